Context: an optimization exercise on an open-source flow, tuned for small area. The choices shown serve that exercise and are no tape-out recipe. Where RTL was checked, it was by simulation tests only, not by an equivalence proof against the original. The runs stand in the order in which they began. Some may have run side by side, so a run need not build on the results above it, and the first need not be the original design. The series may have gaps, and a smaller design here may also do less where the tests do not look. Function not checked in runs 2 to 4: the RTL went through the layout flow alone. No activity file was given, so power comes from the tool's default toggle rates.

[flow/design.v]
`timescale 1ns/1ps
module gameTop (
    input  logic         slowclk,
    input  logic         arstN,
    input  logic [4:0]   buttons,
    input  logic         restartEnable,
    input  logic [1:0]   speed,
    output logic [149:0] view
);
    function automatic logic [12:0] add12(input logic [11:0] a, input logic [11:0] b, input logic ci);
        logic        c;
        logic [11:0] r;
        c = ci;
        for (int i = 0; i < 12; i++)
        begin
            r[i] = a[i] ^ b[i] ^ c;
            c    = (a[i] & b[i]) | (c & (a[i] ^ b[i]));
        end
        add12 = {c, r};
    endfunction
    function automatic logic [11:0] sub12(input logic [11:0] a, input logic [11:0] b);
        logic [12:0] t;
        t = add12(a, ~b, 1'b1);
        sub12 = t[11:0];
    endfunction
    function automatic logic ge12(input logic [11:0] a, input logic [11:0] b);
        logic [12:0] t;
        t = add12(a, ~b, 1'b1);
        ge12 = t[12];
    endfunction
    function automatic logic nearAx(input logic [11:0] d, input logic [7:0] rm1);
        logic        neg;
        logic [12:0] t;
        neg = d[11];
        t   = add12({4'd0, rm1}, {4'd0, d[7:0] ^ {8{~neg}}}, ~neg);
        nearAx = (d[11:8] == {4{neg}}) & t[8];
    endfunction
    logic [10:1] pxH;
    logic [9:1]  pyH;
    logic [10:0] fx;
    logic [9:0]  fy;
    logic [10:0] c1x, c2x;
    logic [9:0]  c1y, c2y;
    logic [9:1]  w1yH, w2yH;
    logic [7:0]  score, hiscore;
    logic [10:0] spx;
    logic [9:0]  spy;
    logic [11:0] px, py, w1y, w2y;
    logic [11:0] fx12, fy12, c1x12, c1y12, c2x12, c2y12;
    assign px    = {1'b0, pxH, 1'b0};
    assign py    = {2'd0, pyH, 1'b0};
    assign w1y   = {2'd0, w1yH, 1'b0};
    assign w2y   = {2'd0, w2yH, 1'b1};
    assign fx12  = {1'b0, fx};
    assign fy12  = {2'd0, fy};
    assign c1x12 = {1'b0, c1x};
    assign c1y12 = {2'd0, c1y};
    assign c2x12 = {1'b0, c2x};
    assign c2y12 = {2'd0, c2y};
    logic [12:0] t3s, tsz;
    logic [7:0]  size;
    logic [11:0] h;
    assign t3s  = add12({4'd0, score}, {3'd0, score, 1'b0}, 1'b0);
    assign tsz  = add12({4'd0, t3s[7:0]}, 12'd32, 1'b0);
    assign size = tsz[7:0];
    assign h    = {5'd0, size[7:1]};
    logic [12:0] t10, t8, t16, t50;
    logic [7:0]  r10m1, r8m1, r16m1, r50m1;
    assign t10   = add12(h, 12'd9, 1'b0);
    assign t8    = add12(h, 12'd7, 1'b0);
    assign t16   = add12(h, 12'd15, 1'b0);
    assign t50   = add12(h, 12'd49, 1'b0);
    assign r10m1 = t10[7:0];
    assign r8m1  = t8[7:0];
    assign r16m1 = t16[7:0];
    assign r50m1 = t50[7:0];
    logic hazards, awake1, awake2;
    assign hazards = |score[7:2];
    assign awake1  = |score;
    assign awake2  = (|score[7:3]) | (score[2] & score[1]);
    logic [11:0] d1x, d2x, d1y, d2y;
    assign d1x = sub12(px, c1x12);
    assign d2x = sub12(px, c2x12);
    assign d1y = sub12(py, c1y12);
    assign d2y = sub12(py, c2y12);
    logic seekTouch;
    assign seekTouch = (nearAx(d1x, r10m1) & nearAx(d1y, r10m1)) |
                       (nearAx(d2x, r10m1) & nearAx(d2y, r10m1));
    logic        pSel;
    logic [11:0] ex, ey;
    assign pSel = ge12(px, 12'd676);
    assign ex   = sub12(px, pSel ? 12'd1000 : 12'd350);
    assign ey   = sub12(py, pSel ? w2y : w1y);
    logic sweepTouch;
    assign sweepTouch = hazards & nearAx(ex, r16m1) & nearAx(ey, r50m1);
    logic [12:0] pxh, pyh;
    logic wall;
    assign pxh  = add12(px, h, 1'b0);
    assign pyh  = add12(py, h, 1'b0);
    assign wall = ge12({4'd0, r10m1}, px) | ge12({4'd0, r10m1}, py) |
                  ge12(pxh[11:0], 12'd1430) | ge12(pyh[11:0], 12'd890);
    logic respawn;
    assign respawn = (buttons[0] & restartEnable) | wall | seekTouch | sweepTouch;
    logic [11:0] fdx, fdy;
    logic eat;
    assign fdx = sub12(px, fx12);
    assign fdy = sub12(py, fy12);
    assign eat = ~respawn & nearAx(fdx, r8m1) & nearAx(fdy, r8m1);
    logic k1r1, k1r2, k2r1, k2r2;
    assign k1r1 = ge12(c1x12, 12'd325) & ~ge12(c1x12, 12'd376);
    assign k1r2 = ge12(c1x12, 12'd975) & ~ge12(c1x12, 12'd1026);
    assign k2r1 = ge12(c2x12, 12'd325) & ~ge12(c2x12, 12'd376);
    assign k2r2 = ge12(c2x12, 12'd975) & ~ge12(c2x12, 12'd1026);
    logic [11:0] k1d, k2d;
    assign k1d = sub12(c1y12, k1r2 ? w2y : w1y);
    assign k2d = sub12(c2y12, k2r2 ? w2y : w1y);
    logic knock1, knock2;
    assign knock1 = hazards & (k1r1 | k1r2) & nearAx(k1d, 8'd59);
    assign knock2 = hazards & (k2r1 | k2r2) & nearAx(k2d, 8'd59);
    logic [11:0] step1, step2;
    assign step1 = {9'd0, (speed == 2'd3), speed + 2'd1};
    assign step2 = {9'd0, speed[1], ~speed[1], speed[0]};
    function automatic logic [11:0] towards(input logic [11:0] pos, input logic [11:0] d,
                                             input logic go, input logic [11:0] st);
        logic [12:0] t;
        if (!go || d == 12'd0)
            towards = pos;
        else
        begin
            t = d[11] ? add12(pos, ~st, 1'b1) : add12(pos, st, 1'b0);
            towards = t[11:0];
        end
    endfunction
    logic [11:0] c1xN, c2xN, c1yN, c2yN;
    assign c1xN = towards(c1x12, d1x, awake1, step1);
    assign c1yN = towards(c1y12, d1y, awake1, step1);
    assign c2xN = towards(c2x12, d2x, awake2, step2);
    assign c2yN = towards(c2y12, d2y, awake2, step2);
    logic [12:0] pxN, pyN;
    logic        mr, ml, md, mu;
    assign mr  = buttons[1] & ~buttons[2];
    assign ml  = buttons[2] & ~buttons[1];
    assign md  = buttons[3] & ~buttons[4];
    assign mu  = buttons[4] & ~buttons[3];
    assign pxN = add12({2'd0, pxH}, {{10{ml}}, mr, mr | ml}, 1'b0);
    assign pyN = add12({3'd0, pyH}, {{10{mu}}, md, md | mu}, 1'b0);
    logic [11:0] wst;
    logic [12:0] w1N, w2N;
    logic        w1home, w2home;
    assign wst    = {9'd0, hazards, hazards & speed[1], hazards & speed[0]};
    assign w1N    = add12({3'd0, w1yH}, wst, 1'b0);
    assign w2N    = add12({3'd0, w2yH}, ~wst, 1'b1);
    assign w1home = respawn | (hazards & ge12({3'd0, w1yH}, 12'd445));
    assign w2home = respawn | (hazards & ~ge12({3'd0, w2yH}, 12'd5));
    logic [12:0] spxN, spyN;
    assign spxN = add12({1'b0, spx}, 12'd17, 1'b0);
    assign spyN = add12({2'd0, spy}, 12'd29, 1'b0);
    logic [12:0] scN, hiN;
    assign scN = add12({4'd0, score}, 12'd0, 1'b1);
    assign hiN = add12({4'd0, hiscore}, 12'd0, 1'b1);
    always_ff @(posedge slowclk or negedge arstN)
    begin
        if (!arstN)
        begin
            pxH     <= 10'd360;
            pyH     <= 9'd225;
            fx      <= 11'd700;
            fy      <= 10'd800;
            c1x     <= 11'd150;
            c1y     <= 10'd0;
            c2x     <= 11'd1250;
            c2y     <= 10'd0;
            w1yH    <= 9'd30;
            w2yH    <= 9'd419;
            score   <= 8'd0;
            hiscore <= 8'd0;
            spx     <= 11'd70;
            spy     <= 10'd70;
        end
        else
        begin
            spx <= ge12({1'b0, spx}, 12'd1401) ? 11'd70 : spxN[10:0];
            spy <= ge12({2'd0, spy}, 12'd871) ? 10'd70 : spyN[9:0];
            if (respawn)
            begin
                pxH   <= 10'd360;
                pyH   <= 9'd225;
                fx    <= 11'd700;
                fy    <= 10'd800;
                score <= 8'd0;
            end
            else
            begin
                pxH <= pxN[9:0];
                pyH <= pyN[8:0];
                if (eat)
                begin
                    fx    <= spx;
                    fy    <= spy;
                    score <= scN[7:0];
                end
            end
            if (eat && (score == hiscore))
                hiscore <= hiN[7:0];
            if (respawn || knock1)
            begin
                c1x <= 11'd150;
                c1y <= 10'd0;
            end
            else
            begin
                c1x <= c1xN[10:0];
                c1y <= c1yN[9:0];
            end
            if (respawn || knock2)
            begin
                c2x <= 11'd1250;
                c2y <= 10'd0;
            end
            else
            begin
                c2x <= c2xN[10:0];
                c2y <= c2yN[9:0];
            end
            w1yH <= w1home ? 9'd30 : w1N[8:0];
            w2yH <= w2home ? 9'd419 : w2N[8:0];
        end
    end
    assign view = {px[10:0], py[9:0], size, fx, fy, c1x, c1y, c2x, c2y,
                   11'd350, w1y[9:0], 11'd1000, w2y[9:0], score, hiscore};
endmodule
[flow/run.sh]
#!/bin/bash
# synth_recipe.tcl (not shown) runs the flow's synth.tcl, then flattens the netlist and writes it again
# the make line also repeats each setting of config.mk as NAME=value (left out here)
make -C /OpenROAD-flow-scripts/flow DESIGN_CONFIG=/design/flow/config.mk WORK_HOME=/design/flow/orfs CLKGATE_MAP_FILE= SYNTH_SCRIPT=/design/flow/synth_recipe.tcl finish
[flow/config.mk]
export PLATFORM = sky130hd
export DESIGN_NAME = gameTop
export DESIGN_NICKNAME = gameTop
export VERILOG_FILES = /design/flow/design.v
export SDC_FILE = /design/flow/constraint.sdc
export NUM_CORES = 4
export LEC_CHECK = 0
export CAP_MARGIN = 20
export CORE_MARGIN = 2
export CORE_UTILIZATION = 40
export SLEW_MARGIN = 20
[flow/constraint.sdc]
create_clock -name core_clock -period 10.0 [get_ports {slowclk}]
set_input_delay 2.0000 -clock core_clock [delete_from_list [all_inputs] [get_ports {slowclk}]]
set_output_delay 2.0000 -clock core_clock [all_outputs]
set_load 0.01 [all_outputs]
==> impl_metrics.tcl, run 1 <==
set metrics [dict create \
    synth_top_cell_area_share 0.1966 \
    comb_power_share 0.590 \
    p_leak_uw 0.007957 \
    critPathLaunchType "flop" \
    grt_pass1_wl_um 65980 \
    synth_cell_type_count 68 \
    crit_path_frequent_cell "fa_1" \
    syn_area_per_cell_um2 10.02 \
    synthFlopType "dfrtp_1" \
    grt_util_met1 0.3101 \
    cts_max_level 4 \
    totalWireLength_um 41320 \
    worst_ep_arrival_time_ns 9.24 \
    port_buffers 133 \
    post_cts_buffers 0 \
    cts.sinks 137 \
    finalSetupTns_ns 0 \
    chipHeight_um 195.7 \
    synth_cells 1467 \
    postRouteAntennaNets 0 \
    cts_tree "done" \
    numCtsBuffers 17 \
    clock_skew_ns 0.01269 \
    clock-root-buffer "clkbuf_16" \
    grtUsageMet2 0.3672 \
    dp_hpwl_um 32350 \
    crit_family "adder cells" \
    start_util 0.4035 \
    setup_violations 0 \
    clk_latency_ns 0.46 \
    ios 160 \
    synth_top_cell_by_area "ha_1" \
    synth_area_um2 14700 \
    postPlaceCellArea_um2 16470 \
    drive_above_1_share 0.07731 \
    maxSlewViolCount 0 \
    switching_share 0.4596 \
    clockBufferDepth 2 \
    synth-edff-count 0 \
    place_congestion 0.8688 \
    fp-row-count 70 \
    viasPerCell 5.292 \
    ir_drop_mv 0.2095 \
    synthArstFlopShare 1.000 \
    max_slew_margin 0.2469 \
    fin_crit_ns 8.856 \
    num_vias 10966 \
    outcome "finished clean" \
    coreArea_um2 36430 \
    syn_to_final_growth_pct 15.99 \
    rsz0062_at_grt "false" \
    design_area_um2 17050 \
    worstPathRequired_ns 10.38 \
    worst_slew_pin_slew_ns 1.126 \
    gr-total-overflow 0 \
    synth_area_leaders "ha_1, fa_1, dfrtp_1" \
    dr.pass1.iters 5 \
    cts_hold_buf 0 \
    wl_per_cell_um 19.94 \
    critPathMaxStageDelay_ns 0.64 \
    yosysWarnings 1 \
    worst-path-buf-inv 5 \
    drv_cap 0 \
    final_cell_mix "ha_1, inv_1, fa_1" \
    clkTransAtPathRegs_ns 0.07 \
    ys_ff_latch 137 \
    period_share 0.8856 \
    drc 0 \
    path_class "reg -> reg" \
    power.share.sequential 0.212 \
    power.total_uw 3230 \
    die_x_um 195.7 \
    endpoint_kind "flop" \
    num_antenna_cells 0 \
    pwr_density_cell_nw_per_um2 189.4 \
    grt_antenna_before_repair 0 \
    critPathSlowestCell "and2_1" \
    layout_commonest_cell "ha_1" \
    fmax_ghz 0.1129 \
    p_switching_uw 1485 \
    grt_pass1_vias 11351 \
    min_path_type "reg -> reg" \
    grtUsageTotal 0.2274 \
    fin_nets 1971 \
    die_area_um2 38300 \
    gr-max-usage-layer "met2" \
    power_frac_clock 0.198 \
    power.internal_uw 1746 \
    crit_fanout 19 \
    cts-resized-gates 0 \
    grt_max_degree 75 \
    use_met3 0.03662 \
    drtIter0Drc 613 \
    seq_area_frac_synth 0.2367 \
    hold_violations 0 \
]
## worst reg2reg max path, delay by kind of cell, from the launching register on
kind,cells,cell delay (ns)
fa+ha+maj,10,3.86
compound gates,6,1.63
simple gates,4,1.50
buf+inv,5,1.02
flops,1,0.54
xor+xnor,1,0.25
## worst paths after layout
| path | startpoint | endpoint | slack [ns] | cells past startpoint |
|---|---|---|---|---|
| max in group asynchronous | arstN | c2y[1] | 7.05 | 2 |
| worst max-delay path | pxH[10] | w1yH[2] | 1.14 | 26 |
| worst min register to register | spy[0] | spy[0] | 0.48 | 1 |
| worst max register to register | pxH[10] | w1yH[2] | 1.14 | 26 |
| worst min-delay path | spy[0] | spy[0] | 0.48 | 1 |
| min in group asynchronous | arstN | hiscore[1] | 1.54 | 1 |
## stage by stage
step | hold slack, ns | instances | utilization | worst slack [ns]
after floorplan | 0.4320 | 1491 | - | 2.184
after global placement | 0.4595 | 2040 | 0.4521 | 1.248
after detailed placement | 0.4632 | 2040 | 0.4521 | 1.172
after CTS | 0.4736 | 2072 | 0.4680 | 1.139
after global routing | 0.5039 | 2072 | 0.4680 | 0.5700
final | 0.4754 | 2072 | 0.4680 | 1.144
## state kept, by name, summed over array words and instances, names as in the netlist
register	flops
c1x	11
c2x	11
fx	11
spx	11
c1y	10
c2y	10
fy	10
pxH	10
spy	10
pyH	9
w1yH	9
w2yH	9
hiscore	8
score	8
## cell families after synthesis
group,synth area share
muxes,0.04698
other,0.0005108
and+or+nand+nor,0.1241
DFF,0.2367
xor gates and xnor gates,0.04826
adders and majority gates,0.3859
buffers and inverters,0.08315
AOI/OAI and AO/OA,0.07447
## cell type report
type,count,area (um2)
clock buffer,17,425.4
clock inverter,15,153.9
tap,468,585.6
multi-input combinational,1067,10120
fill,3460,19380
inverter,215,807.0
sequential,137,3480
timing repair buffer,153,1483
## routing by layer
metal / routed length (um) / up-vias
met3: 1601 / 63
li1: - / 5151
met1: 19240 / 5487
met4: 1168 / 0
met2: 19310 / 265
met5: 0 / -
## synthesized netlist by cell type (3+ instances only)
cell	count
o21a_1	5
o211ai_1	11
nor4bb_1	4
xor2_1	28
or4_1	14
nand3b_1	3
mux2i_1	51
nand3_1	18
a41oi_1	6
clkbuf_1	21
and3_1	7
nor3_1	24
mux2_2	16
buf_1	7
inv_1	214
dfstp_2	41
a2111oi_0	3
nor4_1	41
o22ai_1	4
nand2b_1	16
a21o_1	4
buf_4	31
a211oi_1	5
buf_2	10
ha_1	231
xnor2_1	53
nand2_1	81
dfrtp_1	96
nor2b_1	11
nand4_1	11
fa_1	139
nor2_1	87
nor3b_1	5
o21ai_0	54
nor4b_1	5
and2_1	7
or3_1	3
a211o_1	7
a21oi_1	53
## power by group through the flow
stage	combinational (uW)	clock (uW)	sequential, uW
after floorplan	1370	0	671
after global placement	1860	0	693
after detailed placement	1890	0	695
after CTS	1910	658	685
after global routing	2170	680	690
final	1910	640	684
==> run 2: changes to the inputs <==
--- a/flow/design.v
+++ b/flow/design.v
@@ -20,18 +20,28 @@
     endfunction
-    function automatic logic [11:0] sub12(input logic [11:0] a, input logic [11:0] b);
+    function automatic logic cy12(input logic [11:0] a, input logic [11:0] b, input logic ci);
+        logic c;
+        c = ci;
+        for (int i = 0; i < 12; i++)
+            c = (a[i] & b[i]) | (c & (a[i] | b[i]));
+        cy12 = c;
+    endfunction
+    function automatic logic cy8(input logic [7:0] a, input logic [7:0] b, input logic ci);
+        logic c;
+        c = ci;
+        for (int i = 0; i < 8; i++)
+            c = (a[i] & b[i]) | (c & (a[i] | b[i]));
+        cy8 = c;
+    endfunction
+    function automatic logic ge12(input logic [11:0] a, input logic [11:0] b);
+        ge12 = cy12(a, ~b, 1'b1);
+    endfunction
+    function automatic logic [11:0] dif12(input logic [11:0] b, input logic [11:0] na);
         logic [12:0] t;
-        t = add12(a, ~b, 1'b1);
-        sub12 = t[11:0];
-    endfunction
-    function automatic logic ge12(input logic [11:0] a, input logic [11:0] b);
-        logic [12:0] t;
-        t = add12(a, ~b, 1'b1);
-        ge12 = t[12];
+        t = add12(b, na, 1'b1);
+        dif12 = t[11:0];
     endfunction
     function automatic logic nearAx(input logic [11:0] d, input logic [7:0] rm1);
-        logic        neg;
-        logic [12:0] t;
+        logic neg;
         neg = d[11];
-        t   = add12({4'd0, rm1}, {4'd0, d[7:0] ^ {8{~neg}}}, ~neg);
-        nearAx = (d[11:8] == {4{neg}}) & t[8];
+        nearAx = (d[11:8] == {4{neg}}) & cy8(rm1, d[7:0] ^ {8{~neg}}, ~neg);
     endfunction
@@ -81,6 +91,9 @@
     logic [11:0] d1x, d2x, d1y, d2y;
-    assign d1x = sub12(px, c1x12);
-    assign d2x = sub12(px, c2x12);
-    assign d1y = sub12(py, c1y12);
-    assign d2y = sub12(py, c2y12);
+    logic [11:0] npx, npy;
+    assign npx = ~px;
+    assign npy = ~py;
+    assign d1x = dif12(c1x12, npx);
+    assign d2x = dif12(c2x12, npx);
+    assign d1y = dif12(c1y12, npy);
+    assign d2y = dif12(c2y12, npy);
     logic seekTouch;
@@ -91,4 +104,4 @@
     assign pSel = ge12(px, 12'd676);
-    assign ex   = sub12(px, pSel ? 12'd1000 : 12'd350);
-    assign ey   = sub12(py, pSel ? w2y : w1y);
+    assign ex   = dif12(pSel ? 12'd1000 : 12'd350, npx);
+    assign ey   = dif12(pSel ? w2y : w1y, npy);
     logic sweepTouch;
@@ -105,4 +118,4 @@
     logic eat;
-    assign fdx = sub12(px, fx12);
-    assign fdy = sub12(py, fy12);
+    assign fdx = dif12(fx12, npx);
+    assign fdy = dif12(fy12, npy);
     assign eat = ~respawn & nearAx(fdx, r8m1) & nearAx(fdy, r8m1);
@@ -114,4 +127,4 @@
     logic [11:0] k1d, k2d;
-    assign k1d = sub12(c1y12, k1r2 ? w2y : w1y);
-    assign k2d = sub12(c2y12, k2r2 ? w2y : w1y);
+    assign k1d = dif12(c1y12, ~(k1r2 ? w2y : w1y));
+    assign k2d = dif12(c2y12, ~(k2r2 ? w2y : w1y));
     logic knock1, knock2;
@@ -125,9 +138,7 @@
         logic [12:0] t;
-        if (!go || d == 12'd0)
-            towards = pos;
-        else
-        begin
-            t = d[11] ? add12(pos, ~st, 1'b1) : add12(pos, st, 1'b0);
-            towards = t[11:0];
-        end
+        logic        en, dn;
+        en = go & (d != 12'd0);
+        dn = en & ~d[11];
+        t  = add12(pos, (st & {12{en}}) ^ {12{dn}}, dn);
+        towards = t[11:0];
     endfunction
==> flow/flow/run.sh (new file) <==
#!/bin/bash
# Standard layout, with the port buffers made from the smallest plain buffer.
set -euo pipefail
bash standard.sh "BUFFER_PORTS_ARGS=-buffer_cell sky130_fd_sc_hd__buf_1" finish > flow_make.log 2>&1
==> flow/standard.sh (new file) <==
#!/bin/bash
# synth_recipe.tcl (not shown) runs the flow's synth.tcl, then flattens the netlist and writes it again
# the make line also repeats each setting of config.mk as NAME=value (left out here)
make -C /OpenROAD-flow-scripts/flow DESIGN_CONFIG=/design/flow/config.mk WORK_HOME=/design/flow/orfs CLKGATE_MAP_FILE= SYNTH_SCRIPT=/design/flow/synth_recipe.tcl "${@:-finish}"
--- a/flow/config.mk
+++ b/flow/config.mk
@@ -7,5 +7,7 @@
 export LEC_CHECK = 0
+export ABC_AREA = 1
 export CAP_MARGIN = 20
 export CORE_MARGIN = 2
-export CORE_UTILIZATION = 40
+export CORE_UTILIZATION = 60
+export CTS_BUF_LIST = sky130_fd_sc_hd__clkbuf_4 sky130_fd_sc_hd__clkbuf_8
 export SLEW_MARGIN = 20
removed: flow/run.sh
==> run 2 against run 1 <==
Against the previous run:
- still clean
- die area shrank 40%
- first-iteration DRC count shrank 6.5%
- design area shrank 17%
- synthesized cell count grew 2.5%
- critical path type unchanged
- largest cell class unchanged
- highest routed layer unchanged
==> impl_metrics.tcl, run 2 <==
set metrics [dict create \
    endpoint "c1x[10]" \
    cts_tree "done" \
    synthArstFlopShare 1.000 \
    cts_hold_buf 0 \
    min_path_type "reg -> reg" \
    layout_commonest_cell "inv_1" \
    num_antenna_cells 0 \
    crit_start "pxH[1]" \
    r2r_cells 35 \
    critPathLaunchType "flop" \
    synth_cells 1504 \
    synthMostInstantiatedCell "inv_1" \
    gr-total-overflow 0 \
    critPathSlowestCell "fa_1" \
    worst-path-buf-inv 6 \
    fmax_ghz 0.1105 \
    crit_family "adder cells" \
    critPathMaxStageDelay_ns 0.63 \
    place_congestion 0.8981 \
    die_area_um2 23130 \
    synth_xor_area_frac 0.05526 \
    synth_area_um2 13160 \
    drtIter0Drc 573 \
    cts-resized-gates 0 \
    grtUsageTotal 0.2961 \
    grt_antenna_before_repair 0 \
    cts_max_level 4 \
    post_cts_buffers 0 \
    ios 160 \
    synthFlopType "dfrtp_1" \
    synth_top_cell_area_share 0.2267 \
    synth_mux_area_frac 0 \
    numCtsBuffers 17 \
    worst-r2r-setup-slack_ns 0.95 \
    period_share 0.9053 \
    outcome "finished clean" \
    num_vias 9953 \
    synth_top_cell_by_area "fa_1" \
    yosysWarnings 1 \
    chipHeight_um 152.1 \
    clock-root-buffer "clkbuf_8" \
    grt_max_degree 72 \
    synth-edff-count 0 \
    coreArea_um2 21690 \
    endpoint_kind "flop" \
    finalSetupTns_ns 0 \
    final_cell_mix "inv_1, nand2_1, fa_1" \
    ys_top_cells_by_count "inv_1, nand2_1, fa_1, nor2_1, ha_1" \
    seq_area_frac_synth 0.2645 \
    path_class "reg -> reg" \
    synthAdderAreaFrac 0.3257 \
    port_buffers 133 \
    clk_latency_ns 0.48 \
    fin_nets 1895 \
    max_slew_margin 0.3977 \
    pwr_density_cell_nw_per_um2 215.5 \
    worstPathRequired_ns 10.35 \
    totalWireLength_um 32180 \
    worst_slew_pin_slew_ns 0.9034 \
    hold_violations 0 \
    syn_area_per_cell_um2 8.747 \
    clkTransAtPathRegs_ns 0.09 \
    crit_path_frequent_cell "fa_1" \
    synth_area_leaders "fa_1, dfrtp_1, ha_1" \
    syn_to_final_growth_pct 7.533 \
    grt_pass1_vias 9925 \
    wl_per_cell_um 16.71 \
    drc 0 \
    synth_cell_type_count 51 \
    drv_cap 0 \
    dp_hpwl_um 25680 \
    synth-simple-area-share 0.1633 \
    worst-path-stages 35 \
    clock_skew_ns 0.01329 \
    final_core_util 0.6522 \
    p_leak_uw 0.006843 \
    setup_violations 0 \
    die_x_um 152.1 \
    grt_pass1_wl_um 53600 \
    fin_crit_ns 9.053 \
    viasPerCell 5.170 \
    fp-row-count 54 \
    synth_comb_area_leader "adder cells" \
    dr.pass1.iters 5 \
    rsz0062_at_grt "false" \
    ys_ff_latch 137 \
    cts.sinks 137 \
    maxSlewViolCount 0 \
    postRouteAntennaNets 0 \
    r2r-end "c1x[10]" \
    ir_drop_mv 0.1499 \
    synth_compound_area_frac 0.07209 \
    worst_ep_arrival_time_ns 9.41 \
    crit_fanout 13 \
    r2r-start "pxH[1]" \
    start_util 0.6066 \
    drive_above_1_share 0.07599 \
    clockBufferDepth 2 \
]
[run 2: worst min-delay path by stage]
| stage | start | to | slack, ns | cells past startpoint |
|---|---|---|---|---|
| 4_1_cts | spx[0] | spx[0] | 0.47 | 1 |
| 2_1_floorplan | spx[0] | spx[0] | 0.43 | 1 |
| 3_3_place_gp | spx[0] | spx[0] | 0.46 | 1 |
| 6_report | spx[0] | spx[0] | 0.46 | 1 |
| 5_1_grt | spx[0] | spx[0] | 0.49 | 1 |
| 3_5_place_dp | spx[0] | spx[0] | 0.46 | 1 |
[run 2: through the flow]
stage	setup WS (ns)	std cells	power [uW]	instance area [um2]	hold WS (ns)
after global placement	1.249	1893	2522	13760	0.4573
final	0.9470	1925	3048	14150	0.4637
after global routing	0.3504	1925	3346	14150	0.4915
after detailed placement	0.8841	1893	2560	13760	0.4559
after floorplan	1.860	1528	2157	13250	0.4322
after CTS	0.9277	1925	3058	14150	0.4698
[run 2: routing by layer]
layer | share of wire | vias to the layer above | track usage
li1 | - | 4823 | -
met2 | 0.47 | 336 | 0.4702
met4 | 0.019 | 0 | 0.07610
met1 | 0.44 | 4754 | 0.4248
met3 | 0.072 | 40 | 0.05476
met5 | 0 | - | 0
[run 2: report_power, final]
| group | internal [uW] | total, uW | switching [uW] |
|---|---|---|---|
| combinational | 732 | 1840 | 1110 |
| sequential | 618 | 729 | 111 |
| clock | 207 | 481 | 274 |
| total | 1560 | 3050 | 1490 |
[run 2: kinds of logic after synthesis]
group	Yosys count
flops	137
buf+inv	369
other cells	2
simple gates	500
fa+ha+maj	253
xor+xnor	83
compound gates	160
[run 2: area by class of cell]
cell class | instances | area, um2
Clock buffer | 17 | 234.0
Clock inverter | 15 | 155.1
Fill cell | 1931 | 7542
Inverter | 318 | 1196
Multi-Input combinational cell | 1022 | 8205
Sequential cell | 137 | 3480
Tap cell | 280 | 350.3
Timing Repair Buffer | 136 | 525.5
[run 2: worst register-to-register path, delay by kind of cell (launching register included)]
family                   cells  cell delay (ns)
buffers and inverters        6             0.36
flip-flops                   1             0.58
AND/OR/NAND/NOR              5             0.80
adder cells (fa/ha/maj)     20             6.48
AO/OA/AOI/OAI                2             0.39
XOR/XNOR                     2             0.30
==> run 3: changes to the inputs <==
--- a/flow/config.mk
+++ b/flow/config.mk
@@ -10,4 +10,4 @@
 export CORE_MARGIN = 2
-export CORE_UTILIZATION = 60
-export CTS_BUF_LIST = sky130_fd_sc_hd__clkbuf_4 sky130_fd_sc_hd__clkbuf_8
+export CORE_UTILIZATION = 40
+export CTS_BUF_LIST = sky130_fd_sc_hd__clkbuf_8
 export SLEW_MARGIN = 20
==> run 3 against run 2 <==
Against the previous run:
- register-to-register slack better by 0.03 ns
- fmax up 0.33%
- sequential share of layout area fell by 0.39 points
- final cell count rose by 8.4%
- clock-buffer cell count up 1
- critical path type unchanged
- largest power group unchanged
==> impl_metrics.tcl, run 3 <==
set metrics [dict create \
    grt_pass1_vias 10018 \
    max_slew_margin 0.4330 \
    clock-root-buffer "clkbuf_8" \
    path_class "reg -> reg" \
    endpoint_kind "flop" \
    dpl.cell_count 2054 \
    cts_max_level 4 \
    gr-total-overflow 0 \
    cts_hold_buf 0 \
    grt_max_degree 74 \
    die_area_um2 34350 \
    numCtsBuffers 17 \
    clock_skew_ns 0.01822 \
    num_vias 9992 \
    wl_per_cell_um 16.37 \
    layout.cells.non_filler 2086 \
    dr.pass1.iters 6 \
    crit_fanout 13 \
    synth_top_cell_by_area "fa_1" \
    drive_above_1_share 0.07482 \
    drtIter0Drc 631 \
    seqCellArea_um2 3480 \
    fillers 3230 \
    ios 160 \
    post_cts_buffers 0 \
    critPathSlowestCell "fa_1" \
    postRouteAntennaNets 0 \
    grt_pass1_wl_um 55170 \
    clockBufferDepth 2 \
    port_buffers 133 \
    worst_ep_arrival_time_ns 9.37 \
    min_path_type "reg -> reg" \
    fin_crit_ns 9.023 \
    layout_commonest_cell "inv_1" \
    crit_path_frequent_cell "fa_1" \
    worst_slew_pin_slew_ns 0.8485 \
    synth_area_um2 13160 \
    hold_violations 0 \
    clkTransAtPathRegs_ns 0.10 \
    viasPerCell 4.790 \
    yosysWarnings 1 \
    seq_area_frac_synth 0.2645 \
    synth_cell_type_count 51 \
    synthArstFlopShare 1.000 \
    ys_top_cells_by_count "inv_1, nand2_1, fa_1, nor2_1, ha_1" \
    cts_tree "done" \
    fmax_ghz 0.1108 \
    synth_cells 1504 \
    ys_ff_latch 137 \
    die_x_um 185.4 \
    synthFlopType "dfrtp_1" \
    period_share 0.9023 \
    place_congestion 0.8647 \
    final_cell_mix "inv_1, nand2_1, fa_1" \
    synth_top_cell_area_share 0.2267 \
    num_antenna_cells 0 \
    outcome "finished clean" \
    postPlaceCellArea_um2 13950 \
    critPathMaxStageDelay_ns 0.64 \
    drc 0 \
    setup_violations 0 \
    synthMostInstantiatedCell "inv_1" \
    start_util 0.4054 \
    design_area_um2 14380 \
    multi_input_area_um2 8205 \
    totalWireLength_um 34140 \
    fp-row-count 66 \
    pwr_density_cell_nw_per_um2 213.9 \
    maxSlewViolCount 0 \
    grt_antenna_before_repair 0 \
    syn_to_final_growth_pct 9.283 \
    chipHeight_um 185.4 \
    cts.sinks 137 \
    synth-edff-count 0 \
    worstPathRequired_ns 10.34 \
    p_leak_uw 0.006850 \
    ir_drop_mv 0.1246 \
    coreArea_um2 32450 \
    grtUsageTotal 0.2120 \
    syn_area_per_cell_um2 8.747 \
    drv_cap 0 \
    critPathLaunchType "flop" \
    rsz0062_at_grt "false" \
    synth_area_leaders "fa_1, dfrtp_1, ha_1" \
    cts-resized-gates 0 \
    dp_hpwl_um 27490 \
    clk_latency_ns 0.48 \
    finalSetupTns_ns 0 \
    power.total_uw 3075 \
    fin_nets 1894 \
]
-- run 3: final timing paths --
path,end,cells after the start,slack (ns),startpoint
max in group asynchronous,spx[5],3,6.96,arstN
hold / removal,spx[0],1,0.46,spx[0]
min in group asynchronous,w1yH[8],2,1.65,arstN
setup reg to reg,c1x[10],35,0.98,pxH[1]
setup / recovery,c1x[10],35,0.98,pxH[1]
hold reg to reg,spx[0],1,0.46,spx[0]
-- run 3: power breakdown --
part           internal, uW  total [uW]  switching [uW]  leakage [uW]
Sequential              618         728             110       0.00172
Combinational           728        1840            1110       0.00493
Clock                   255         504             249      0.000203
-- run 3: cells by family (layout without fill, tap and decap cells) --
logic type	after synthesis	count (layout)	synth area share
xor+xnor	83	83	0.05526
fa+ha+maj	253	253	0.3257
compound gates	160	160	0.07209
other cells	2	26	0.0005709
buf+inv	369	485	0.1186
simple gates	500	500	0.1633
flops	137	137	0.2645
-- run 3: cell type report --
| class | count | area share |
|---|---|---|
| inverter | 318 | 0.08320 |
| tap | 442 | 0.03847 |
| clock buffer | 18 | 0.01723 |
| timing repair buffer | 135 | 0.03629 |
| clock inverter | 14 | 0.01201 |
| multi-input combinational | 1022 | 0.5708 |
| sequential | 137 | 0.2420 |
-- run 3: critical path: cells and delay by family (launching register included) --
| family | cells | cell delay [ns] |
|---|---|---|
| and+or+nand+nor | 5 | 0.80 |
| adders and majority gates | 20 | 6.48 |
| DFF | 1 | 0.55 |
| xor gates and xnor gates | 2 | 0.29 |
| AOI/OAI and AO/OA | 2 | 0.39 |
| buffers and inverters | 6 | 0.37 |
-- run 3: routing by layer --
metal  global-route usage  routed length [um]
met1               0.2920               15510
met2               0.3433               15990
met3              0.03225                1928
met4              0.06762                 707
met5                    0                   0
-- run 3: through the flow --
step	util	worst slack (ns)	hold WS, ns
global placement	0.4299	1.287	0.4459
floorplan	-	1.860	0.4322
detailed placement	0.4299	1.003	0.4496
CTS	0.4429	0.9846	0.4603
global route	0.4430	0.4586	0.4949
finish	0.4430	0.9771	0.4557
==> run 4: changes to the inputs <==
--- a/flow/config.mk
+++ b/flow/config.mk
@@ -10,4 +10,6 @@
 export CORE_MARGIN = 2
-export CORE_UTILIZATION = 40
-export CTS_BUF_LIST = sky130_fd_sc_hd__clkbuf_8
+export CORE_UTILIZATION = 60
+export CTS_BUF_LIST = sky130_fd_sc_hd__clkbuf_8 sky130_fd_sc_hd__clkbuf_16
+export CTS_CLUSTER_DIAMETER = 150
+export CTS_CLUSTER_SIZE = 30
 export SLEW_MARGIN = 20
==> run 4 against run 3 <==
Against the previous run:
- still clean
- clock skew shrank 0.0073 ns
- fmax shrank 0.35%
- synthesized area is the same
- design area shrank 0.27%
- power grew 4.6%
- worst setup slack lost 0.032 ns
- sequential share of layout area grew 0.065 points
- via count shrank 0.66%
- combinational power is essentially flat
- global-route usage grew 8.6 points
- clock-buffer cell count shrank 1
- largest power group unchanged
==> impl_metrics.tcl, run 4 <==
set metrics [dict create \
    seq_area_frac_synth 0.2645 \
    grt_pass1_vias 9944 \
    cts-resized-gates 0 \
    crit_path_frequent_cell "fa_1" \
    numCtsBuffers 17 \
    die_x_um 152.1 \
    layout_commonest_cell "inv_1" \
    coreArea_um2 21690 \
    synth_top_cell_area_share 0.2267 \
    fmax_ghz 0.1104 \
    hold_violations 0 \
    fin_ws_ns 0.9452 \
    grt_pass1_wl_um 53940 \
    clk_latency_ns 0.44 \
    grt_max_degree 72 \
    endpoint_kind "flop" \
    final_cell_mix "inv_1, nand2_1, fa_1" \
    dr.pass1.iters 5 \
    start_util 0.6066 \
    viasPerCell 5.156 \
    postRouteAntennaNets 0 \
    die_area_um2 23130 \
    worstPathRequired_ns 10.31 \
    ys_top_cells_by_count "inv_1, nand2_1, fa_1, nor2_1, ha_1" \
    cts.sinks 137 \
    drtIter0Drc 544 \
    drc 0 \
    maxSlewViolCount 0 \
    totalWireLength_um 32380 \
    setup_violations 0 \
    finalSetupTns_ns 0 \
    worst_slew_pin_slew_ns 0.9046 \
    max_slew_margin 0.3969 \
    critPathSlowestCell "fa_1" \
    chipHeight_um 152.1 \
    num_antenna_cells 0 \
    syn_to_final_growth_pct 8.988 \
    post_cts_buffers 0 \
    ios 160 \
    critPathMaxStageDelay_ns 0.63 \
    synth-edff-count 0 \
    dp_hpwl_um 25680 \
    clock_skew_ns 0.01096 \
    outcome "finished clean" \
    ir_drop_mv 0.1511 \
    port_buffers 133 \
    synth_area_leaders "fa_1, dfrtp_1, ha_1" \
    grtUsageTotal 0.2976 \
    fin_crit_ns 9.055 \
    synth_top_cell_by_area "fa_1" \
    place_congestion 0.8981 \
    synthMostInstantiatedCell "inv_1" \
    critPathLaunchType "flop" \
    fp-row-count 54 \
    synthFlopType "dfrtp_1" \
    gr-total-overflow 0 \
    cts_tree "done" \
    crit_fanout 13 \
    wl_per_cell_um 16.82 \
    path_class "reg -> reg" \
    synth_cells 1504 \
    ys_ff_latch 137 \
    rsz0062_at_grt "false" \
    pwr_density_cell_nw_per_um2 224.3 \
    yosysWarnings 1 \
    num_vias 9926 \
    syn_area_per_cell_um2 8.747 \
    worst_ep_arrival_time_ns 9.36 \
    synth_area_um2 13160 \
    clkTransAtPathRegs_ns 0.07 \
    fin_nets 1895 \
    clockBufferDepth 2 \
    p_leak_uw 0.006930 \
    period_share 0.9055 \
    synthArstFlopShare 1.000 \
    cts_max_level 4 \
    dp_slack_ns 0.8841 \
    power.total_uw 3216 \
    synth_cell_type_count 51 \
    cts_hold_buf 0 \
    min_path_type "reg -> reg" \
    grt_antenna_before_repair 0 \
    drive_above_1_share 0.07599 \
    clock-root-buffer "clkbuf_16" \
    drv_cap 0 \
]
==> run 4: logic make-up after synthesis <==
family          count (synthesis)  share of synthesized area
simple gates                  500                     0.1633
buf+inv                       369                     0.1186
fa+ha+maj                     253                     0.3257
compound gates                160                    0.07209
flops                         137                     0.2645
xor+xnor                       83                    0.05526
other cells                     2                  0.0005709
==> run 4: path summary, 6_finish.rpt <==
kind	startpoint	end	slack [ns]	depth (start not counted)
worst max register to register	pxH[1]	c1x[10]	0.95	35
max in group asynchronous	arstN	fy[3]	6.80	3
worst max-delay path	pxH[1]	c1x[10]	0.95	35
worst min register to register	spx[0]	spx[0]	0.46	1
worst min-delay path	spx[0]	spx[0]	0.46	1
min in group asynchronous	arstN	c1x[5]	1.77	2
==> run 4: worst max-delay path: cells and delay by family (launching register included) <==
family	cells	cell delay (ns)
adders and majority gates	20	6.48
buffers and inverters	6	0.36
xor gates and xnor gates	2	0.30
AOI/OAI and AO/OA	2	0.38
DFF	1	0.56
and+or+nand+nor	5	0.82
==> run 4: metrics by stage <==
stage | area (um2) | util | std cells | hold WS (ns)
after floorplan | 13250 | - | 1528 | 0.4322
after global placement | 13760 | 0.6343 | 1893 | 0.4573
after detailed placement | 13760 | 0.6343 | 1893 | 0.4559
after CTS | 14340 | 0.6611 | 1925 | 0.4652
after global routing | 14340 | 0.6611 | 1925 | 0.4870
final | 14340 | 0.6611 | 1925 | 0.4598
==> run 4: power breakdown <==
| group | internal (uW) | switching (uW) | total [uW] |
|---|---|---|---|
| clock network | 353 | 292 | 646 |
| logic | 733 | 1110 | 1840 |
| registers | 618 | 111 | 729 |
| total | 1700 | 1510 | 3220 |
==> run 4: layer usage <==
metal  track usage  wire length, um  vias up
li1              -                -     4822
met1        0.4298            14730     4785
met2        0.4734            15240      275
met3       0.05048             1838       44
met4       0.07521              573        0
met5             0                0        -
==> run 4: layout make-up <==
class,count,area [um2]
Clock buffer,17,425.4
Clock inverter,15,155.1
Fill cell,1904,7351
Inverter,318,1196
Multi-Input combinational cell,1022,8205
Sequential cell,137,3480
Tap cell,280,350.3
Timing Repair Buffer,136,525.5
==> run 5: changes to the inputs <==
--- a/flow/design.v
+++ b/flow/design.v
@@ -16,3 +16,3 @@
             r[i] = a[i] ^ b[i] ^ c;
-            c    = (a[i] & b[i]) | (c & (a[i] ^ b[i]));
+            c    = (a[i] & b[i]) | (a[i] & c) | (b[i] & c);
         end
==> flow/flow/run.sh (replaced) <==
#!/bin/bash
# Own layout flow:
#  1. the standard synthesis, unchanged;
#  2. its combinational logic re-mapped for area with ABC (resynth.ys, area.abc);
#     every register instance stays exactly as the standard synthesis made it;
#  3. the standard layout steps on that netlist, with the port buffers made
#     from the smallest plain buffer.
# Each tool's output goes to a log file of its own in this folder.
set -euo pipefail
HERE=$(pwd)
R=$HERE/orfs/results/$FLOW_PLATFORM/gameTop/base
LIB=$FLOW_HOME/platforms/$FLOW_PLATFORM/lib/sky130_fd_sc_hd__tt_025C_1v80.lib
BP="BUFFER_PORTS_ARGS=-buffer_cell sky130_fd_sc_hd__buf_1"

bash standard.sh "$BP" synth > log_1_standard_synth.log 2>&1
cp "$R/1_2_yosys.v" "$HERE/standard_synth.v"

DU=$(for c in $(cat flow/dontuse.txt); do printf -- '-dont_use %s ' "$c"; done)
sed -e "s#@LIB@#$LIB#g" -e "s#@IN@#$HERE/standard_synth.v#" -e "s#@OUT@#$HERE/resynth.v#" \
    -e "s#@ABC@#$HERE/flow/area.abc#" -e "s#@DU@#$DU#" -e "s#@TOP@#$FLOW_TOP#g" \
    flow/resynth.ys > resynth_run.ys
yosys -l log_2_resynth.log -s resynth_run.ys > /dev/null 2>&1
cp "$HERE/resynth.v" "$R/1_2_yosys.v"
touch "$R/1_2_yosys.v"

bash standard.sh "$BP" finish > log_3_standard_layout.log 2>&1
==> flow/flow/area.abc (new file) <==
strash
dc2
dc2
dch -f
amap
mfs3 -ae
strash
dch -f
amap
mfs3 -ae
==> flow/flow/dontuse.txt (new file) <==
sky130_fd_sc_hd__probe_p_8 sky130_fd_sc_hd__probec_p_8 sky130_fd_sc_hd__lpflow_bleeder_1 sky130_fd_sc_hd__lpflow_clkbufkapwr_1 sky130_fd_sc_hd__lpflow_clkbufkapwr_16 sky130_fd_sc_hd__lpflow_clkbufkapwr_2 sky130_fd_sc_hd__lpflow_clkbufkapwr_4 sky130_fd_sc_hd__lpflow_clkbufkapwr_8 sky130_fd_sc_hd__lpflow_clkinvkapwr_1 sky130_fd_sc_hd__lpflow_clkinvkapwr_16 sky130_fd_sc_hd__lpflow_clkinvkapwr_2 sky130_fd_sc_hd__lpflow_clkinvkapwr_4 sky130_fd_sc_hd__lpflow_clkinvkapwr_8 sky130_fd_sc_hd__lpflow_decapkapwr_12 sky130_fd_sc_hd__lpflow_decapkapwr_3 sky130_fd_sc_hd__lpflow_decapkapwr_4 sky130_fd_sc_hd__lpflow_decapkapwr_6 sky130_fd_sc_hd__lpflow_decapkapwr_8 sky130_fd_sc_hd__lpflow_inputiso0n_1 sky130_fd_sc_hd__lpflow_inputiso0p_1 sky130_fd_sc_hd__lpflow_inputiso1n_1 sky130_fd_sc_hd__lpflow_inputiso1p_1 sky130_fd_sc_hd__lpflow_inputisolatch_1 sky130_fd_sc_hd__lpflow_isobufsrc_1 sky130_fd_sc_hd__lpflow_isobufsrc_16 sky130_fd_sc_hd__lpflow_isobufsrc_2 sky130_fd_sc_hd__lpflow_isobufsrc_4 sky130_fd_sc_hd__lpflow_isobufsrc_8 sky130_fd_sc_hd__lpflow_isobufsrckapwr_16 sky130_fd_sc_hd__lpflow_lsbuf_lh_hl_isowell_tap_1 sky130_fd_sc_hd__lpflow_lsbuf_lh_hl_isowell_tap_2 sky130_fd_sc_hd__lpflow_lsbuf_lh_hl_isowell_tap_4 sky130_fd_sc_hd__lpflow_lsbuf_lh_isowell_4 sky130_fd_sc_hd__lpflow_lsbuf_lh_isowell_tap_1 sky130_fd_sc_hd__lpflow_lsbuf_lh_isowell_tap_2 sky130_fd_sc_hd__lpflow_lsbuf_lh_isowell_tap_4
==> flow/flow/resynth.ys (new file) <==
# Re-map the standard synthesis's combinational logic for area; every register
# instance is kept as the standard synthesis made it (same name, same cell).
read_liberty -ignore_miss_func @LIB@
read_verilog @IN@
hierarchy -top @TOP@
setattr -mod -set keep_hierarchy 1 sky130_fd_sc_hd__df*
flatten
rename -hide w:*.*
opt -purge
abc -liberty @LIB@ @DU@ -script @ABC@
opt_clean -purge
setundef -zero
hilomap -hicell sky130_fd_sc_hd__conb_1 HI -locell sky130_fd_sc_hd__conb_1 LO
opt_clean -purge
insbuf -buf sky130_fd_sc_hd__buf_4 A X
splitnets
opt_clean -purge
select @TOP@
stat -liberty @LIB@
write_verilog -noattr -nohex -nodec -selected @OUT@
--- a/flow/config.mk
+++ b/flow/config.mk
@@ -11,5 +11,3 @@
 export CORE_UTILIZATION = 60
-export CTS_BUF_LIST = sky130_fd_sc_hd__clkbuf_8 sky130_fd_sc_hd__clkbuf_16
-export CTS_CLUSTER_DIAMETER = 150
-export CTS_CLUSTER_SIZE = 30
+export CTS_BUF_LIST = sky130_fd_sc_hd__clkbuf_4 sky130_fd_sc_hd__clkbuf_8
 export SLEW_MARGIN = 20
==> run 5 against run 4 <==
Against the previous run:
- register-to-register slack gained 0.90 ns
- critical endpoint is now c1y[9]
- synthesized cell count grew 18%
- hold slack worse by 0.011 ns
==> impl_metrics.tcl, run 5 <==
set metrics [dict create \
    r2r-end "c1y[9]" \
    port_buffers 133 \
    gr-max-usage-layer "met2" \
    syn_to_final_growth_pct 12.11 \
    min_from "spy[0]" \
    ir_drop_mv 0.1103 \
    clock_skew_ns 0.01567 \
    min_path_type "reg -> reg" \
    r2r-start "pyH[2]" \
    die_area_um2 20390 \
    clock-root-buffer "clkbuf_8" \
    dp_slack_ns 2.023 \
    max_slew_margin 0.3427 \
    wl_per_cell_um 17.41 \
    cts_hold_buf 0 \
    use_met3 0.07311 \
    ios 160 \
    start_util 0.6138 \
    design_area_um2 12960 \
    totalWireLength_um 38630 \
    whs_ns 0.4489 \
    maxSlewViolCount 0 \
    comb_power_share 0.585 \
    fp-row-count 50 \
    coreArea_um2 18830 \
    endpoint_kind "flop" \
    final_core_util 0.6881 \
    clockBufferDepth 2 \
    fin_crit_ns 8.158 \
    drtIter0Drc 1282 \
    grtUsageMet2 0.6080 \
    clkTransAtPathRegs_ns 0.09 \
    switching_share 0.5203 \
    synth_cells 1778 \
    crit_path_frequent_cell "o21ai_0" \
    endpoint "c1y[9]" \
    hold_violations 0 \
    cts.sinks 137 \
    critPathMaxStageDelay_ns 0.77 \
    critPathSlowestCell "o41ai_1" \
    fin_nets 1956 \
    drc 0 \
    setup_violations 0 \
    postPlaceCellArea_um2 12510 \
    cts_max_level 4 \
    postRouteAntennaNets 0 \
    clk_latency_ns 0.47 \
    place_congestion 1.070 \
    pwr_density_cell_nw_per_um2 235.6 \
    layout_commonest_cell "nor2_1" \
    power_frac_clock 0.178 \
    post_cts_buffers 0 \
    grt_max_degree 59 \
    drive_above_1_share 0.04645 \
    grt_pass1_vias 12426 \
    worst-r2r-setup-slack_ns 1.84 \
    worst_slew_pin_slew_ns 0.9859 \
    yosysWarnings 1 \
    fmax_ghz 0.1226 \
    dr.pass1.iters 8 \
    hold_depth 1 \
    grtUsageTotal 0.3816 \
    drv_cap 0 \
    rsz0062_at_grt "false" \
    power.internal_uw 1464 \
    finalSetupTns_ns 0 \
    r2r_cells 39 \
    critPathLaunchType "flop" \
    worst_ep_arrival_time_ns 8.50 \
    syn_area_per_cell_um2 6.500 \
    power.share.sequential 0.237 \
    numCtsBuffers 17 \
    viasPerCell 6.274 \
    p_leak_uw 0.004849 \
    path_class "reg -> reg" \
    dp_hpwl_um 28870 \
    cts-resized-gates 0 \
    grt_antenna_before_repair 0 \
    crit_start "pyH[2]" \
    outcome "finished clean" \
    crit_fanout 12 \
    chipHeight_um 142.8 \
    final_cell_mix "nor2_1, clkinv_1, a21oi_1" \
    period_share 0.8158 \
    grt_util_met1 0.5051 \
    num_antenna_cells 0 \
    worstPathRequired_ns 10.34 \
    p_switching_uw 1588 \
    fillers 1720 \
    num_vias 13923 \
    die_x_um 142.8 \
    grt_pass1_wl_um 61930 \
    cts_tree "done" \
    fin_ws_ns 1.842 \
    gr-total-overflow 0 \
    synth_area_um2 11560 \
]
[run 5: worst min-delay path by stage]
| stage | end | slack (ns) |
|---|---|---|
| 2_1_floorplan | spy[0] | 0.41 |
| 3_3_place_gp | spy[0] | 0.43 |
| 3_5_place_dp | spy[0] | 0.44 |
| 4_1_cts | spy[0] | 0.45 |
| 5_1_grt | spy[0] | 0.46 |
| 6_report | spy[0] | 0.45 |
[run 5: cell type report]
cell class	count	area, um2	area share
timing repair buffer	150	630.6	0.04867
sequential	137	3480	0.2685
clock buffer	18	241.5	0.01864
multi-input combinational	1432	7289	0.5626
clock inverter	14	210.2	0.01622
tap	260	325.3	0.02511
inverter	208	780.7	0.06026
[run 5: critical path: cells and delay by family, from the launching register on]
family | cells | cell delay (ns)
AO/OA/AOI/OAI | 22 | 4.80
buffers and inverters | 7 | 1.41
flip-flops | 1 | 0.58
AND/OR/NAND/NOR | 10 | 1.21
[run 5: power by group through the flow]
stage / registers, uW / clock network (uW) / logic [uW]
2_1_floorplan: 687 / 0 / 1290
3_3_place_gp: 722 / 0 / 1690
5_1_grt: 722 / 566 / 2000
3_5_place_dp: 721 / 0 / 1720
6_report: 723 / 543 / 1790
4_1_cts: 711 / 545 / 1740
[run 5: metrics by stage]
stage          instances  power [uW]
6_report            2219        3052
5_1_grt             2219        3288
4_1_cts             2219        2992
3_5_place_dp        2187        2446
3_3_place_gp        2187        2408
2_1_floorplan       1778        1974
[run 5: metal layers]
metal	vias to the layer above	share of wire	wire length [um]
met5	-	0	0
met4	0	0.045	1746
met3	130	0.11	4281
met2	767	0.45	17230
met1	6273	0.40	15370
li1	6753	-	-
==> run 6: changes to the inputs <==
--- a/flow/design.v
+++ b/flow/design.v
@@ -49,2 +49,5 @@
     logic [9:1]  pyH;
+    logic [6:0]  fI;
+    logic [4:0]  fJ;
+    logic        fS;
     logic [10:0] fx;
@@ -55,4 +58,13 @@
     logic [7:0]  score, hiscore;
-    logic [10:0] spx;
-    logic [9:0]  spy;
+    logic [6:0]  cI;
+    logic [4:0]  cJ;
+    logic [12:0] fxa, fxb;
+    assign fxa = add12({5'd0, fI}, 12'd70, 1'b0);
+    assign fxb = add12(fxa[11:0], {1'b0, fI, 4'd0}, 1'b0);
+    logic [12:0] fy3, fy32, fyb;
+    assign fy3  = add12({6'd0, fJ, 1'b0}, {7'd0, fJ}, 1'b0);
+    assign fy32 = add12({2'd0, fJ, 5'd0}, 12'd70, 1'b0);
+    assign fyb  = add12(fy32[11:0], ~fy3[11:0], 1'b1);
+    assign fx = fS ? 11'd700 : fxb[10:0];
+    assign fy = fS ? 10'd800 : fyb[9:0];
     logic [11:0] px, py, w1y, w2y;
@@ -165,5 +177,5 @@
     assign w2home = respawn | (hazards & ~ge12({3'd0, w2yH}, 12'd5));
-    logic [12:0] spxN, spyN;
-    assign spxN = add12({1'b0, spx}, 12'd17, 1'b0);
-    assign spyN = add12({2'd0, spy}, 12'd29, 1'b0);
+    logic [12:0] cIN, cJN;
+    assign cIN = add12({5'd0, cI}, 12'd0, 1'b1);
+    assign cJN = add12({7'd0, cJ}, 12'd0, 1'b1);
     logic [12:0] scN, hiN;
@@ -177,4 +189,3 @@
             pyH     <= 9'd225;
-            fx      <= 11'd700;
-            fy      <= 10'd800;
+            fS      <= 1'b1;
             c1x     <= 11'd150;
@@ -187,4 +198,4 @@
             hiscore <= 8'd0;
-            spx     <= 11'd70;
-            spy     <= 10'd70;
+            cI      <= 7'd0;
+            cJ      <= 5'd0;
         end
@@ -192,4 +203,4 @@
         begin
-            spx <= ge12({1'b0, spx}, 12'd1401) ? 11'd70 : spxN[10:0];
-            spy <= ge12({2'd0, spy}, 12'd871) ? 10'd70 : spyN[9:0];
+            cI <= (cI == 7'd79) ? 7'd0 : cIN[6:0];
+            cJ <= (cJ == 5'd28) ? 5'd0 : cJN[4:0];
             if (respawn)
@@ -198,4 +209,3 @@
                 pyH   <= 9'd225;
-                fx    <= 11'd700;
-                fy    <= 10'd800;
+                fS    <= 1'b1;
                 score <= 8'd0;
@@ -208,4 +218,3 @@
                 begin
-                    fx    <= spx;
-                    fy    <= spy;
+                    fS    <= 1'b0;
                     score <= scN[7:0];
@@ -237,2 +246,15 @@
             w2yH <= w2home ? 9'd419 : w2N[8:0];
+        end
+    end
+    always_ff @(posedge slowclk or negedge arstN)
+    begin
+        if (!arstN)
+        begin
+            fI <= 7'd0;
+            fJ <= 5'd0;
+        end
+        else if (eat)
+        begin
+            fI <= cI;
+            fJ <= cJ;
         end
==> flow/flow/run.sh (replaced) <==
#!/bin/bash
# Own layout flow:
#  1. the standard synthesis, unchanged;
#  2. its combinational logic re-mapped for area with ABC, with a few scripts
#     (resynth.ys, area*.abc); every register instance stays exactly as the
#     standard synthesis made it (same name, same cell);
#  3. each re-mapped netlist proven equal to the standard one (eqcheck.py:
#     registers cut into free inputs and checked outputs, SAT proof), and the
#     smallest proven one kept (the standard netlist if none is proven);
#  4. the standard layout steps on that netlist, with the port buffers made
#     from the smallest plain buffer.
# Each tool's output goes to a log file of its own in this folder.
set -euo pipefail
HERE=$(pwd)
R=$HERE/orfs/results/$FLOW_PLATFORM/gameTop/base
LIB=$FLOW_HOME/platforms/$FLOW_PLATFORM/lib/sky130_fd_sc_hd__tt_025C_1v80.lib
BP="BUFFER_PORTS_ARGS=-buffer_cell sky130_fd_sc_hd__buf_1"

bash standard.sh "$BP" synth > log_1_standard_synth.log 2>&1
cp "$R/1_2_yosys.v" "$HERE/standard_synth.v"

DU=$(for c in $(cat flow/dontuse.txt); do printf -- '-dont_use %s ' "$c"; done)
resynth() {
    local n=$1
    sed -e "s#@LIB@#$LIB#g" -e "s#@IN@#$HERE/standard_synth.v#" -e "s#@OUT@#$HERE/resynth_$n.v#" \
        -e "s#@ABC@#$HERE/flow/area$n.abc#" -e "s#@DU@#$DU#" -e "s#@TOP@#$FLOW_TOP#g" \
        flow/resynth.ys > "resynth_$n.ys"
    if timeout 1500 yosys -l "log_2_resynth_$n.log" -s "resynth_$n.ys" > /dev/null 2>&1 &&
       timeout 1500 python3 flow/eqcheck.py "$LIB" "$HERE/standard_synth.v" "$HERE/resynth_$n.v" \
           "$HERE/eq_$n" > "log_3_eqcheck_$n.log" 2>&1; then
        grep -i "chip area" "log_2_resynth_$n.log" | tail -1 | awk '{print $NF}' > "area_$n.txt"
    fi
}
for n in 1 2 3; do resynth $n & done
wait

best=""; bestArea=""
for n in 1 2 3; do
    if [[ -s "area_$n.txt" ]]; then
        a=$(cat "area_$n.txt")
        if [[ -z "$best" ]] || python3 -c "import sys; sys.exit(0 if $a < $bestArea else 1)"; then
            best=$n; bestArea=$a
        fi
    fi
done
echo "chosen netlist: ${best:-standard} ${bestArea}" > log_4_choice.log
if [[ -n "$best" ]]; then
    cp "$HERE/resynth_$best.v" "$R/1_2_yosys.v"
    touch "$R/1_2_yosys.v"
fi

bash standard.sh "$BP" finish > log_5_standard_layout.log 2>&1
==> flow/flow/area1.abc (new file) <==
strash
&get -n
&deepsyn -T 60
&put
dch -f
amap
mfs3 -ae
strash
&get -n
&deepsyn -T 60
&put
dch -f
amap
mfs3 -ae
==> flow/flow/area2.abc (new file) <==
strash
&get -n
&deepsyn -T 60
&put
dch -f
amap
mfs3 -ae
strash
dch -f
amap
mfs3 -ae
==> flow/flow/area3.abc (new file) <==
strash
dc2
dch -f
amap
mfs3 -ae
strash
dc2
dch -f
amap
mfs3 -ae
strash
dch -f
amap
mfs3 -ae
==> flow/flow/eqcheck.py (new file) <==
#!/usr/bin/env python3
"""Combinational equivalence of two netlists of the same design whose registers
have the same instance names: every register is cut into a free input (its Q)
and a checked output (its D and other inputs), then Yosys's SAT solver proves the
two cut netlists equal. Usage: eqcheck.py LIB GOLD.v GATE.v WORKDIR; exit 0 when proven."""
import re, subprocess, sys, os
lib, gold, gate, wd = sys.argv[1:5]
os.makedirs(wd, exist_ok=True)
INST = re.compile(r'^\s*(sky130_fd_sc_hd__df\w+)\s+(\\\S+|\w+)\s*\((.*?)\);', re.S | re.M)
def cut(src, dst, name):
    s = open(src).read()
    regs = {}
    def repl(m):
        pins = dict((p, n.strip()) for p, n in re.findall(r'\.(\w+)\(([^()]*)\)', m.group(3)))
        regs[m.group(2)] = (m.group(1), pins)
        return ''
    s = INST.sub(repl, s)
    keys = sorted(regs)
    ports, decls, assigns = [], [], []
    for i, k in enumerate(keys):
        cell, pins = regs[k]
        for p, n in sorted(pins.items()):
            if p in ('Q', 'Q_N'):
                ports.append(f'ffq{i}_{p}'); decls.append(f'  input ffq{i}_{p};')
                assigns.append(f'  assign {n} = ffq{i}_{p};')
            elif p not in ('CLK', 'CLK_N'):
                ports.append(f'ffi{i}_{p}'); decls.append(f'  output ffi{i}_{p};')
                assigns.append(f'  assign ffi{i}_{p} = {n};')
    m = re.search(r'module\s+(\w+)\s*\((.*?)\);', s, re.S)
    s = s[:m.start()] + f'module {name}({m.group(2)}, ' + ', '.join(ports) + ');\n' + \
        '\n'.join(decls) + '\n' + '\n'.join(assigns) + '\n' + s[m.end():]
    open(dst, 'w').write(s)
    return keys
k1 = cut(gold, f'{wd}/gold_cut.v', 'gold')
k2 = cut(gate, f'{wd}/gate_cut.v', 'gate')
if k1 != k2:
    print('register sets differ'); sys.exit(1)
ys = f"""read_liberty -ignore_miss_func {lib}
read_verilog {wd}/gold_cut.v
read_verilog {wd}/gate_cut.v
flatten gold gate
miter -equiv -flatten -make_assert -ignore_gold_x gold gate miter
hierarchy -top miter
sat -verify -prove-asserts miter
"""
open(f'{wd}/eq.ys', 'w').write(ys)
r = subprocess.run(['yosys', '-q', '-l', f'{wd}/eq.log', '-s', f'{wd}/eq.ys'],
                   stdout=subprocess.DEVNULL, stderr=subprocess.DEVNULL)
print('PROVEN' if r.returncode == 0 else 'NOT PROVEN', len(k1), 'registers')
sys.exit(r.returncode)
--- a/flow/config.mk
+++ b/flow/config.mk
@@ -8,6 +8,6 @@
 export ABC_AREA = 1
-export CAP_MARGIN = 20
+export CAP_MARGIN = 5
 export CORE_MARGIN = 2
-export CORE_UTILIZATION = 60
+export CORE_UTILIZATION = 50
 export CTS_BUF_LIST = sky130_fd_sc_hd__clkbuf_4 sky130_fd_sc_hd__clkbuf_8
-export SLEW_MARGIN = 20
+export SLEW_MARGIN = 5
removed: flow/flow/area.abc
==> run 6 against run 5 <==
Against the previous run:
- via count decreased by 4.3%
- largest cell class unchanged
- clock-buffer cell count increased by 3
- global-route usage decreased by 4.8 points
- final cell count decreased by 1.9%
- worst setup slack got worse by 0.28 ns
- critical endpoint is now hiscore[7]
- design area decreased by 3.4%
- still clean
- first-iteration DRC count decreased by 2.2%
- synthesized cell count decreased by 3.6%
- flip-flop and latch count decreased by 17
- utilization decreased by 11 points
- sequential share of layout area decreased by 2.6 points
==> impl_metrics.tcl, run 6 <==
set metrics [dict create \
    ios 160 \
    grt_pass1_wl_um 62430 \
    r2r-start "pxH[10]" \
    critPathLaunchType "flop" \
    min_from "cI[0]" \
    fin_ws_ns 1.562 \
    fin_nets 1893 \
    grt_max_degree 71 \
    r2r_cells 46 \
    syn_area_per_cell_um2 6.459 \
    rsz0062_at_grt "false" \
    synth_area_um2 11070 \
    dp_hpwl_um 29750 \
    worst-r2r-setup-slack_ns 1.56 \
    max_slew_margin 0.1329 \
    grt_pass1_vias 11870 \
    maxSlewViolCount 0 \
    fmax_ghz 0.1185 \
    ir_drop_mv 0.1378 \
    num_vias 13320 \
    layout_commonest_cell "nor2_1" \
    min_path_type "reg -> reg" \
    yosysWarnings 1 \
    start_util 0.5089 \
    cts_max_level 4 \
    dr.pass1.iters 7 \
    cts-resized-gates 0 \
    die_area_um2 23350 \
    drtIter0Drc 1254 \
    viasPerCell 6.121 \
    clock-root-buffer "clkbuf_8" \
    p_leak_uw 0.004741 \
    grtUsageTotal 0.3339 \
    die_x_um 152.8 \
    switching_share 0.5318 \
    hold_violations 0 \
    wl_per_cell_um 18.12 \
    final_cell_mix "nor2_1, o21ai_0, clkinv_1" \
    num_antenna_cells 0 \
    crit_fanout 20 \
    top_regs "c1x: 11 flops, c2x: 11 flops" \
    post_cts_buffers 0 \
    syn_to_final_growth_pct 13.09 \
    drive_above_1_share 0.04219 \
    finalSetupTns_ns 0 \
    whs_ns 0.4792 \
    clkTransAtPathRegs_ns 0.08 \
    holdPathEnd "cI[0]" \
    period_share 0.8438 \
    worst_slew_pin_slew_ns 1.287 \
    coreArea_um2 21760 \
    comb_power_share 0.627 \
    drv_cap 0 \
    layout.cells.non_filler 2176 \
    endpoint_kind "flop" \
    setup_violations 0 \
    drc 0 \
    postRouteAntennaNets 0 \
    power_frac_clock 0.152 \
    dpl.cell_count 2144 \
    critPathMaxStageDelay_ns 0.77 \
    critPathSlowestCell "o21ai_0" \
    clockBufferDepth 2 \
    cts_hold_buf 0 \
    clock_skew_ns 0.01794 \
    numCtsBuffers 17 \
    fp-row-count 54 \
    synth_cells 1714 \
    grt_antenna_before_repair 0 \
    outcome "finished clean" \
    power.total_uw 3435 \
    totalWireLength_um 39420 \
    r2r-end "hiscore[7]" \
    dp_slack_ns 1.764 \
    pwr_density_cell_nw_per_um2 274.4 \
    hold_depth 1 \
    crit_path_frequent_cell "a21oi_1" \
    crit_start "pxH[10]" \
    p_switching_uw 1827 \
    chipHeight_um 152.8 \
    gr-total-overflow 0 \
    worst_ep_arrival_time_ns 8.83 \
    cts_tree "done" \
    place_congestion 1.002 \
    port_buffers 133 \
    clk_latency_ns 0.47 \
    worstPathRequired_ns 10.39 \
    power.internal_uw 1608 \
    fin_crit_ns 8.438 \
    power.share.sequential 0.221 \
    path_class "reg -> reg" \
    cts.sinks 120 \
]
==> run 6: layout make-up <==
cell class	count	area, um2
well taps	280	350.3
fillers	2149	9236
repair buffers	151	638.1
inverters	191	716.9
clock buffers	21	282.8
clock inverters	11	170.2
flip-flops and latches	120	3037
multi-input cells	1402	7325
==> run 6: power by group through the flow <==
stage | Sequential (uW) | Combinational [uW] | Clock, uW
2_1_floorplan | 714 | 1570 | 0
3_3_place_gp | 758 | 2080 | 0
3_5_place_dp | 761 | 2110 | 0
4_1_cts | 752 | 2120 | 527
5_1_grt | 770 | 2440 | 546
6_report | 759 | 2150 | 523
==> run 6: per-layer routing <==
layer | wire, um | up-vias | track usage
met1 | 17270 | 6013 | 0.4518
met5 | 0 | - | 0
li1 | - | 6594 | -
met2 | 17210 | 613 | 0.5255
met4 | 1507 | 0 | 0.1398
met3 | 3427 | 100 | 0.06342
==> run 6: stage by stage <==
step | area [um2] | utilization
floorplan | 11070 | -
global placement | 12070 | 0.5546
detailed placement | 12070 | 0.5546
CTS | 12520 | 0.5755
global route | 12520 | 0.5755
finish | 12520 | 0.5755
==> run 6: worst max path at each step <==
stage | cells after the start | end | slack [ns]
after floorplan | 43 | hiscore[7] | 2.36
after global placement | 46 | hiscore[7] | 1.85
after detailed placement | 46 | hiscore[7] | 1.76
after CTS | 46 | hiscore[7] | 1.70
after global routing | 46 | hiscore[7] | 0.52
final | 46 | hiscore[7] | 1.56
==> run 6: worst max-delay path, delay by kind of cell (launching register included) <==
family / cells / cell delay (ns)
flip-flops: 1 / 0.49
AO/OA/AOI/OAI: 20 / 3.89
buffers and inverters: 8 / 1.60
AND/OR/NAND/NOR: 18 / 2.35
==> run 7: changes to the inputs <==
==> flow/flow/area1.abc (replaced) <==
strash
dc2
dc2
dch -f
amap
mfs3 -ae
strash
dch -f
amap
mfs3 -ae
--- a/flow/config.mk
+++ b/flow/config.mk
@@ -8,3 +8,3 @@
 export ABC_AREA = 1
-export CAP_MARGIN = 5
+export CAP_MARGIN = 20
 export CORE_MARGIN = 2
@@ -12,2 +12,2 @@
 export CTS_BUF_LIST = sky130_fd_sc_hd__clkbuf_4 sky130_fd_sc_hd__clkbuf_8
-export SLEW_MARGIN = 5
+export SLEW_MARGIN = 20
==> run 7 against run 6 <==
Against the previous run:
- critical path depth up 5
- global-route usage down 0.40 points
- hold slack worse by 0.016 ns
- synthesized cell count up 1.7%
- design area about the same
- synthesized area up 0.46%
- highest routed layer unchanged
- power down 12%
- non-clock buffer count down 5
- combinational power down 16%
- largest cell class unchanged
==> impl_metrics.tcl, run 7 <==
set metrics [dict create \
    outcome "finished clean" \
    grt_max_degree 63 \
    gr-total-overflow 0 \
    place_congestion 0.9562 \
    post_cts_buffers 0 \
    p_leak_uw 0.004559 \
    top_regs "c1x: 11 flops, c2x: 11 flops" \
    cts_max_level 4 \
    crit_fanout 13 \
    power.internal_uw 1444 \
    p_switching_uw 1584 \
    synth_area_um2 11120 \
    die_area_um2 23450 \
    critPathMaxStageDelay_ns 0.49 \
    viasPerCell 5.988 \
    setup_violations 0 \
    dpl.cell_count 2168 \
    grt_pass1_vias 11844 \
    dr.pass1.iters 6 \
    syn_to_final_growth_pct 12.54 \
    power.total_uw 3028 \
    clock_skew_ns 0.01687 \
    maxSlewViolCount 0 \
    clkTransAtPathRegs_ns 0.08 \
    r2r_cells 51 \
    drtIter0Drc 1070 \
    drc 0 \
    fin_crit_ns 8.495 \
    critPathLaunchType "flop" \
    ir_drop_mv 0.1489 \
    totalWireLength_um 38820 \
    synth_cells 1743 \
    worst-r2r-setup-slack_ns 1.50 \
    layout.cells.non_filler 2200 \
    cts_hold_buf 0 \
    period_share 0.8495 \
    r2r-start "fJ[1]" \
    holdPathEnd "cJ[0]" \
    min_from "cJ[0]" \
    max_slew_margin 0.3392 \
    clock-root-buffer "clkbuf_8" \
    critPathSlowestCell "o21ai_0" \
    num_antenna_cells 0 \
    syn_area_per_cell_um2 6.381 \
    dp_hpwl_um 29740 \
    power.share.sequential 0.238 \
    grt_pass1_wl_um 62390 \
    port_buffers 133 \
    hold_violations 0 \
    pwr_density_cell_nw_per_um2 241.9 \
    clk_latency_ns 0.46 \
    grtUsageTotal 0.3299 \
    finalSetupTns_ns 0 \
    worst_slew_pin_slew_ns 0.9808 \
    final_cell_mix "nor2_1, o21ai_0, clkinv_1" \
    fp-row-count 54 \
    postPlaceCellArea_um2 12070 \
    worstPathRequired_ns 10.38 \
    hold_depth 1 \
    num_vias 13173 \
    start_util 0.5096 \
    wl_per_cell_um 17.65 \
    die_x_um 153.1 \
    rsz0062_at_grt "false" \
    yosysWarnings 1 \
    endpoint_kind "flop" \
    drive_above_1_share 0.03906 \
    layout_commonest_cell "nor2_1" \
    crit_path_frequent_cell "nor2_1" \
    grt_antenna_before_repair 0 \
    drv_cap 0 \
    switching_share 0.5231 \
    design_area_um2 12520 \
    ios 160 \
    numCtsBuffers 17 \
    worst_ep_arrival_time_ns 8.88 \
    power_frac_clock 0.167 \
    r2r-end "hiscore[7]" \
    coreArea_um2 21820 \
    clockBufferDepth 2 \
    fin_nets 1917 \
    fmax_ghz 0.1177 \
    cts_tree "done" \
    cts-resized-gates 0 \
    comb_power_share 0.594 \
    cts.sinks 120 \
    postRouteAntennaNets 0 \
    path_class "reg -> reg" \
    chipHeight_um 153.1 \
    min_path_type "reg -> reg" \
]
## run 7: worst max-delay path by stage
stage / from / end / slack [ns] / cells after the start
final: fJ[1] / hiscore[7] / 1.50 / 51
after detailed placement: fJ[1] / hiscore[7] / 1.64 / 51
after CTS: fJ[1] / hiscore[7] / 1.58 / 51
after global placement: fJ[1] / hiscore[7] / 2.00 / 51
after floorplan: pxH[10] / hiscore[7] / 2.14 / 47
after global routing: fJ[1] / hiscore[7] / 0.1 / 51
## run 7: cell type report
class | count | area, um2
clock buffers | 21 | 264.0
well taps | 280 | 350.3
fillers | 2224 | 9306
clock inverters | 11 | 173.9
multi-input cells | 1408 | 7288
inverters | 214 | 803.3
repair buffers | 146 | 600.6
flip-flops and latches | 120 | 3037
## run 7: metal layers
| layer | GRT usage | up-vias | routed length [um] |
|---|---|---|---|
| met2 | 0.5225 | 548 | 17350 |
| met4 | 0.1345 | 0 | 1404 |
| met1 | 0.4489 | 5882 | 16970 |
| li1 | - | 6661 | - |
| met3 | 0.05529 | 82 | 3096 |
| met5 | 0 | - | 0 |
## run 7: through the flow
step / worst slack (ns) / util / hold WS [ns]
final: 1.505 / 0.5736 / 0.4631
after floorplan: 2.137 / - / 0.4351
after CTS: 1.578 / 0.5733 / 0.4662
after detailed placement: 1.645 / 0.5532 / 0.4551
after global routing: 0.09908 / 0.5736 / 0.4958
after global placement: 2.002 / 0.5532 / 0.4561
## run 7: worst max-delay path, delay by kind of cell, from the launching register on
| family | cells | cell delay [ns] |
|---|---|---|
| AOI/OAI and AO/OA | 22 | 4.41 |
| buffers and inverters | 10 | 1.49 |
| DFF | 1 | 0.42 |
| and+or+nand+nor | 19 | 2.08 |
## run 7: power groups by stage
stage          Sequential, uW  Combinational (uW)  Clock, uW
2_1_floorplan             672                1330          0
3_3_place_gp              721                1740          0
3_5_place_dp              724                1760          0
4_1_cts                   715                1770        515
5_1_grt                   730                2040        532
6_report                  721                1800        507
==> run 8: changes to the inputs <==
--- a/flow/flow/run.sh
+++ b/flow/flow/run.sh
@@ -17,2 +17,3 @@
 BP="BUFFER_PORTS_ARGS=-buffer_cell sky130_fd_sc_hd__buf_1"
+CTS="CTS_ARGS=-sink_clustering_enable -repair_clock_nets -buf_list {sky130_fd_sc_hd__clkbuf_8 sky130_fd_sc_hd__clkbuf_16} -sink_clustering_size 40 -sink_clustering_max_diameter 200 -sink_buffer_max_cap_derate 1.0 -dont_use_dummy_load"
 
@@ -51,2 +52,2 @@
 
-bash standard.sh "$BP" finish > log_5_standard_layout.log 2>&1
+bash standard.sh "$BP" "$CTS" finish > log_5_standard_layout.log 2>&1
==> flow/flow/area1.abc (replaced) <==
strash
&get -n
&deepsyn -T 60
&put
dch -f
amap
mfs3 -ae
strash
&get -n
&deepsyn -T 60
&put
dch -f
amap
mfs3 -ae
--- a/flow/config.mk
+++ b/flow/config.mk
@@ -8,3 +8,3 @@
 export ABC_AREA = 1
-export CAP_MARGIN = 20
+export CAP_MARGIN = 5
 export CORE_MARGIN = 2
@@ -12,2 +12,2 @@
 export CTS_BUF_LIST = sky130_fd_sc_hd__clkbuf_4 sky130_fd_sc_hd__clkbuf_8
-export SLEW_MARGIN = 20
+export SLEW_MARGIN = 5
==> run 8 against run 7 <==
Against the previous run:
- global-route usage up 0.34 points
- largest cell class unchanged
- power up 13%
- fmax up 1.0%
==> impl_metrics.tcl, run 8 <==
set metrics [dict create \
    outcome "finished clean" \
    crit_fanout 20 \
    comb_power_share 0.632 \
    worst-path-buf-inv 8 \
    clockBufferDepth 2 \
    p_switching_uw 1810 \
    coreArea_um2 21760 \
    maxSlewViolCount 0 \
    gr-total-overflow 0 \
    num_antenna_cells 0 \
    ios 160 \
    multi_input_area_um2 7325 \
    die_area_um2 23350 \
    drv_cap 0 \
    drc 0 \
    cts_max_level 4 \
    min_path_type "reg -> reg" \
    grt_pass1_wl_um 62110 \
    finalSetupTns_ns 0 \
    critPathLaunchType "flop" \
    fillers 2154 \
    die_x_um 152.8 \
    port_buffers 133 \
    grt_pass1_vias 11764 \
    switching_share 0.5312 \
    numCtsBuffers 17 \
    ir_drop_mv 0.1371 \
    period_share 0.8409 \
    yosysWarnings 1 \
    dp_hpwl_um 29750 \
    clock-root-buffer "clkbuf_8" \
    cts_hold_buf 0 \
    seqCellArea_um2 3037 \
    fin_nets 1893 \
    syn_to_final_growth_pct 12.74 \
    totalWireLength_um 39430 \
    cts_tree "done" \
    worst_slew_pin_slew_ns 1.318 \
    fin_crit_ns 8.409 \
    syn_area_per_cell_um2 6.459 \
    clock_skew_ns 0.01529 \
    dp_slack_ns 1.764 \
    top_regs "c1x: 11 flops, c2x: 11 flops" \
    power.share.sequential 0.223 \
    num_vias 13206 \
    max_slew_margin 0.1119 \
    path_class "reg -> reg" \
    worstPathRequired_ns 10.46 \
    place_congestion 1.002 \
    power_frac_clock 0.145 \
    grtUsageTotal 0.3333 \
    fp-row-count 54 \
    critPathMaxStageDelay_ns 0.77 \
    grt_max_degree 71 \
    synth_area_um2 11070 \
    synth_cells 1714 \
    clk_latency_ns 0.54 \
    post_cts_buffers 0 \
    fmax_ghz 0.1189 \
    pwr_density_cell_nw_per_um2 273.0 \
    rsz0062_at_grt "false" \
    start_util 0.5089 \
    layout_commonest_cell "nor2_1" \
    endpoint_kind "flop" \
    critPathSlowestCell "o21ai_0" \
    power.internal_uw 1597 \
    chipHeight_um 152.8 \
    crit_path_frequent_cell "a21oi_1" \
    final_cell_mix "nor2_1, o21ai_0, clkinv_1" \
    wl_per_cell_um 18.25 \
    p_leak_uw 0.004723 \
    dr.pass1.iters 7 \
    viasPerCell 6.111 \
    crit_family "compound AO/OA/AOI/OAI gates" \
    cts-resized-gates 0 \
    postRouteAntennaNets 0 \
    drtIter0Drc 1343 \
    setup_violations 0 \
    grt_antenna_before_repair 0 \
    cts.sinks 120 \
    fin_ws_ns 1.591 \
    clkTransAtPathRegs_ns 0.06 \
    worst_ep_arrival_time_ns 8.87 \
    drive_above_1_share 0.03456 \
    hold_violations 0 \
]
-- run 8: worst paths after layout --
check | start | endpoint | slack [ns] | depth (start not counted)
max in group asynchronous | arstN | hiscore[1] | 7.02 | 2
min reg2reg | cJ[0] | cJ[0] | 0.47 | 1
max | pxH[10] | hiscore[7] | 1.59 | 46
min in group asynchronous | arstN | w2yH[5] | 1.54 | 1
min | cJ[0] | cJ[0] | 0.47 | 1
max reg2reg | pxH[10] | hiscore[7] | 1.59 | 46
-- run 8: metal layers --
layer / track usage / vias to the layer above / wire (um) / share of wire
met5: 0 / - / 0 / 0
met2: 0.5253 / 626 / 17330 / 0.44
met4: 0.1213 / 0 / 1285 / 0.033
met3: 0.07509 / 91 / 3631 / 0.092
met1: 0.4503 / 5898 / 17180 / 0.44
li1: - / 6591 / - / -
-- run 8: power groups by stage --
stage	sequential [uW]	clock, uW	combinational, uW
floorplan	714	0	1570
global placement	758	0	2080
detailed placement	761	0	2110
CTS	753	498	2120
global route	771	518	2440
finish	761	492	2150
-- run 8: worst reg2reg max path, delay by kind of cell, from the launching register on --
kind / cells / cell delay (ns)
AND/OR/NAND/NOR: 18 / 2.36
flip-flops: 1 / 0.48
AO/OA/AOI/OAI: 20 / 3.91
buffers and inverters: 8 / 1.59
-- run 8: through the flow --
stage               total power [uW]  cells    util  cell area, um2  hold WS [ns]
floorplan                       2279   1714       -           11070        0.4351
CTS                             3368   2161  0.5737           12480        0.4766
finish                          3407   2161  0.5737           12480        0.4733
detailed placement              2866   2144  0.5546           12070        0.4668
global route                    3729   2161  0.5737           12480        0.4831
global placement                2841   2144  0.5546           12070        0.4578
-- run 8: cell type report --
type,count,share of cell area
Sequential cell,120,0.2433
Inverter,191,0.05744
Timing Repair Buffer,151,0.05113
Tap cell,280,0.02807
Clock buffer,17,0.03318
Multi-Input combinational cell,1402,0.5869
==> run 9: changes to the inputs <==
--- a/flow/flow/run.sh
+++ b/flow/flow/run.sh
@@ -17,3 +17,3 @@
 BP="BUFFER_PORTS_ARGS=-buffer_cell sky130_fd_sc_hd__buf_1"
-CTS="CTS_ARGS=-sink_clustering_enable -repair_clock_nets -buf_list {sky130_fd_sc_hd__clkbuf_8 sky130_fd_sc_hd__clkbuf_16} -sink_clustering_size 40 -sink_clustering_max_diameter 200 -sink_buffer_max_cap_derate 1.0 -dont_use_dummy_load"
+CTS="CTS_ARGS=-sink_clustering_enable -repair_clock_nets -buf_list {sky130_fd_sc_hd__clkbuf_2 sky130_fd_sc_hd__clkbuf_4} -dont_use_dummy_load"
 
--- a/flow/config.mk
+++ b/flow/config.mk
@@ -11,3 +11,3 @@
 export CORE_UTILIZATION = 50
-export CTS_BUF_LIST = sky130_fd_sc_hd__clkbuf_4 sky130_fd_sc_hd__clkbuf_8
+export CTS_BUF_LIST = sky130_fd_sc_hd__clkbuf_2 sky130_fd_sc_hd__clkbuf_4
 export SLEW_MARGIN = 5
==> run 9 against run 8 <==
Against the previous run:
- utilization down 1.3 points
- die area unchanged
- design area down 2.3%
- power down 6.9%
- fmax down 0.47%
- non-clock buffer count unchanged
- clock skew up 0.025 ns
- hold slack better by 0.0066 ns
- register-to-register slack worse by 0.04 ns
- combinational power about the same
- critical path depth unchanged
- via count up 0.11%
- critical endpoint unchanged
- highest routed layer unchanged
==> impl_metrics.tcl, run 9 <==
set metrics [dict create \
    num_vias 13221 \
    critPathLaunchType "flop" \
    synth_area_um2 11070 \
    cts_hold_buf 0 \
    syn_to_final_growth_pct 10.17 \
    min_path_type "reg -> reg" \
    worst_slew_pin_slew_ns 1.277 \
    power.internal_uw 1391 \
    period_share 0.8448 \
    dp_hpwl_um 29750 \
    comb_power_share 0.678 \
    gr-total-overflow 0 \
    outcome "finished clean" \
    design_area_um2 12200 \
    cts_tree "done" \
    whs_ns 0.4798 \
    rsz0062_at_grt "false" \
    clk_latency_ns 0.56 \
    drtIter0Drc 1191 \
    coreArea_um2 21760 \
    fin_nets 1893 \
    final_cell_mix "nor2_1, o21ai_0, clkinv_1" \
    layout_commonest_cell "nor2_1" \
    grt_antenna_before_repair 1 \
    viasPerCell 6.115 \
    totalWireLength_um 39210 \
    postPlaceCellArea_um2 12070 \
    dr.pass1.iters 6 \
    critPathMaxStageDelay_ns 0.76 \
    endpoint_kind "flop" \
    crit_path_frequent_cell "a21oi_1" \
    post_cts_buffers 0 \
    clkTransAtPathRegs_ns 0.11 \
    postRouteAntennaNets 0 \
    cts_max_level 4 \
    setup_violations 0 \
    die_area_um2 23350 \
    ir_drop_mv 0.1373 \
    p_leak_uw 0.004597 \
    clock-root-buffer "clkbuf_4" \
    max_slew_margin 0.1395 \
    chipHeight_um 152.8 \
    crit_fanout 20 \
    ios 160 \
    grtUsageTotal 0.3317 \
    drive_above_1_share 0.03456 \
    hold_violations 0 \
    wl_per_cell_um 18.13 \
    finalSetupTns_ns 0 \
    power_frac_clock 0.082 \
    syn_area_per_cell_um2 6.459 \
    cts.sinks 120 \
    die_x_um 152.8 \
    grt_max_degree 71 \
    start_util 0.5089 \
    path_class "reg -> reg" \
    layout.cells.non_filler 2162 \
    top_regs "c1x: 11 flops, c2x: 11 flops" \
    dpl.cell_count 2144 \
    maxSlewViolCount 0 \
    numCtsBuffers 17 \
    switching_share 0.5611 \
    grt_pass1_wl_um 62030 \
    clockBufferDepth 2 \
    grt_pass1_vias 11731 \
    cts-resized-gates 0 \
    critPathSlowestCell "o21ai_0" \
    drc 0 \
    fp-row-count 54 \
    power.share.sequential 0.239 \
    worstPathRequired_ns 10.48 \
    drv_cap 0 \
    yosysWarnings 1 \
    pwr_density_cell_nw_per_um2 259.9 \
    place_congestion 1.002 \
    clock_skew_ns 0.04042 \
    fin_crit_ns 8.448 \
    synth_cells 1714 \
    fmax_ghz 0.1184 \
    p_switching_uw 1779 \
    worst_ep_arrival_time_ns 8.93 \
    port_buffers 133 \
]
[run 9: cell types whose count changed in the layout (fill, tap and decap cells not counted), sizes merged]
cell / delta
diode: +1
[run 9: through the flow]
step	worst slack, ns	total power (uW)	utilization
floorplan	2.356	2279	-
global placement	1.854	2841	0.5546
detailed placement	1.764	2866	0.5546
CTS	1.697	3129	0.5605
global route	0.5085	3492	0.5606
finish	1.552	3170	0.5606
[run 9: area by class of cell]
cell class | count | area (um2)
Timing Repair Buffer | 151 | 638.1
Multi-Input combinational cell | 1402 | 7325
Inverter | 191 | 716.9
Clock buffer | 17 | 127.6
Sequential cell | 120 | 3037
Antenna cell | 1 | 2.502
Tap cell | 280 | 350.3
Fill cell | 2186 | 9559
[run 9: worst paths after layout]
check	start	end	slack, ns	cells past startpoint
setup / recovery	pxH[10]	hiscore[7]	1.55	46
hold / removal	cJ[0]	cJ[0]	0.48	1
setup reg to reg	pxH[10]	hiscore[7]	1.55	46
hold reg to reg	cJ[0]	cJ[0]	0.48	1
max in group asynchronous	arstN	fI[5]	7.05	2
min in group asynchronous	arstN	w2yH[5]	1.51	1
[run 9: per-layer routing]
| layer | wire length, um | track usage | vias up |
|---|---|---|---|
| met5 | 0 | 0 | - |
| met4 | 1161 | 0.1107 | 0 |
| met3 | 3411 | 0.06940 | 82 |
| met2 | 17310 | 0.5298 | 596 |
| met1 | 17330 | 0.4497 | 5957 |
| li1 | - | - | 6586 |
[run 9: power groups by stage]
| stage | logic (uW) | registers (uW) | clock network [uW] |
|---|---|---|---|
| final | 2150 | 759 | 261 |
| after global routing | 2440 | 769 | 283 |
| after CTS | 2110 | 751 | 263 |
| after detailed placement | 2110 | 761 | 0 |
| after global placement | 2080 | 758 | 0 |
| after floorplan | 1570 | 714 | 0 |
[run 9: worst max-delay path, delay by kind of cell, from the launching register on]
family	cells	cell delay [ns]
compound gates	20	3.90
buf+inv	8	1.60
flops	1	0.50
simple gates	18	2.36
==> run 10: changes to the inputs <==
--- a/flow/flow/run.sh
+++ b/flow/flow/run.sh
@@ -17,3 +17,3 @@
 BP="BUFFER_PORTS_ARGS=-buffer_cell sky130_fd_sc_hd__buf_1"
-CTS="CTS_ARGS=-sink_clustering_enable -repair_clock_nets -buf_list {sky130_fd_sc_hd__clkbuf_2 sky130_fd_sc_hd__clkbuf_4} -dont_use_dummy_load"
+CTS="CTS_ARGS=-sink_clustering_enable -repair_clock_nets -buf_list {sky130_fd_sc_hd__clkbuf_4 sky130_fd_sc_hd__clkbuf_8} -dont_use_dummy_load"
 
--- a/flow/config.mk
+++ b/flow/config.mk
@@ -11,3 +11,3 @@
 export CORE_UTILIZATION = 50
-export CTS_BUF_LIST = sky130_fd_sc_hd__clkbuf_2 sky130_fd_sc_hd__clkbuf_4
+export CTS_BUF_LIST = sky130_fd_sc_hd__clkbuf_4 sky130_fd_sc_hd__clkbuf_8
 export SLEW_MARGIN = 5
==> run 10 against run 9 <==
Against the previous run:
- flip-flop and latch count is the same
- highest routed layer unchanged
- critical endpoint unchanged
- synthesized area is the same
- largest power group unchanged
- largest cell class unchanged
- worst setup slack gained 0.035 ns
- first-iteration DRC count shrank 8.1%
- critical path type unchanged
==> impl_metrics.tcl, run 10 <==
set metrics [dict create \
    cts_max_level 4 \
    start_util 0.5089 \
    setup_violations 0 \
    critPathLaunchType "flop" \
    synth_area_um2 11070 \
    num_vias 13265 \
    totalWireLength_um 39280 \
    cts-resized-gates 0 \
    dpl.cell_count 2144 \
    die_area_um2 23350 \
    pwr_density_cell_nw_per_um2 264.5 \
    period_share 0.8413 \
    viasPerCell 6.138 \
    port_buffers 133 \
    drtIter0Drc 1095 \
    die_x_um 152.8 \
    cts.sinks 120 \
    post_cts_buffers 0 \
    crit_fanout 20 \
    fp-row-count 54 \
    place_congestion 1.002 \
    worst_slew_pin_slew_ns 1.283 \
    maxSlewViolCount 0 \
    critPathMaxStageDelay_ns 0.77 \
    clk_latency_ns 0.45 \
    crit_path_frequent_cell "a21oi_1" \
    grt_max_degree 71 \
    path_class "reg -> reg" \
    fmax_ghz 0.1189 \
    clkTransAtPathRegs_ns 0.07 \
    postRouteAntennaNets 0 \
    clock-root-buffer "clkbuf_8" \
    gr-total-overflow 0 \
    syn_area_per_cell_um2 6.459 \
    finalSetupTns_ns 0 \
    grt_antenna_before_repair 0 \
    cts_hold_buf 0 \
    ir_drop_mv 0.1375 \
    hold_violations 0 \
    coreArea_um2 21760 \
    clock_skew_ns 0.02432 \
    worstPathRequired_ns 10.38 \
    rsz0062_at_grt "false" \
    dr.pass1.iters 7 \
    fin_crit_ns 8.413 \
    syn_to_final_growth_pct 11.11 \
    max_slew_margin 0.1356 \
    yosysWarnings 1 \
    outcome "finished clean" \
    grtUsageTotal 0.3318 \
    min_path_type "reg -> reg" \
    clockBufferDepth 2 \
    final_cell_mix "nor2_1, o21ai_0, clkinv_1" \
    whs_ns 0.4762 \
    num_antenna_cells 0 \
    grt_pass1_vias 11769 \
    drive_above_1_share 0.03456 \
    dp_hpwl_um 29750 \
    wl_per_cell_um 18.18 \
    fin_nets 1893 \
    layout_commonest_cell "nor2_1" \
    cts_tree "done" \
    grt_pass1_wl_um 62010 \
    drv_cap 0 \
    numCtsBuffers 17 \
    top_regs "c1x: 11 flops, c2x: 11 flops" \
    worst_ep_arrival_time_ns 8.79 \
    drc 0 \
    synth_cells 1714 \
    p_leak_uw 0.004641 \
    layout.cells.non_filler 2161 \
    endpoint_kind "flop" \
    ios 160 \
    critPathSlowestCell "o21ai_0" \
    chipHeight_um 152.8 \
]
## run 10: cell types whose count changed in the layout (fill, tap and decap cells not counted)
cell | previous run | this run
clkbuf_4 | 18 | 1
clkbuf_8 | 0 | 17
diode_2 | 1 | 0
## run 10: final timing paths
kind,start,to,slack [ns],depth (start not counted)
max in group asynchronous,arstN,score[2],6.93,2
setup reg to reg,pxH[10],hiscore[7],1.59,46
hold / removal,cI[0],cI[0],0.48,1
min in group asynchronous,arstN,w2yH[5],1.62,1
hold reg to reg,cI[0],cI[0],0.48,1
setup / recovery,pxH[10],hiscore[7],1.59,46
## run 10: stage by stage
| stage | power, uW | instance area, um2 | util | setup slack [ns] |
|---|---|---|---|---|
| floorplan | 2279 | 11070 | - | 2.356 |
| global placement | 2841 | 12070 | 0.5546 | 1.854 |
| detailed placement | 2866 | 12070 | 0.5546 | 1.764 |
| CTS | 3212 | 12300 | 0.5654 | 1.708 |
| global route | 3572 | 12300 | 0.5654 | 0.5242 |
| finish | 3253 | 12300 | 0.5654 | 1.587 |
## run 10: power breakdown
part / internal, uW / switching [uW]
Combinational: 742 / 1410
Clock: 150 / 194
Sequential: 572 / 187
Total: 1460 / 1790
## run 10: metal layers
layer | GRT usage | wire (um)
met3 | 0.06257 | 3631
met5 | 0 | 0
met4 | 0.1310 | 1325
met2 | 0.5253 | 17280
met1 | 0.4499 | 17040
## run 10: area by class of cell
| cell class | count | area [um2] |
|---|---|---|
| Clock buffer | 17 | 234.0 |
| Multi-Input combinational cell | 1402 | 7325 |
| Sequential cell | 120 | 3037 |
| Fill cell | 2181 | 9455 |
| Timing Repair Buffer | 151 | 638.1 |
| Tap cell | 280 | 350.3 |
| Inverter | 191 | 716.9 |
## run 10: critical path, delay by kind of cell, from the launching register on
kind                   cells  cell delay [ns]
buffers and inverters      8             1.58
AO/OA/AOI/OAI             20             3.89
AND/OR/NAND/NOR           18             2.33
flip-flops                 1             0.49
==> run 11: changes to the inputs <==
--- a/flow/flow/run.sh
+++ b/flow/flow/run.sh
@@ -10,3 +10,4 @@
 #  4. the standard layout steps on that netlist, with the port buffers made
-#     from the smallest plain buffer.
+#     from the smallest plain buffer and the clock tree built without dummy
+#     loads (CTS_ARGS below).
 # Each tool's output goes to a log file of its own in this folder.
@@ -17,3 +18,3 @@
 BP="BUFFER_PORTS_ARGS=-buffer_cell sky130_fd_sc_hd__buf_1"
-CTS="CTS_ARGS=-sink_clustering_enable -repair_clock_nets -buf_list {sky130_fd_sc_hd__clkbuf_4 sky130_fd_sc_hd__clkbuf_8} -dont_use_dummy_load"
+CTS="CTS_ARGS=-sink_clustering_enable -repair_clock_nets -buf_list {sky130_fd_sc_hd__clkbuf_2 sky130_fd_sc_hd__clkbuf_4} -dont_use_dummy_load"
 
--- a/flow/config.mk
+++ b/flow/config.mk
@@ -11,3 +11,3 @@
 export CORE_UTILIZATION = 50
-export CTS_BUF_LIST = sky130_fd_sc_hd__clkbuf_4 sky130_fd_sc_hd__clkbuf_8
+export CTS_BUF_LIST = sky130_fd_sc_hd__clkbuf_2 sky130_fd_sc_hd__clkbuf_4
 export SLEW_MARGIN = 5
==> run 11 against run 10 <==
Against the previous run:
- critical endpoint unchanged
- still clean
- synthesized cell count unchanged
- clock-buffer cell count unchanged
- clock skew increased by 0.016 ns
- power decreased by 2.6%
- flip-flop and latch count unchanged
- die area unchanged
- clock power decreased by 24%
- sequential share of layout area increased by 0.21 points
- utilization decreased by 0.48 points
- largest cell class unchanged
- highest routed layer unchanged
==> impl_metrics.tcl, run 11 <==
set metrics [dict create \
    min_path_type "reg -> reg" \
    power.share.sequential 0.239 \
    r2r-start "pxH[10]" \
    comb_power_share 0.678 \
    fin_crit_ns 8.448 \
    pwr_density_cell_nw_per_um2 259.9 \
    final_core_util 0.5606 \
    crit_fanout 20 \
    clk_latency_ns 0.56 \
    crit_path_frequent_cell "a21oi_1" \
    synth_cells 1714 \
    drive_above_1_share 0.03456 \
    multi_input_area_um2 7325 \
    final_cell_mix "nor2_1, o21ai_0, clkinv_1" \
    cts_hold_buf 0 \
    seqCellArea_um2 3037 \
    r2r-end "hiscore[7]" \
    dr.pass1.iters 6 \
    fillers 2186 \
    ios 160 \
    die_area_um2 23350 \
    postRouteAntennaNets 0 \
    cts-resized-gates 0 \
    layout_commonest_cell "nor2_1" \
    worst_slew_pin_slew_ns 1.277 \
    synth_area_um2 11070 \
    grtUsageTotal 0.3317 \
    fmax_ghz 0.1184 \
    maxSlewViolCount 0 \
    viasPerCell 6.115 \
    yosysWarnings 1 \
    critPathLaunchType "flop" \
    post_cts_buffers 0 \
    worst-r2r-setup-slack_ns 1.55 \
    drtIter0Drc 1191 \
    place_congestion 1.002 \
    start_util 0.5089 \
    totalWireLength_um 39210 \
    path_class "reg -> reg" \
    postPlaceCellArea_um2 12070 \
    fin_nets 1893 \
    grt_antenna_before_repair 1 \
    syn_to_final_growth_pct 10.17 \
    critPathSlowestCell "o21ai_0" \
    wl_per_cell_um 18.13 \
    critPathMaxStageDelay_ns 0.76 \
    coreArea_um2 21760 \
    power_frac_clock 0.082 \
    p_leak_uw 0.004597 \
    design_area_um2 12200 \
    grt_max_degree 71 \
    cts_max_level 4 \
    gr-total-overflow 0 \
    drv_cap 0 \
    ir_drop_mv 0.1373 \
    p_switching_uw 1779 \
    switching_share 0.5611 \
    die_x_um 152.8 \
    num_vias 13221 \
    worstPathRequired_ns 10.48 \
    port_buffers 133 \
    numCtsBuffers 17 \
    fp-row-count 54 \
    outcome "finished clean" \
    power.internal_uw 1391 \
    dp_hpwl_um 29750 \
    grt_pass1_vias 11731 \
    clockBufferDepth 2 \
    endpoint_kind "flop" \
    r2r_cells 46 \
    clock-root-buffer "clkbuf_4" \
    clock_skew_ns 0.04042 \
    finalSetupTns_ns 0 \
    drc 0 \
    hold_violations 0 \
    chipHeight_um 152.8 \
    endpoint "hiscore[7]" \
    setup_violations 0 \
    worst_ep_arrival_time_ns 8.93 \
    rsz0062_at_grt "false" \
    crit_start "pxH[10]" \
    clkTransAtPathRegs_ns 0.11 \
    grt_pass1_wl_um 62030 \
    cts.sinks 120 \
    cts_tree "done" \
    period_share 0.8448 \
    max_slew_margin 0.1395 \
    syn_area_per_cell_um2 6.459 \
    top_regs "c1x: 11 flops, c2x: 11 flops" \
]
## run 11: layer usage
| metal | part of all wire | track usage |
|---|---|---|
| met1 | 0.44 | 0.4497 |
| met2 | 0.44 | 0.5298 |
| met3 | 0.087 | 0.06940 |
| met4 | 0.030 | 0.1107 |
| met5 | 0 | 0 |
## run 11: worst min-delay path by stage
stage,from,to,slack (ns),cells after the start
after floorplan,cJ[0],cJ[0],0.44,1
after global placement,cJ[0],cJ[0],0.46,1
after detailed placement,cI[0],cI[0],0.47,1
after CTS,cJ[0],cJ[0],0.48,1
after global routing,cJ[0],cJ[0],0.49,1
final,cJ[0],cJ[0],0.48,1
## run 11: power by group through the flow
stage	Clock, uW	Sequential (uW)	Combinational [uW]
6_report	261	759	2150
5_1_grt	283	769	2440
4_1_cts	263	751	2110
3_5_place_dp	0	761	2110
3_3_place_gp	0	758	2080
2_1_floorplan	0	714	1570
## run 11: layout make-up
cell class              count  share of cell area
clock buffers              17             0.01046
inverters                 191             0.05878
repair buffers            151             0.05232
diodes                      1           0.0002052
multi-input cells        1402              0.6005
well taps                 280             0.02872
flip-flops and latches    120              0.2490
## run 11: through the flow
stage / power (uW) / setup slack, ns / instances / hold WS (ns)
finish: 3170 / 1.552 / 2162 / 0.4798
global route: 3492 / 0.5085 / 2162 / 0.4907
CTS: 3129 / 1.697 / 2161 / 0.4837
detailed placement: 2866 / 1.764 / 2144 / 0.4668
global placement: 2841 / 1.854 / 2144 / 0.4578
floorplan: 2279 / 2.356 / 1714 / 0.4351
## run 11: worst max-delay path: cells and delay by family, from the launching register on
kind	cells	cell delay (ns)
buffers and inverters	8	1.60
and+or+nand+nor	18	2.36
AOI/OAI and AO/OA	20	3.90
DFF	1	0.50
==> run 12: changes to the inputs <==
--- a/flow/flow/run.sh
+++ b/flow/flow/run.sh
@@ -18,3 +18,3 @@
 BP="BUFFER_PORTS_ARGS=-buffer_cell sky130_fd_sc_hd__buf_1"
-CTS="CTS_ARGS=-sink_clustering_enable -repair_clock_nets -buf_list {sky130_fd_sc_hd__clkbuf_2 sky130_fd_sc_hd__clkbuf_4} -dont_use_dummy_load"
+CTS="CTS_ARGS=-sink_clustering_enable -repair_clock_nets -buf_list {sky130_fd_sc_hd__clkbuf_4 sky130_fd_sc_hd__clkbuf_8} -dont_use_dummy_load"
 
--- a/flow/config.mk
+++ b/flow/config.mk
@@ -11,3 +11,3 @@
 export CORE_UTILIZATION = 50
-export CTS_BUF_LIST = sky130_fd_sc_hd__clkbuf_2 sky130_fd_sc_hd__clkbuf_4
+export CTS_BUF_LIST = sky130_fd_sc_hd__clkbuf_4 sky130_fd_sc_hd__clkbuf_8
 export SLEW_MARGIN = 5
==> run 12 against run 11 <==
Against the previous run:
- final cell count hardly changed
- fmax grew 0.42%
- design area is 0.85% higher
- register-to-register slack better by 0.04 ns
- global-route usage about the same
- worst setup slack gained 0.035 ns
- clock skew shrank 0.016 ns
- synthesized cell count unchanged
- hold slack got worse by 0.0036 ns
- sequential power about the same
- power increased by 2.6%
- sequential share of layout area down 0.21 points
==> impl_metrics.tcl, run 12 <==
set metrics [dict create \
    fin_nets 1893 \
    worst_slew_pin_slew_ns 1.283 \
    path_class "reg -> reg" \
    num_vias 13265 \
    chipHeight_um 152.8 \
    crit_path_frequent_cell "a21oi_1" \
    place_congestion 1.002 \
    crit_fanout 20 \
    worstPathRequired_ns 10.38 \
    syn_to_final_growth_pct 11.11 \
    power_frac_clock 0.106 \
    grt_util_met1 0.4499 \
    clockBufferDepth 2 \
    grt_pass1_wl_um 62010 \
    use_met3 0.06257 \
    grt_antenna_before_repair 0 \
    multi_input_area_um2 7325 \
    cts_tree "done" \
    critPathMaxStageDelay_ns 0.77 \
    pwr_density_cell_nw_per_um2 264.5 \
    final_core_util 0.5654 \
    clkTransAtPathRegs_ns 0.07 \
    fillers 2181 \
    max_slew_margin 0.1356 \
    setup_violations 0 \
    cts_max_level 4 \
    cts_hold_buf 0 \
    final_cell_mix "nor2_1, o21ai_0, clkinv_1" \
    power.share.sequential 0.233 \
    syn_area_per_cell_um2 6.459 \
    viasPerCell 6.138 \
    period_share 0.8413 \
    clk_latency_ns 0.45 \
    outcome "finished clean" \
    coreArea_um2 21760 \
    yosysWarnings 1 \
    grt_max_degree 71 \
    port_buffers 133 \
    drc 0 \
    hold_violations 0 \
    gr-max-usage-layer "met2" \
    clock-root-buffer "clkbuf_8" \
    drtIter0Drc 1095 \
    maxSlewViolCount 0 \
    crit_family "compound AO/OA/AOI/OAI gates" \
    clock_skew_ns 0.02432 \
    comb_power_share 0.661 \
    power.internal_uw 1464 \
    ir_drop_mv 0.1375 \
    endpoint_kind "flop" \
    ios 160 \
    layout_commonest_cell "nor2_1" \
    wl_per_cell_um 18.18 \
    totalWireLength_um 39280 \
    p_switching_uw 1789 \
    die_x_um 152.8 \
    postRouteAntennaNets 0 \
    cts.sinks 120 \
    rsz0062_at_grt "false" \
    grtUsageMet2 0.5253 \
    p_leak_uw 0.004641 \
    numCtsBuffers 17 \
    drive_above_1_share 0.03456 \
    drv_cap 0 \
    gr-total-overflow 0 \
    post_cts_buffers 0 \
    synth_area_um2 11070 \
    dr.pass1.iters 7 \
    top_regs "c1x: 11 flops, c2x: 11 flops" \
    grtUsageTotal 0.3318 \
    fp-row-count 54 \
    worst_ep_arrival_time_ns 8.79 \
    die_area_um2 23350 \
    start_util 0.5089 \
    critPathLaunchType "flop" \
    min_path_type "reg -> reg" \
    num_antenna_cells 0 \
    worst-path-buf-inv 8 \
    switching_share 0.5500 \
    dp_hpwl_um 29750 \
    cts-resized-gates 0 \
    fmax_ghz 0.1189 \
    synth_cells 1714 \
    fin_crit_ns 8.413 \
    finalSetupTns_ns 0 \
    grt_pass1_vias 11769 \
    critPathSlowestCell "o21ai_0" \
    seqCellArea_um2 3037 \
]
[run 12: cell count changes in the layout (fill, tap and decap cells not counted), sizes merged]
cell and delta:
diode -1
[run 12: stage by stage]
| stage | hold WS [ns] | cell area, um2 | instances | power, uW | setup WS, ns |
|---|---|---|---|---|---|
| 2_1_floorplan | 0.4351 | 11070 | 1714 | 2279 | 2.356 |
| 3_3_place_gp | 0.4578 | 12070 | 2144 | 2841 | 1.854 |
| 3_5_place_dp | 0.4668 | 12070 | 2144 | 2866 | 1.764 |
| 4_1_cts | 0.4786 | 12300 | 2161 | 3212 | 1.708 |
| 5_1_grt | 0.4852 | 12300 | 2161 | 3572 | 0.5242 |
| 6_report | 0.4762 | 12300 | 2161 | 3253 | 1.587 |
[run 12: worst register-to-register path: cells and delay by family, from the launching register on]
family	cells	cell delay [ns]
AOI/OAI and AO/OA	20	3.90
buffers and inverters	8	1.58
DFF	1	0.49
and+or+nand+nor	18	2.34
[run 12: path summary, 6_finish.rpt]
path / startpoint / endpoint / slack, ns / cells past startpoint
max in group asynchronous: arstN / score[2] / 6.93 / 2
min in group asynchronous: arstN / w2yH[5] / 1.62 / 1
worst max-delay path: pxH[10] / hiscore[7] / 1.59 / 46
worst min register to register: cI[0] / cI[0] / 0.48 / 1
worst min-delay path: cI[0] / cI[0] / 0.48 / 1
worst max register to register: pxH[10] / hiscore[7] / 1.59 / 46
[run 12: layout make-up]
class / count / area share
Multi-Input combinational cell: 1402 / 0.5955
Timing Repair Buffer: 151 / 0.05188
Inverter: 191 / 0.05829
Clock buffer: 17 / 0.01902
Sequential cell: 120 / 0.2469
Tap cell: 280 / 0.02848
[run 12: power groups by stage]
stage	sequential [uW]	clock (uW)	combinational (uW)
floorplan	714	0	1570
detailed placement	761	0	2110
CTS	752	345	2120
global placement	758	0	2080
finish	759	344	2150
global route	770	363	2440
[run 12: per-layer routing]
metal / up-vias / part of all wire
li1: 6586 / -
met1: 5949 / 0.43
met2: 640 / 0.44
met3: 90 / 0.092
met4: 0 / 0.034
met5: - / 0

[separate check: timing with driven ports]
The flow's constraints put no driver on any port. The routed layouts listed below were extracted and timed again, unchanged, in two steps.
Step 1, drivers: a clkbuf_16 drives slowclk and a buf_2 each remaining input, both assumed.
Step 2 moves the port delays by t, midway between the first and last clock arrival at a register: inputs arrive t later, outputs are due t later. That takes back most of the time a late clock gives input paths.
Three values: ideal ports, drivers, drivers and shift; two values: the first two.
run	t (ns)	setup slack, ns	worst setup path at the end	clock arrival spread, ns	worst data-port slew with drivers (ns)
run 1	0.502	1.144 / 1.144 / 1.144	register to register	0.013 / 0.013	0.05
run 2	0.516	0.947 / 0.947 / 0.947	register to register	0.013 / 0.013	0.03
run 3	0.516	0.977 / 0.977 / 0.977	register to register	0.018 / 0.019	0.05
run 4	0.479	0.945 / 0.945 / 0.945	register to register	0.011 / 0.011	0.03
run 5	0.508	1.842 / 1.842 / 1.842	register to register	0.016 / 0.015	0.03
run 6	0.504	1.562 / 1.562 / 1.562	register to register	0.018 / 0.018	0.03
run 7	0.491	1.505 / 1.505 / 1.505	register to register	0.017 / 0.017	0.03
run 8	0.575	1.591 / 1.591 / 1.591	register to register	0.016 / 0.015	0.03
run 9	0.580	1.552 / 1.552 / 1.552	register to register	0.041 / 0.041	0.03
run 10	0.485	1.587 / 1.587 / 1.587	register to register	0.025 / 0.024	0.03
run 11	0.580	1.552 / 1.552 / 1.552	register to register	0.041 / 0.041	0.03
run 12	0.485	1.587 / 1.587 / 1.587	register to register	0.025 / 0.024	0.03
After both steps setup and hold are still met in every run listed.
